Context: an optimization exercise on an open-source flow, tuned for small area, a short achievable clock period and few clock cycles per item. The choices shown serve that exercise and are no tape-out recipe.
RTL that was checked went through simulation tests only; none was proved equivalent to the original.
The runs stand in the order in which they began. Some may have run side by side, so a run need not build on the results above it, and the first need not be the original design.
Some runs may be left out. An edit can pass the tests and still lose a function that they never use.
Function not checked in runs 2, 8 to 10 and 12: the RTL went through the layout flow alone.

===== design/flow/design.v =====
module tea_iter_core #(
  parameter int ROUNDS = 32,
  parameter int UNROLL = 1
) (
  input  logic             clk,
  input  logic             rst,
  input  logic             in_valid,
  output logic             in_ready,
  input  logic             in_decrypt,
  input  logic [63:0]      in_v,
  input  logic [127:0]     in_k,
  output logic             out_valid,
  input  logic             out_ready,
  output logic [63:0]      out_v,
  output logic             out_decrypt
);
  localparam logic [31:0] DELTA        = 32'h9E3779B9;
  localparam int          STEPS        = ROUNDS / UNROLL;
  localparam int          CNT_W        = (STEPS > 1) ? $clog2(STEPS) : 1;
  localparam logic [31:0] SUM_DEC_INIT = 32'(ROUNDS) * DELTA;
  if (ROUNDS < 1 || UNROLL < 1 || (ROUNDS % UNROLL) != 0) begin : g_bad_cfg
    $error("tea_iter_core: ROUNDS must be >= 1 and UNROLL must divide ROUNDS");
  end
  typedef enum logic [1:0] {IDLE, RUN, DONE} state_e;
  state_e       state_q, state_d;
  logic [31:0]  v0_q, v1_q, sum_q;
  logic [127:0] k_q;
  logic         dec_q;
  logic [CNT_W-1:0] cnt_q;
  logic [63:0]  out_v_q;
  logic         out_dec_q;
  logic [31:0]  v0_n, v1_n, sum_n;
  logic         in_rdy;
  logic         accept;
  logic         last_step;
  function automatic logic [31:0] tea_f(input logic [31:0] x,
                                        input logic [63:0] kp,
                                        input logic [31:0] s);
    tea_f = ((x << 4) + kp[63:32]) ^ (x + s) ^ ((x >> 5) + kp[31:0]);
  endfunction
  always_comb begin
    v0_n  = v0_q;
    v1_n  = v1_q;
    sum_n = sum_q;
    for (int i = 0; i < UNROLL; i++) begin
      if (dec_q) begin
        v1_n  = v1_n - tea_f(v0_n, k_q[127:64], sum_n);
        v0_n  = v0_n - tea_f(v1_n, k_q[63:0], sum_n);
        sum_n = sum_n - DELTA;
      end else begin
        sum_n = sum_n + DELTA;
        v0_n  = v0_n + tea_f(v1_n, k_q[63:0], sum_n);
        v1_n  = v1_n + tea_f(v0_n, k_q[127:64], sum_n);
      end
    end
  end
  assign last_step = (cnt_q == CNT_W'(STEPS - 1));
  always_comb begin
    state_d = state_q;
    in_rdy  = 1'b0;
    unique case (state_q)
      IDLE: begin
        in_rdy = 1'b1;
        if (in_valid) state_d = RUN;
      end
      RUN: begin
        if (last_step) state_d = DONE;
      end
      DONE: begin
        if (out_ready) begin
          in_rdy  = 1'b1;
          state_d = in_valid ? RUN : IDLE;
        end
      end
      default: state_d = IDLE;
    endcase
  end
  assign accept          = in_valid & in_rdy;
  assign in_ready    = in_rdy & ~rst;
  assign out_valid   = (state_q == DONE);
  assign out_v       = out_v_q;
  assign out_decrypt = out_dec_q;
  always_ff @(posedge clk) begin
    if (rst) begin
      state_q   <= IDLE;
      v0_q      <= '0;
      v1_q      <= '0;
      sum_q     <= '0;
      k_q       <= '0;
      dec_q     <= 1'b0;
      cnt_q     <= '0;
      out_v_q   <= '0;
      out_dec_q <= 1'b0;
    end else begin
      state_q <= state_d;
      if (accept) begin
        v0_q  <= in_v[63:32];
        v1_q  <= in_v[31:0];
        k_q   <= in_k;
        dec_q <= in_decrypt;
        sum_q <= in_decrypt ? SUM_DEC_INIT : 32'h0;
        cnt_q <= '0;
      end else if (state_q == RUN) begin
        v0_q  <= v0_n;
        v1_q  <= v1_n;
        sum_q <= sum_n;
        cnt_q <= cnt_q + 1'b1;
        if (last_step) begin
          out_v_q   <= {v0_n, v1_n};
          out_dec_q <= dec_q;
        end
      end
    end
  end
endmodule

===== design/flow/run.sh =====
#!/bin/bash
# synth_recipe.tcl (not shown) runs the flow's synth.tcl, then flattens the netlist and writes it again
# the make line also repeats each setting of config.mk as NAME=value (left out here)
make -C /OpenROAD-flow-scripts/flow DESIGN_CONFIG=/design/flow/config.mk WORK_HOME=/design/flow/orfs CLKGATE_MAP_FILE= SYNTH_SCRIPT=/design/flow/synth_recipe.tcl finish

===== design/flow/config.mk =====
export PLATFORM = sky130hd
export DESIGN_NAME = tea_iter_core
export DESIGN_NICKNAME = tea_iter_core
export VERILOG_FILES = /design/flow/design.v
export SDC_FILE = /design/flow/constraint.sdc
export NUM_CORES = 4
export LEC_CHECK = 0
export CAP_MARGIN = 20
export CORE_MARGIN = 2
export CORE_UTILIZATION = 40
export SLEW_MARGIN = 20

===== design/flow/constraint.sdc =====
create_clock -name core_clock -period 12.0 [get_ports {clk}]
set_input_delay 2.4000 -clock core_clock [delete_from_list [all_inputs] [get_ports {clk}]]
set_output_delay 2.4000 -clock core_clock [all_outputs]
set_load 0.01 [all_outputs]

==> flow_summary_export.csv, run 1 <==
group,metric,value,unit
setup_path,r2r_slack,840,ps
yosys,syn_nets,5395,
yosys,ys_types,82,
place,place_ws,944,ps
setup_path,slowest_stage,"a311o_1",
yosys,synthTopCellsByCount,"xnor2_1 (582), nand2_1 (527), a21oi_1 (524)",
global_routing,met3_usage,0.0542,
yosys,ys_warn_count,1,
global_routing,grt_util_all_layers,0.306,
timing,finalHoldViolations,0,
global_routing,grt_max_degree,138,
clock_tree,cts_tree,"built",
timing,max_freq,89.6,MHz
timing,setup_ws,841,ps
clock_tree,clk_latency,590,ps
global_routing,use_met1,0.460,
clock_tree,cts.path.max_buffers,3,
drt,finalWirelength,145000,um
setup_path,timing.rr.end,"out_v_q[31]$_SDFFE_PP0P_",
hold_path,min_to,"out_v_q[26]$_SDFFE_PP0P_",
cells_and_area,areaGrowthSynthToFinish,14.4,%
cells_and_area,fill_cells,9021,
floorplanning,die_area,92000,um2
timing,period_share,0.930,
global_routing,grt_most_used_layer,"met1",
floorplanning,start_util,0.404,
yosys,ys_ff_latch,297,
drt,drc_errors,0,
setup_path,crit_type,"flip-flop to flip-flop",
yosys,synth.top_cells.by_area,"ha_1 (17%), dfxtp_1 (17%), xnor2_1 (14%)",
floorplanning,die_x,303,um
status,status,"complete, no violations",
timing,drv_slew,0,
yosys,synth_area_per_cell,7.63,um2
setup_path,crit_path_end_kind,"flip-flop",
drt,ant_nets,0,
floorplanning,core_area,88600,um2
place,portBuffers,263,
timing,tightest_slew,1130,ps
hold_path,hold_depth,2,
run,cap_violations,0,
place,hpwl,117000,um
clock_tree,cts_sinks,297,
floorplanning,io_pins,264,
global_routing,use_met2,0.449,
yosys,synth_top_cell_area_share,0.169,
place,place_congestion,0.990,
setup_path,worstSetupStartpointType,"flip-flop",
cells_and_area,drive_gt1_frac,0.0323,
timing,slew_headroom,0.246,
timing,grt_setup_unrepaired,"no",
clock_tree,cts.clk_slew.worst_paths,60,ps
hold_path,hp-start,"out_v_q[26]$_SDFFE_PP0P_",
clock_tree,post_cts_buffers,0,
clock_tree,htreeDepth,2,
timing,fin_tns_setup,0,ps
setup_path,arrival,11650,ps
yosys,synthesis.area,35800,um2
floorplanning,rows,109,
setup_path,cp.buffers_inverters,0,
timing,holdWs,456,ps
drt,firstDrtPassIters,5,
hold_path,hold_path.class,"flip-flop to flip-flop",
setup_path,critPathMaxStageDelay,520,ps
timing,period_needed,11160,ps
clock_tree,cts_inserted_buffers,39,
clock_tree,root_buffer,"clkbuf_16",
global_routing,gr-total-overflow,0,
cells_and_area,nNetsFinal,5583,
setup_path,reg2reg_from,"sum_q[2]$_SDFFE_PP0P_",
yosys,synth_top_area_cell,"ha_1",
setup_path,path_delay_family,"compound AO/OA/AOI/OAI gates",
drt,detailedRoute.firstIterationViolations,3714,
yosys,synth.most_common_cell,"xnor2_1",
yosys,synth_edf_count,0,
drt,vias,36500,
global_routing,grt_pass1_vias,33700,
floorplanning,die_h,303,um
yosys,ys_seq_area_frac,0.166,
timing,final-setup-viol-count,0,
global_routing,grt_pass1_wl,212000,um
setup_path,r2r_cells,47,
drt,wl_per_cell,23.9,um
setup_path,crit_path_frequent_cell,"xnor2_1",
yosys,syn_inst,4699,
timing,finClkSkew,31.0,ps
yosys,synth_flop_cell,"dfxtp_1",
drt,vias_per_cell,5.99,
setup_path,cp_max_fo,12,
setup_path,required,12490,ps
global_routing,antenna_found_initial,0,
yosys,ys_async_sr_fraction,0,
-- worst max path at each step --
stage	from	endpoint	slack [ps]	cells past startpoint
finish	sum_q[2]$_SDFFE_PP0P_	out_v_q[31]$_SDFFE_PP0P_	840	47
global placement	sum_q[0]$_SDFFE_PP0P_	out_v_q[31]$_SDFFE_PP0P_	1230	46
floorplan	sum_q[1]$_SDFFE_PP0P_	out_v_q[31]$_SDFFE_PP0P_	2730	48
detailed placement	sum_q[1]$_SDFFE_PP0P_	out_v_q[31]$_SDFFE_PP0P_	940	49
CTS	sum_q[1]$_SDFFE_PP0P_	out_v_q[31]$_SDFFE_PP0P_	880	49
global route	sum_q[1]$_SDFFE_PP0P_	out_v_q[31]$_SDFFE_PP0P_	8	48
-- worst min-delay path: cells and delay by family, from the launching register on --
| kind | cells | cell delay (ps) |
|---|---|---|
| AND/OR/NAND/NOR | 1 | 50 |
| flip-flops | 1 | 310 |
| AO/OA/AOI/OAI | 1 | 50 |
-- layout make-up --
cell class,instances,area [um2],area share
antenna,1,2.50,0.0000610
clock buffer,50,1050,0.0255
clock inverter,19,233,0.00568
inverter,124,465,0.0114
multi-input combinational,4117,28900,0.704
sequential,297,5950,0.145
tap,1165,1460,0.0355
timing repair buffer,308,2990,0.0729
-- layer usage --
metal	wire length (um)	part of all wire
met5	0	0
met4	3190	0.022
met2	59000	0.41
met1	68100	0.47
met3	15100	0.10
-- cell families after synthesis --
logic type               Yosys count  share of synthesized area
AO/OA/AOI/OAI                   1514                      0.271
XOR/XNOR                         731                      0.182
adder cells (fa/ha/maj)          499                      0.178
buffers and inverters            285                     0.0303
flip-flops                       297                      0.166
multiplexers                      27                    0.00775
AND/OR/NAND/NOR                 1346                      0.166
-- flip-flops by register name (all words and copies together) (netlist names) --
| signal | count |
|---|---|
| v0_q | 32 |
| out_dec_q | 1 |
| cnt_q | 5 |
| dec_q | 1 |
| v1_q | 32 |
| state_q | 2 |
| sum_q | 32 |
| k_q | 128 |
| out_v_q | 64 |
-- repair_timing --
| action | in CTS | in global routing |
|---|---|---|
| gates resized for setup | 0 | 3 |
| hold buffers | 0 | 0 |
| setup endpoints to repair | 0 | 2 |
-- placed cells by master, fill, tap and decap left out, types with 13 or more instances in the layout --
cell	count
a211oi_1	61
a21boi_0	20
a21o_1	234
a21oi_1	524
a221oi_1	47
a22oi_1	51
a31o_2	13
a31oi_1	47
and2_1	15
and3_1	41
buf_4	44
clkbuf_16	39
clkdlybuf4s50_1	262
dfxtp_1	296
fa_1	16
ha_1	483
inv_1	123
mux2i_1	21
nand2_1	524
nand2b_1	49
nand3_1	87
nand4_1	22
nor2_1	409
nor2b_1	44
nor3_1	82
o211ai_1	21
o21a_1	71
o21ai_0	218
o21bai_1	58
o22ai_1	14
o31ai_1	21
or3_1	17
xnor2_1	582
xor2_1	140
-- stage by stage --
step / cells / util / area (um2)
final: 6081 / 0.463 / 41000
after CTS: 6080 / 0.462 / 41000
after detailed placement: 6011 / 0.448 / 39700
after global routing: 6080 / 0.463 / 41000
after floorplan: 4699 / - / 35800
after global placement: 6011 / 0.448 / 39700
Testbench counts, summed over its fixed seeds: cycles 12,680, items 384.
Power of run 1 is not shown: default switching activity piles up to over one toggle a cycle in this logic, so the estimate is an artifact.
==> run 2, diff against run 1 <==
==> design/flow/design.v (replaced) <==
module tea_iter_core (
  input  logic             clk,
  input  logic             rst,
  input  logic             in_valid,
  output logic             in_ready,
  input  logic             in_decrypt,
  input  logic [63:0]      in_v,
  input  logic [127:0]     in_k,
  output logic             out_valid,
  input  logic             out_ready,
  output logic [63:0]      out_v,
  output logic             out_decrypt
);
  localparam logic [31:0] DELTA        = 32'h9E3779B9;
  localparam logic [31:0] NEG_DELTA    = 32'h61C88647;   
  localparam logic [31:0] SUM_DEC_INIT = 32'hC6EF3720;   
  typedef enum logic [2:0] {IDLE, PRE, RUN, POST, DONE} state_e;
  state_e       state_q, state_d;
  logic [31:0]  a_q, b_q, sum_q;
  logic [63:0]  kx_q, ky_q;
  logic         dec_q;
  logic         ph_q;        
  logic         in_rdy, accept;
  logic         step, swap, last;
  logic [31:0]  f, b_step;
  assign f = ((b_q << 4) + kx_q[63:32]) ^ (b_q + sum_q) ^ ((b_q >> 5) + kx_q[31:0]);
  assign b_step = a_q + (f ^ {32{dec_q}}) + {31'b0, dec_q};
  assign step = (state_q == RUN);
  assign swap = (state_q == PRE) || (state_q == POST);
  assign last = ph_q & (dec_q ? (sum_q[12] & sum_q[16] & sum_q[28])
                              : (sum_q[5] & ~sum_q[27]));
  always_comb begin
    state_d = state_q;
    in_rdy  = 1'b0;
    unique case (state_q)
      IDLE: begin
        in_rdy = 1'b1;
        if (in_valid) state_d = in_decrypt ? PRE : RUN;
      end
      PRE:  state_d = RUN;
      RUN:  if (last) state_d = dec_q ? POST : DONE;
      POST: state_d = DONE;
      DONE: begin
        if (out_ready) begin
          in_rdy  = 1'b1;
          state_d = in_valid ? (in_decrypt ? PRE : RUN) : IDLE;
        end
      end
      default: state_d = IDLE;
    endcase
  end
  assign accept      = in_valid & in_rdy;
  assign in_ready    = in_rdy & ~rst;
  assign out_valid   = (state_q == DONE);
  assign out_v       = {a_q, b_q};
  assign out_decrypt = dec_q;
  always_ff @(posedge clk) begin
    if (rst) state_q <= IDLE;
    else     state_q <= state_d;
  end
  always_ff @(posedge clk) begin
    if (accept) begin
      kx_q <= in_k[63:0];
      ky_q <= in_k[127:64];
    end else begin
      kx_q <= ky_q;
      ky_q <= kx_q;
    end
  end
  always_ff @(posedge clk) begin
    if (accept) begin
      a_q   <= in_v[63:32];
      b_q   <= in_v[31:0];
      dec_q <= in_decrypt;
      sum_q <= in_decrypt ? SUM_DEC_INIT : DELTA;
      ph_q  <= 1'b0;
    end else if (step) begin
      a_q  <= b_q;
      b_q  <= b_step;
      ph_q <= ~ph_q;
      if (ph_q) sum_q <= sum_q + (dec_q ? NEG_DELTA : DELTA);
    end else if (swap) begin
      a_q <= b_q;
      b_q <= a_q;
    end
  end
endmodule
==> flow_summary_export.csv, run 2 <==
group,metric,value,unit
status,status,"complete, no violations",
timing,period_share,0.511,
hold_path,hold_depth,2,
clock_tree,cts_sinks,229,
setup_path,crit_type,"input port to output pin",
cells_and_area,fin_util,0.504,
global_routing,grt_util_all_layers,0.244,
cells_and_area,fill_cells,3982,
global_routing,grt_max_degree,128,
yosys,syn_nets,2378,
cells_and_area,areaGrowthSynthToFinish,24.9,%
yosys,synthAdderAreaFrac,0.120,
run,cap_violations,0,
timing,period_needed,6140,ps
cells_and_area,final_cell_mix,"nand2_1 (599), clkdlybuf4s50_1 (263), xnor2_1 (189), a21oi_1 (152), ha_1 (150)",
yosys,synth.most_common_cell,"nand2_1",
timing,grt_setup_unrepaired,"no",
yosys,yosys.area_share.simple,0.213,
clock_tree,cts_hold_buf,0,
yosys,ys_ff_latch,229,
drt,finalWirelength,53200,um
floorplanning,core_area,40700,um2
yosys,synth_top_area_cell,"edfxtp_1",
clock_tree,cts_resized,0,
yosys,synth_area_per_cell,8.12,um2
drt,drc_errors,0,
setup_path,slowest_stage,"clkdlybuf4s50_1",
global_routing,grt_pass1_wl,80700,um
place,portBuffers,263,
setup_path,crit_path_frequent_cell,"clkdlybuf4s50_1",
setup_path,critPathMaxStageDelay,540,ps
floorplanning,io_pins,264,
yosys,synth.top_cells.by_area,"edfxtp_1 (18%), dfxtp_1 (16%), nand2_1 (14%)",
setup_path,cp_max_fo,3,
floorplanning,start_util,0.404,
yosys,ys_async_sr_fraction,0,
cells_and_area,nNetsFinal,2615,
setup_path,cp.buffers_inverters,2,
yosys,ys_types,68,
setup_path,timing.rr.end,"b_q[31]$_DFFE_PP_",
floorplanning,die_x,207,um
global_routing,gr-total-overflow,0,
floorplanning,die_h,207,um
timing,holdWs,418,ps
hold_path,min_to,"kx_q[59]$_DFF_P_",
cells_and_area,multi_input_area,10600,um2
clock_tree,root_buffer,"clkbuf_16",
setup_path,worstSetupStartpointType,"input port",
timing,final-setup-viol-count,0,
floorplanning,rows,74,
timing,fin_tns_setup,0,ps
setup_path,crit_path_end_kind,"output pin",
clock_tree,cts.path.max_buffers,3,
drt,vias,15100,
cells_and_area,final_common_cell,"nand2_1",
cells_and_area,drive_gt1_frac,0.0320,
timing,finalHoldViolations,0,
clock_tree,cts_inserted_buffers,28,
yosys,synth_compound_area_frac,0.183,
timing,tightest_slew,974,ps
yosys,synth_top_cell_area_share,0.177,
yosys,ys_warn_count,1,
timing,finClkSkew,42.3,ps
clock_tree,clk_latency,580,ps
yosys,ys_seq_area_frac,0.338,
cells_and_area,seqCellArea,5560,um2
setup_path,crit_chain,"clkdlybuf4s50_1 > nand2b_1 > nand2_1 > nor2_1 > clkdlybuf4s50_1",
yosys,muxShareOfSynthArea,0.00220,
setup_path,arrival,3740,ps
place,place_congestion,0.907,
place,hpwl,40200,um
place,placed_cell_area,19600,um2
drt,firstDrtPassIters,5,
yosys,synthesis.area,16500,um2
drt,detailedRoute.firstIterationViolations,967,
drt,ant_nets,0,
timing,slew_headroom,0.351,
hold_path,hp-start,"ky_q[59]$_DFF_P_",
yosys,synth_edf_count,97,
yosys,synth_flop_cell,"dfxtp_1",
timing,drv_slew,0,
yosys,syn_inst,2026,
clock_tree,htreeDepth,1,
cells_and_area,reg.largest.list,"kx_q (64), ky_q (64)",
global_routing,antenna_found_initial,2,
drt,wl_per_cell,18.9,um
global_routing,grt_pass1_vias,14400,
drt,vias_per_cell,5.36,
setup_path,path_delay_family,"buffers and inverters",
setup_path,reg2reg_from,"b_q[5]$_DFFE_PP_",
yosys,synthTopCellsByCount,"nand2_1 (600), xnor2_1 (189), a21oi_1 (152)",
timing,max_freq,163,MHz
setup_path,r2r_slack,5960,ps
hold_path,hold_path.class,"flip-flop to flip-flop",
clock_tree,cts.clk_slew.worst_paths,60,ps
setup_path,r2r_cells,25,
clock_tree,post_cts_buffers,0,
cells_and_area,stdcell_area,20500,um2
yosys,synth_comb_area_leader,"simple AND/OR/NAND/NOR gates",
floorplanning,die_area,42800,um2
clock_tree,cts_tree,"built",
setup_path,required,9600,ps
yosys,synth_xor_area_frac,0.122,
==> run 2: worst register-to-register path, stage by stage, from the launching register on <==
cell and delay, ps:
edfxtp_1 500, ha_1 290, fa_1 410, a21o_1 180, a21o_1 190, a21oi_1 180, o21ai_0 210, a211o_1 310
a21o_1 200, a21o_1 170, a21o_1 190, a21o_1 180, a21oi_1 160, xnor2_1 250, ha_1 390, a21o_1 200
a21oi_1 160, o21ai_0 110, a21oi_1 200, o21ai_0 110, a211o_1 330, a221oi_2 270, xor2_1 210, o211ai_1 140
nand4_1 120, nand3_1 90
==> run 2: cells by family after synthesis <==
logic type | Yosys count
AO/OA/AOI/OAI | 473
XOR/XNOR | 228
buffers and inverters | 97
adder cells (fa/ha/maj) | 155
flip-flops | 229
multiplexers | 3
AND/OR/NAND/NOR | 841
==> run 2: area by class of cell <==
class,instances,share of cell area
inverters,33,0.00627
well taps,532,0.0324
flip-flops and latches,229,0.270
clock inverters,11,0.00554
diodes,2,0.000244
multi-input cells,1700,0.514
clock buffers,39,0.0401
repair buffers,271,0.131
==> run 2: per-layer routing <==
| metal | global-route usage | share of wire |
|---|---|---|
| met5 | 0 | 0 |
| met2 | 0.370 | 0.42 |
| met3 | 0.0344 | 0.067 |
| met4 | 0.0542 | 0.020 |
| met1 | 0.364 | 0.49 |
==> run 2: how the worst max path moves through the flow <==
stage / from / slack [ps] / cells past startpoint / end
final: out_ready / 5860 / 5 / in_ready
after global routing: b_q[0]$_DFFE_PP_ / 5490 / 25 / b_q[31]$_DFFE_PP_
after CTS: out_ready / 5840 / 5 / in_ready
after detailed placement: out_ready / 5860 / 5 / in_ready
after global placement: out_ready / 5860 / 5 / in_ready
after floorplan: out_ready / 5740 / 5 / a_q[0]$_DFFE_PP_
==> run 2: per-stage QoR <==
step           setup WS (ps)  instances
2_1_floorplan           5740       2026
3_3_place_gp            5860       2765
3_5_place_dp            5860       2765
4_1_cts                 5840       2815
5_1_grt                 5490       2817
6_report                5860       2817
Power of run 2 is left out for the same reason.
==> run 3, diff against run 2 <==
--- a/design/flow/design.v
+++ b/design/flow/design.v
@@ -16,2 +16,24 @@
   localparam logic [31:0] SUM_DEC_INIT = 32'hC6EF3720;   
+  function automatic logic [31:0] add32(input logic [31:0] x, input logic [31:0] y,
+                                        input logic cin);
+    logic [31:0] g, p, gg, pp, gn, pn;
+    g  = x & y;
+    p  = x ^ y;
+    gg = g;
+    pp = p;
+    gg[0] = g[0] | (p[0] & cin);
+    for (int l = 0; l < 5; l++) begin
+      gn = gg;
+      pn = pp;
+      for (int i = 0; i < 32; i++) begin
+        if ((i >> l) & 1) begin
+          gn[i] = gg[i] | (pp[i] & gg[((i >> l) << l) - 1]);
+          pn[i] = pp[i] & pp[((i >> l) << l) - 1];
+        end
+      end
+      gg = gn;
+      pp = pn;
+    end
+    add32 = p ^ {gg[30:0], cin};
+  endfunction
   typedef enum logic [2:0] {IDLE, PRE, RUN, POST, DONE} state_e;
@@ -25,4 +47,5 @@
   logic [31:0]  f, b_step;
-  assign f = ((b_q << 4) + kx_q[63:32]) ^ (b_q + sum_q) ^ ((b_q >> 5) + kx_q[31:0]);
-  assign b_step = a_q + (f ^ {32{dec_q}}) + {31'b0, dec_q};
+  assign f = add32(b_q << 4, kx_q[63:32], 1'b0) ^ add32(b_q, sum_q, 1'b0)
+           ^ add32(b_q >> 5, kx_q[31:0], 1'b0);
+  assign b_step = add32(a_q ^ {32{dec_q}}, f, 1'b0) ^ {32{dec_q}};
   assign step = (state_q == RUN);
==> design/flow/flow/run.sh (new file) <==
#!/bin/bash
# Layout flow: the standard flow (standard synthesis unchanged), with
# - plain buf_1 cells as the port buffers (every port is still buffered), and
# - a larger setup margin for ORFS's timing repair, so that repair works
#   towards the period the design can reach instead of stopping at 12 ns.
set -euo pipefail
bash standard.sh "BUFFER_PORTS_ARGS=-buffer_cell sky130_fd_sc_hd__buf_1" \
  SETUP_SLACK_MARGIN=6.5 finish > standard.log 2>&1
==> design/flow/standard.sh (new file) <==
#!/bin/bash
# synth_recipe.tcl (not shown) runs the flow's synth.tcl, then flattens the netlist and writes it again
# the make line also repeats each setting of config.mk as NAME=value (left out here)
make -C /OpenROAD-flow-scripts/flow DESIGN_CONFIG=/design/flow/config.mk WORK_HOME=/design/flow/orfs CLKGATE_MAP_FILE= SYNTH_SCRIPT=/design/flow/synth_recipe.tcl "${@:-finish}"
removed: design/flow/run.sh
==> flow_summary_export.csv, run 3 <==
group,metric,value,unit
setup_path,path_delay_family,"compound AO/OA/AOI/OAI gates",
setup_path,r2r_cells,23,
cells_and_area,final_cell_mix,"nand2_1 (539), buf_1 (263), xnor2_1 (160), ha_1 (137), dfxtp_1 (132)",
yosys,ys_types,64,
setup_path,timing.rr.end,"b_q[31]$_DFFE_PP_",
global_routing,grt_util_all_layers,0.238,
cells_and_area,final_common_cell,"nand2_1",
hold_path,hold_depth,2,
clock_tree,htreeDepth,1,
global_routing,antenna_found_initial,0,
timing,tightest_slew,992,ps
clock_tree,cts_sinks,229,
cells_and_area,fill_cells,3859,
clock_tree,cts_hold_buf,0,
floorplanning,die_area,40600,um2
floorplanning,io_pins,264,
setup_path,worstSetupStartpointType,"flip-flop",
drt,wl_met2,22400,um
yosys,ys_warn_count,1,
setup_path,crit_chain,"ha_2 > fa_2 > a211oi_2 > o21ai_2 > nor3_4 > o31ai_4 > a21o_1 > a21o_1 > a21oi_2 > o21bai_1 > xnor2_1 > xor2_1 > ha_1 > a21oi_2 > a31oi_1 > o311ai_1 > o21ai_2 > a21bo_2 > a31oi_2 > xor2_1 > xnor3_1 > o211ai_2 > or3b_1",
timing,grt_setup_unrepaired,"yes",
floorplanning,core_area,38600,um2
yosys,synth_comb_area_leader,"simple AND/OR/NAND/NOR gates",
global_routing,grt_pass1_vias,13100,
yosys,synth.most_common_cell,"nand2_1",
setup_path,r2r_slack,6300,ps
yosys,synthTopCellsByCount,"nand2_1 (540), xnor2_1 (163), ha_1 (142)",
timing,max_freq,175,MHz
yosys,syn_nets,2173,
hold_path,hold_path.class,"flip-flop to flip-flop",
drt,finalWirelength,49700,um
yosys,synth.top_cells.by_area,"edfxtp_1 (19%), dfxtp_1 (17%), nand2_1 (13%)",
global_routing,gr-total-overflow,0,
setup_path,reg2reg_from,"b_q[0]$_DFFE_PP_",
cells_and_area,nNetsFinal,2458,
cells_and_area,n_antenna_cell,0,
yosys,synth_area_per_cell,8.60,um2
timing,finClkSkew,22.4,ps
timing,fin_tns_setup,0,ps
yosys,yosys.area_share.simple,0.177,
yosys,synth_flop_cell,"dfxtp_1",
cells_and_area,areaGrowthSynthToFinish,19.3,%
setup_path,cp_max_fo,5,
drt,firstDrtPassIters,5,
clock_tree,cts_tree,"built",
drt,wl_per_cell,18.8,um
clock_tree,cts.path.max_buffers,3,
yosys,synthAdderAreaFrac,0.140,
setup_path,crit_path_end_kind,"flip-flop",
yosys,ys_async_sr_fraction,0,
timing,final-setup-viol-count,0,
drt,top_layer,"met4",
drt,ant_nets,0,
hold_path,min_to,"kx_q[10]$_DFF_P_",
setup_path,arrival,6010,ps
timing,slew_headroom,0.338,
floorplanning,start_util,0.404,
timing,drv_slew,0,
floorplanning,die_x,201,um
timing,finalHoldViolations,0,
setup_path,crit_type,"flip-flop to flip-flop",
timing,period_needed,5700,ps
global_routing,grt_max_degree,177,
clock_tree,cts_inserted_buffers,27,
yosys,ys_ff_latch,229,
cells_and_area,seqCellArea,5560,um2
cells_and_area,reg.largest.list,"kx_q (64), ky_q (64)",
cells_and_area,multi_input_area,9860,um2
clock_tree,root_buffer,"clkbuf_16",
cells_and_area,drive_gt1_frac,0.0731,
drt,detailedRoute.firstIterationViolations,981,
run,cap_violations,0,
drt,met1_length,23300,um
status,status,"complete, no violations",
global_routing,grt_pass1_wl,75500,um
setup_path,cp.buffers_inverters,0,
yosys,synth_compound_area_frac,0.151,
setup_path,critPathMaxStageDelay,440,ps
floorplanning,die_h,201,um
yosys,syn_inst,1814,
yosys,muxShareOfSynthArea,0.00128,
yosys,synth_edf_count,97,
yosys,synthesis.area,15600,um2
yosys,synth_top_cell_area_share,0.187,
clock_tree,cts.clk_slew.worst_paths,60,ps
floorplanning,rows,72,
hold_path,hp-start,"ky_q[10]$_DFF_P_",
clock_tree,clk_latency,570,ps
setup_path,slowest_stage,"edfxtp_1",
yosys,synth_top_area_cell,"edfxtp_1",
drt,routed-wl-met3,2800,um
drt,vias,13700,
place,portBuffers,263,
yosys,ys_seq_area_frac,0.356,
place,place_congestion,0.924,
drt,vias_per_cell,5.18,
timing,period_share,0.475,
yosys,synth_xor_area_frac,0.144,
place,hpwl,37200,um
drt,drc_errors,0,
setup_path,required,12300,ps
==> run 3: worst max path at each step <==
| stage | to | cells past startpoint | from | slack (ps) |
|---|---|---|---|---|
| after floorplan | b_q[31]$_DFFE_PP_ | 23 | b_q[0]$_DFFE_PP_ | 6520 |
| after global placement | b_q[31]$_DFFE_PP_ | 24 | b_q[5]$_DFFE_PP_ | 5860 |
| after detailed placement | b_q[31]$_DFFE_PP_ | 24 | b_q[5]$_DFFE_PP_ | 5780 |
| after CTS | b_q[31]$_DFFE_PP_ | 25 | b_q[0]$_DFFE_PP_ | 6390 |
| after global routing | b_q[31]$_DFFE_PP_ | 23 | b_q[0]$_DFFE_PP_ | 5990 |
| final | b_q[31]$_DFFE_PP_ | 23 | b_q[0]$_DFFE_PP_ | 6300 |
==> run 3: final cells by class <==
cell class | instances | share of cell area
Clock buffer | 35 | 0.0430
Clock inverter | 15 | 0.00525
Inverter | 66 | 0.0137
Multi-Input combinational cell | 1458 | 0.530
Sequential cell | 229 | 0.299
Tap cell | 518 | 0.0348
Timing Repair Buffer | 317 | 0.0748
==> run 3: per-stage QoR <==
stage / area [um2] / setup slack [ps] / util / instances / hold WS, ps
2_1_floorplan: 15600 / 6520 / - / 1814 / 399
3_5_place_dp: 17100 / 5780 / 0.444 / 2543 / 407
4_1_cts: 18400 / 6390 / 0.477 / 2621 / 422
3_3_place_gp: 17100 / 5860 / 0.444 / 2543 / 404
6_report: 18600 / 6300 / 0.483 / 2638 / 419
5_1_grt: 18600 / 5990 / 0.483 / 2638 / 430
==> run 3: cells by family (layout without fill, tap and decap cells) <==
family                   after synthesis  in the layout
buffers and inverters                127            433
XOR/XNOR                             253            253
AND/OR/NAND/NOR                      681            681
multiplexers                           2              2
AO/OA/AOI/OAI                        360            360
adder cells (fa/ha/maj)              162            162
flip-flops                           229            229
==> run 3: what timing repair did <==
item,CTS,global route
pin swaps,33,28
setup buffers,28,17
resized for setup,32,27
setup endpoints to repair,13,12
==> run 3: tightest hold or removal path: cells and delay by family (launching register included) <==
kind	cells	cell delay [ps]
flip-flops	1	300
AND/OR/NAND/NOR	2	90
==> run 3: routing by layer <==
| layer | track usage | up-vias |
|---|---|---|
| li1 | - | 6746 |
| met1 | 0.340 | 6487 |
| met2 | 0.380 | 359 |
| met3 | 0.0350 | 64 |
| met4 | 0.0538 | 0 |
| met5 | 0 | - |
Testbench counts for the RTL of run 3, summed over its fixed seeds: cycles 25,324, items 384.
Power of run 3 is left out for the same reason.
==> run 4, diff against run 3 <==
==> design/flow/design.v (replaced) <==
module tea_iter_core (
  input  logic             clk,
  input  logic             rst,
  input  logic             in_valid,
  output logic             in_ready,
  input  logic             in_decrypt,
  input  logic [63:0]      in_v,
  input  logic [127:0]     in_k,
  output logic             out_valid,
  input  logic             out_ready,
  output logic [63:0]      out_v,
  output logic             out_decrypt
);
  localparam logic [31:0] DELTA        = 32'h9E3779B9;
  localparam logic [31:0] NEG_DELTA    = 32'h61C88647;   
  localparam logic [31:0] SUM_DEC_INIT = 32'hC6EF3720;   
  function automatic logic [31:0] add32(input logic [31:0] x, input logic [31:0] y,
                                        input logic cin);
    logic [31:0] g, p, gg, pp, gn, pn;
    g  = x & y;
    p  = x ^ y;
    gg = g;
    pp = p;
    gg[0] = g[0] | (p[0] & cin);
    for (int l = 0; l < 5; l++) begin
      gn = gg;
      pn = pp;
      for (int i = 0; i < 32; i++) begin
        if ((i >> l) & 1) begin
          gn[i] = gg[i] | (pp[i] & gg[((i >> l) << l) - 1]);
          pn[i] = pp[i] & pp[((i >> l) << l) - 1];
        end
      end
      gg = gn;
      pp = pn;
    end
    add32 = p ^ {gg[30:0], cin};
  endfunction
  logic         run_q;       
  logic         sw_q;        
  logic         fin_q;       
  logic         done_q;      
  logic [31:0]  a_q, b_q, sum_q;
  logic [63:0]  kx_q, ky_q;
  logic         dec_q;
  logic         ph_q;        
  logic         in_rdy, accept;
  logic         step, last;
  logic [31:0]  f, b_step;
  assign f = add32(b_q << 4, kx_q[63:32], 1'b0) ^ add32(b_q, sum_q, 1'b0)
           ^ add32(b_q >> 5, kx_q[31:0], 1'b0);
  assign b_step = add32(a_q ^ {32{dec_q}}, f, 1'b0) ^ {32{dec_q}};
  assign step = run_q & ~sw_q;
  assign last = ph_q & (dec_q ? (sum_q[12] & sum_q[16] & sum_q[28])
                              : (sum_q[5] & ~sum_q[27]));
  assign in_rdy      = ~run_q & (~done_q | out_ready);
  assign accept      = in_valid & in_rdy;
  assign in_ready    = in_rdy & ~rst;
  assign out_valid   = done_q;
  assign out_v       = {a_q, b_q};
  assign out_decrypt = dec_q;
  always_ff @(posedge clk) begin
    if (rst) begin
      run_q  <= 1'b0;
      done_q <= 1'b0;
    end else if (accept) begin
      run_q  <= 1'b1;
      done_q <= 1'b0;
    end else if (run_q) begin
      if (sw_q ? fin_q : (last & ~dec_q)) begin
        run_q  <= 1'b0;
        done_q <= 1'b1;
      end
    end else if (out_ready) begin
      done_q <= 1'b0;
    end
  end
  always_ff @(posedge clk) begin
    if (accept) begin
      sw_q  <= in_decrypt;
      fin_q <= 1'b0;
    end else if (run_q) begin
      if (sw_q) sw_q <= 1'b0;
      else if (last) begin
        sw_q  <= 1'b1;
        fin_q <= 1'b1;
      end
    end
  end
  always_ff @(posedge clk) begin
    if (run_q) begin
      kx_q <= ky_q;
      ky_q <= kx_q;
      if (step) ph_q <= ~ph_q;
      if (step & ph_q) sum_q <= sum_q + (dec_q ? NEG_DELTA : DELTA);
    end else begin
      kx_q  <= in_k[63:0];
      ky_q  <= in_k[127:64];
      ph_q  <= 1'b0;
      sum_q <= in_decrypt ? SUM_DEC_INIT : DELTA;
    end
  end
  always_ff @(posedge clk) begin
    if (run_q) begin
      a_q <= b_q;
      b_q <= sw_q ? a_q : b_step;
    end else if (accept) begin
      a_q   <= in_v[63:32];
      b_q   <= in_v[31:0];
      dec_q <= in_decrypt;
    end
  end
endmodule
==> flow_summary_export.csv, run 4 <==
group,metric,value,unit
clock_tree,cts_tree,"built",
yosys,synth_area_per_cell,10.4,um2
timing,final-setup-viol-count,0,
drt,wl_per_cell,18.6,um
yosys,synth_edf_count,98,
yosys,ys_types,68,
hold_path,hold_depth,1,
cells_and_area,final_common_cell,"buf_1",
global_routing,grt_max_degree,191,
setup_path,r2r_cells,24,
cells_and_area,fill_cells,3688,
yosys,synthAdderAreaFrac,0.139,
setup_path,critPathMaxStageDelay,160,ps
clock_tree,clk_latency,550,ps
floorplanning,die_x,202,um
yosys,synthesis.area,15600,um2
yosys,ys_warn_count,1,
yosys,synth_compound_area_frac,0.139,
global_routing,gr-total-overflow,0,
yosys,synthTopCellsByCount,"xnor2_1 (169), mux2_2 (162), ha_1 (142)",
floorplanning,io_pins,264,
yosys,muxShareOfSynthArea,0.128,
yosys,ys_async_sr_fraction,0,
floorplanning,start_util,0.405,
floorplanning,core_area,38600,um2
clock_tree,cts.clk_slew.worst_paths,60,ps
place,hpwl,33200,um
timing,fin_tns_setup,0,ps
drt,vias_per_cell,5.24,
timing,max_freq,186,MHz
drt,detailedRoute.firstIterationViolations,798,
timing,finClkSkew,10.4,ps
status,status,"complete, no violations",
global_routing,grt_pass1_vias,12100,
setup_path,crit_path_end_kind,"output pin",
cells_and_area,seqCellArea,5590,um2
yosys,yosys.area_share.simple,0.0745,
drt,firstDrtPassIters,5,
floorplanning,die_h,202,um
timing,finalHoldViolations,0,
clock_tree,htreeDepth,1,
drt,finalWirelength,43300,um
setup_path,crit_path_frequent_cell,"buf_1",
cells_and_area,nNetsFinal,2153,
global_routing,antenna_found_initial,0,
timing,drv_slew,0,
timing,grt_setup_unrepaired,"yes",
setup_path,cp_max_fo,2,
place,portBuffers,263,
global_routing,grt_pass1_wl,67000,um
drt,ant_nets,0,
cells_and_area,areaGrowthSynthToFinish,18.9,%
setup_path,worstSetupStartpointType,"input port",
clock_tree,root_buffer,"clkbuf_16",
yosys,synth_flop_cell,"dfxtp_1",
setup_path,arrival,2970,ps
yosys,ys_seq_area_frac,0.358,
timing,period_share,0.448,
cells_and_area,multi_input_area,9810,um2
setup_path,slowest_stage,"a21oi_1",
place,place_congestion,0.884,
clock_tree,cts.path.max_buffers,3,
timing,slew_headroom,0.287,
yosys,synth_top_cell_area_share,0.188,
cells_and_area,fin_cells,2334,
cells_and_area,n_antenna_cell,0,
global_routing,grt_util_all_layers,0.209,
cells_and_area,reg.largest.list,"kx_q (64), ky_q (64)",
clock_tree,cts_sinks,230,
cells_and_area,final_cell_mix,"buf_1 (263), xnor2_1 (168), mux2_2 (162), ha_1 (139), dfxtp_1 (131)",
yosys,synth_top_area_cell,"edfxtp_1",
hold_path,hold_path.class,"flip-flop to flip-flop",
yosys,syn_inst,1498,
setup_path,crit_type,"input port to output pin",
yosys,ys_ff_latch,230,
setup_path,required,9600,ps
timing,tightest_slew,1070,ps
yosys,syn_nets,1857,
clock_tree,cts_inserted_buffers,29,
floorplanning,die_area,40600,um2
drt,vias,12200,
setup_path,crit_chain,"buf_1 > inv_1 > a21oi_1 > nor2b_1 > buf_1",
floorplanning,rows,72,
place,dp.cells,2244,
yosys,synth.most_common_cell,"xnor2_1",
drt,drc_errors,0,
yosys,synth.top_cells.by_area,"edfxtp_1 (19%), dfxtp_1 (17%), mux2_2 (12%)",
yosys,synth_comb_area_leader,"adder cells",
timing,period_needed,5370,ps
yosys,synth_xor_area_frac,0.139,
cells_and_area,drive_gt1_frac,0.161,
run,cap_violations,0,
run 4: cell families after synthesis:
kind of cell	count (synthesis)
AOI/OAI and AO/OA	334
muxes	180
xor gates and xnor gates	247
and+or+nand+nor	252
adders and majority gates	162
DFF	230
buffers and inverters	93
run 4: cell type report:
class,count,area share
sequential,230,0.301
clock inverter,8,0.00283
inverter,51,0.0103
multi-input combinational,1175,0.529
timing repair buffer,307,0.0717
tap,518,0.0349
clock buffer,45,0.0503
run 4: metrics by stage:
stage               hold slack [ps]  cell area (um2)  utilization  setup WS, ps
detailed placement              438            17200        0.445          6340
CTS                             451            18200        0.471          6500
finish                          452            18600        0.481          6630
floorplan                       433            15600            -          6800
global route                    457            18600        0.481          6400
global placement                436            17200        0.445          6460
run 4: layer usage:
| metal | share of wire | global-route usage | wire (um) | up-vias |
|---|---|---|---|---|
| met5 | 0 | 0 | 0 | - |
| met2 | 0.43 | 0.325 | 18800 | 321 |
| li1 | - | - | - | 5997 |
| met3 | 0.054 | 0.0280 | 2330 | 51 |
| met1 | 0.49 | 0.310 | 21400 | 5864 |
| met4 | 0.018 | 0.0394 | 777 | 0 |
run 4: what timing repair did:
| action | in CTS | in global routing |
|---|---|---|
| setup buffers | 2 | 35 |
| setup endpoints to repair | 4 | 12 |
| gates cloned | 0 | 0 |
| pin swaps | 2 | 27 |
| hold buffers | 0 | 0 |
| gates resized for setup | 4 | 30 |
run 4: worst max-delay path: cells and delay by family:
family                 cells  cell delay (ps)
AO/OA/AOI/OAI              1              160
AND/OR/NAND/NOR            1              150
buffers and inverters      3              270
run 4: final timing paths:
path / start / end / slack (ps)
min: ky_q[43]$_DFF_P_ / kx_q[43]$_DFF_P_ / 450
max reg2reg: sum_q[0]$_DFFE_PP_ / b_q[31]$_DFFE_PP_ / 6680
max: out_ready / in_ready / 6630
min reg2reg: ky_q[43]$_DFF_P_ / kx_q[43]$_DFF_P_ / 450
Testbench counts for the RTL of run 4, summed over its fixed seeds: cycles 25,324, items 384.
Power of run 4 is left out for the same reason.
==> run 5, diff against run 4 <==
--- a/design/flow/flow/run.sh
+++ b/design/flow/flow/run.sh
@@ -7,2 +7,2 @@
 bash standard.sh "BUFFER_PORTS_ARGS=-buffer_cell sky130_fd_sc_hd__buf_1" \
-  SETUP_SLACK_MARGIN=6.5 finish > standard.log 2>&1
+  SETUP_SLACK_MARGIN=6.8 finish > standard.log 2>&1
--- a/design/flow/config.mk
+++ b/design/flow/config.mk
@@ -10,2 +10,6 @@
 export CORE_UTILIZATION = 40
+export CTS_BUF_LIST = sky130_fd_sc_hd__clkbuf_16
+export CTS_CLUSTER_DIAMETER = 100
+export CTS_CLUSTER_SIZE = 20
 export SLEW_MARGIN = 20
+export TNS_END_PERCENT = 0
==> flow_summary_export.csv, run 5 <==
group,metric,value,unit
status,status,"complete, no violations",
setup_path,crit_type,"input port to output pin",
setup_path,crit_path_end_kind,"output pin",
clock_tree,htreeDepth,1,
clock_tree,cts_sinks,230,
drt,vias,12100,
timing,finClkSkew,29.7,ps
floorplanning,die_x,202,um
setup_path,required,9600,ps
place,hpwl,33000,um
cells_and_area,final_cell_mix,"buf_1 (262), xnor2_1 (166), mux2_2 (162), ha_1 (139), dfxtp_1 (131)",
global_routing,gr-total-overflow,0,
yosys,synth.most_common_cell,"xnor2_1",
floorplanning,rows,72,
clock_tree,cts_hold_buf,0,
yosys,synth_area_per_cell,10.4,um2
yosys,synthTopCellsByCount,"xnor2_1 (169), mux2_2 (162), ha_1 (142)",
drt,ant_nets,0,
yosys,synthesis.area,15600,um2
timing,slew_headroom,0.260,
timing,final-setup-viol-count,0,
global_routing,grt_pass1_wl,65700,um
drt,vias_per_cell,5.24,
place,portBuffers,263,
cells_and_area,reg.largest.list,"kx_q (64), ky_q (64)",
cells_and_area,areaGrowthSynthToFinish,15.7,%
timing,fin_tns_setup,0,ps
global_routing,grt_pass1_vias,11700,
clock_tree,cts.clk_slew.worst_paths,80,ps
yosys,synth_top_cell_area_share,0.188,
timing,period_needed,5320,ps
drt,drc_errors,0,
yosys,syn_inst,1498,
cells_and_area,final_common_cell,"buf_1",
timing,finalHoldViolations,0,
place,place_congestion,0.912,
yosys,synth_edf_count,98,
yosys,synth_flop_cell,"dfxtp_1",
global_routing,grt_util_all_layers,0.207,
yosys,ys_warn_count,1,
cells_and_area,nNetsFinal,2132,
floorplanning,core_area,38600,um2
setup_path,arrival,2920,ps
clock_tree,root_buffer,"clkbuf_16",
clock_tree,cts_inserted_buffers,16,
drt,wl_per_cell,18.8,um
yosys,ys_seq_area_frac,0.358,
timing,drv_slew,0,
yosys,synth.top_cells.by_area,"edfxtp_1 (19%), dfxtp_1 (17%), mux2_2 (12%)",
yosys,syn_nets,1857,
setup_path,reg2reg_from,"b_q[5]$_DFFE_PP_",
drt,detailedRoute.firstIterationViolations,783,
yosys,ys_types,68,
yosys,synth_top_area_cell,"edfxtp_1",
drt,finalWirelength,43300,um
floorplanning,io_pins,264,
hold_path,hp-start,"ky_q[42]$_DFF_P_",
timing,grt_setup_unrepaired,"yes",
setup_path,setup.worst_path.start,"out_ready",
cells_and_area,drive_gt1_frac,0.154,
drt,firstDrtPassIters,5,
yosys,ys_ff_latch,230,
run,cap_violations,0,
setup_path,worstSetupStartpointType,"input port",
floorplanning,start_util,0.405,
global_routing,antenna_found_initial,1,
timing,tightest_slew,1110,ps
clock_tree,clk_latency,520,ps
floorplanning,die_h,202,um
global_routing,grt_max_degree,187,
hold_path,hold_path.class,"flip-flop to flip-flop",
clock_tree,cts_tree,"built",
yosys,ys_async_sr_fraction,0,
timing,max_freq,188,MHz
setup_path,cp_max_fo,2,
timing,period_share,0.443,
clock_tree,cts.path.max_buffers,3,
timing,holdWs,439,ps
floorplanning,die_area,40600,um2
run 5: cell count changes in the layout (fill, tap and decap cells not counted), sizes merged:
cell	change
diode	+1
inv	+7
buf	-8
clkinv	-4
clkbuf	-28
run 5: path summary, 6_finish.rpt:
check / slack, ps / cells past startpoint / to
worst max-delay path: 6680 / 5 / in_ready
worst min-delay path: 440 / 1 / kx_q[42]$_DFF_P_
worst min register to register: 440 / 1 / kx_q[42]$_DFF_P_
worst max register to register: 6720 / 23 / b_q[29]$_DFFE_PP_
run 5: metal layers:
layer  share of wire  vias to the layer above  GRT usage
met2            0.44                      324      0.326
met3           0.057                       41     0.0305
met5               0                        -          0
met4           0.019                        0     0.0412
met1            0.49                     5780      0.301
li1                -                     5924          -
run 5: critical path, stage by stage:
cell	delay [ps]
buf_1	90
inv_2	40
a21oi_2	120
nor2b_2	150
buf_2	130
run 5: cells by family (layout without fill, tap and decap cells):
group / after synthesis / after routing / share of synthesized area
AO/OA/AOI/OAI: 334 / 334 / 0.139
AND/OR/NAND/NOR: 252 / 252 / 0.0745
XOR/XNOR: 247 / 247 / 0.139
flip-flops: 230 / 230 / 0.358
multiplexers: 180 / 180 / 0.128
adder cells (fa/ha/maj): 162 / 162 / 0.139
buffers and inverters: 93 / 378 / 0.0226
other: 0 / 1 / 0
run 5: per-stage QoR:
stage | utilization | instances | setup slack [ps] | cell area, um2
after floorplan | - | 1498 | 6830 | 15600
after global placement | 0.445 | 2244 | 6420 | 17200
after detailed placement | 0.445 | 2244 | 6350 | 17200
after CTS | 0.462 | 2285 | 6680 | 17800
after global routing | 0.468 | 2302 | 6430 | 18100
final | 0.468 | 2302 | 6680 | 18100
run 5: cell type report:
type,count,area [um2]
multi-input cells,1175,9870
well taps,518,648
clock buffers,17,425
clock inverters,11,62.6
inverters,51,191
flip-flops and latches,230,5590
repair buffers,299,1270
diodes,1,2.50
fillers,3765,20500
run 5: what timing repair did:
item	in CTS	in global routing
resized for setup	18	29
setup endpoints to repair	14	17
setup buffers	13	16
pin swaps	15	27
Power of run 5 is left out for the same reason.
==> run 6, diff against run 5 <==
==> design/flow/flow/run.sh (replaced) <==
#!/bin/bash
# Layout flow: the standard flow with three changes.
# - Synthesis is the standard synthesis (synth_recipe.tcl and ORFS's
#   synth.tcl, unchanged, so the registers are the same) except that the
#   final ABC mapping uses flow/abc_tea.script: one delay-oriented &nf
#   mapping with pin permutation, instead of ORFS's five rounds of
#   restructuring, which leaves a smaller netlist at the same speed.
# - Plain buf_1 cells as the port buffers (every port is still buffered).
# - A larger setup margin for ORFS's timing repair, so that repair works
#   towards the period the design can reach instead of stopping at 12 ns.
set -euo pipefail
W=$(pwd)
sed 's|^  log_cmd abc {\*}\$abc_args$|  set abc_args [lreplace $abc_args 1 1 $::env(TEA_ABC_SCRIPT)]\n  log_cmd abc {*}$abc_args|' \
  "$FLOW_HOME/scripts/synth.tcl" > "$W/tea_synth.tcl"
grep -q TEA_ABC_SCRIPT "$W/tea_synth.tcl"
sed "s|source \$::env(SCRIPTS_DIR)/synth.tcl|source $W/tea_synth.tcl|" \
  "$W/synth_recipe.tcl" > "$W/tea_synth_recipe.tcl"
grep -q tea_synth.tcl "$W/tea_synth_recipe.tcl"
export TEA_ABC_SCRIPT="$W/flow/abc_tea.script"
bash standard.sh "BUFFER_PORTS_ARGS=-buffer_cell sky130_fd_sc_hd__buf_1" \
  SETUP_SLACK_MARGIN=6.8 "SYNTH_SCRIPT=$W/tea_synth_recipe.tcl" finish > standard.log 2>&1
==> design/flow/flow/abc_tea.script (new file) <==
&get -n
&st
&dch -f
&nf -p
&put
buffer -c
topo
stime -c
upsize -c
dnsize -c
==> flow_summary_export.csv, run 6 <==
group,metric,value,unit
cells_and_area,stdcell_area,17600,um2
clock_tree,clk_latency,520,ps
drt,wl_per_cell,18.3,um
yosys,synth_compound_area_frac,0.129,
timing,max_freq,188,MHz
timing,grt_setup_unrepaired,"yes",
yosys,ys_warn_count,1,
yosys,synth_area_per_cell,10.3,um2
place,hpwl,31600,um
global_routing,grt_util_all_layers,0.205,
yosys,synth_comb_area_leader,"XOR/XNOR gates",
yosys,synthesis.area,15300,um2
cells_and_area,final_cell_mix,"buf_1 (263), mux2_2 (165), xnor2_1 (149), a21oi_1 (142), ha_1 (142)",
drt,vias_per_cell,5.17,
floorplanning,start_util,0.407,
setup_path,cp_max_fo,3,
setup_path,crit_chain,"buf_1 > o21a_1 > nor2b_1 > buf_1",
clock_tree,htreeDepth,1,
timing,period_needed,5310,ps
place,place_congestion,0.871,
global_routing,antenna_found_initial,0,
setup_path,crit_type,"input port to output pin",
clock_tree,cts.clk_slew.worst_paths,80,ps
yosys,ys_seq_area_frac,0.364,
drt,detailedRoute.firstIterationViolations,580,
global_routing,grt_pass1_vias,11500,
clock_tree,cts_tree,"built",
cells_and_area,fill_cells,3686,
floorplanning,die_h,200,um
yosys,ys_async_sr_fraction,0,
timing,setup_ws,6690,ps
yosys,yosys.area_share.simple,0.0766,
yosys,ys_types,57,
yosys,synth.top_cells.by_area,"edfxtp_1 (19%), dfxtp_1 (17%), mux2_2 (12%)",
cells_and_area,n_antenna_cell,0,
yosys,synth.most_common_cell,"mux2_2",
global_routing,grt_max_degree,87,
yosys,synth_xor_area_frac,0.144,
yosys,synth_top_cell_area_share,0.192,
cells_and_area,final_common_cell,"buf_1",
global_routing,grt_pass1_wl,63600,um
floorplanning,die_x,200,um
yosys,synthAdderAreaFrac,0.142,
clock_tree,cts.path.max_buffers,3,
yosys,synthTopCellsByCount,"mux2_2 (165), a21oi_1 (149), xnor2_1 (149)",
setup_path,required,9600,ps
yosys,muxShareOfSynthArea,0.121,
yosys,syn_inst,1485,
timing,tightest_slew,1070,ps
setup_path,crit_path_frequent_cell,"buf_1",
floorplanning,die_area,39900,um2
run,cap_violations,0,
yosys,synth_edf_count,98,
yosys,synth_top_area_cell,"edfxtp_1",
clock_tree,cts_hold_buf,0,
setup_path,slowest_stage,"o21a_1",
global_routing,gr-total-overflow,0,
place,portBuffers,263,
setup_path,crit_path_end_kind,"output pin",
timing,final-setup-viol-count,0,
drt,vias,11700,
place,placed_cell_area,16900,um2
yosys,ys_ff_latch,230,
hold_path,hold_depth,1,
yosys,syn_nets,1844,
timing,slew_headroom,0.290,
timing,fin_tns_setup,0,ps
timing,finClkSkew,22.9,ps
hold_path,hold_path.class,"flip-flop to flip-flop",
drt,ant_nets,0,
timing,period_share,0.442,
clock_tree,cts_inserted_buffers,16,
drt,firstDrtPassIters,5,
floorplanning,rows,71,
cells_and_area,fin_util,0.468,
setup_path,arrival,2910,ps
cells_and_area,reg.largest.list,"kx_q (64), ky_q (64)",
setup_path,critPathMaxStageDelay,180,ps
drt,finalWirelength,41400,um
clock_tree,root_buffer,"clkbuf_16",
place,place_ws,5910,ps
floorplanning,core_area,37700,um2
setup_path,r2r_cells,17,
status,status,"complete, no violations",
drt,drc_errors,0,
yosys,synth_flop_cell,"dfxtp_1",
cells_and_area,drive_gt1_frac,0.142,
timing,drv_slew,0,
timing,finalHoldViolations,0,
floorplanning,io_pins,264,
clock_tree,cts_sinks,230,
cells_and_area,nNetsFinal,2105,
setup_path,worstSetupStartpointType,"input port",
cells_and_area,areaGrowthSynthToFinish,15.0,%
==> run 6: critical path: cells and delay by family <==
family / cells / cell delay [ps]
AO/OA/AOI/OAI: 1 / 180
buffers and inverters: 2 / 190
AND/OR/NAND/NOR: 1 / 130
==> run 6: timing repair <==
action                                  CTS  global route
pin swaps                                 6            25
endpoints found under the setup margin   16            20
gates resized for setup                  11            24
setup buffers                             8             9
==> run 6: path summary, 6_finish.rpt <==
check / start / end / slack, ps
hold reg to reg: ky_q[11]$_DFF_P_ / kx_q[11]$_DFF_P_ / 460
setup reg to reg: b_q[5]$_DFFE_PP_ / b_q[31]$_DFFE_PP_ / 6760
hold / removal: ky_q[11]$_DFF_P_ / kx_q[11]$_DFF_P_ / 460
setup / recovery: out_ready / in_ready / 6690
==> run 6: area by class of cell <==
class | count | area, um2 | area share
sequential | 230 | 5590 | 0.317
clock buffer | 18 | 450 | 0.0255
timing repair buffer | 286 | 1160 | 0.0658
inverter | 50 | 188 | 0.0106
tap | 511 | 639 | 0.0363
multi-input combinational | 1162 | 9550 | 0.542
clock inverter | 10 | 55.1 | 0.00312
==> run 6: per-layer routing <==
| metal | global-route usage | up-vias | wire, um |
|---|---|---|---|
| met3 | 0.0244 | 33 | 1670 |
| met1 | 0.284 | 5627 | 19500 |
| met4 | 0.0379 | 0 | 540 |
| li1 | - | 5842 | - |
| met5 | 0 | - | 0 |
| met2 | 0.345 | 222 | 19700 |
==> run 6: stage by stage <==
stage	hold slack, ps	instances
after detailed placement	442	2222
after global placement	436	2222
after floorplan	425	1485
after global routing	476	2267
final	457	2267
after CTS	460	2258
==> run 6: kinds of logic (layout without fill, tap and decap cells) <==
family / count (synthesis) / in the layout
XOR/XNOR: 241 / 241
adder cells (fa/ha/maj): 162 / 162
AO/OA/AOI/OAI: 329 / 329
multiplexers: 165 / 165
flip-flops: 230 / 230
buffers and inverters: 93 / 364
AND/OR/NAND/NOR: 265 / 265
Power of run 6 is left out for the same reason.
==> run 7, diff against run 6 <==
--- a/design/flow/design.v
+++ b/design/flow/design.v
@@ -94,3 +94,3 @@
       if (step) ph_q <= ~ph_q;
-      if (step & ph_q) sum_q <= sum_q + (dec_q ? NEG_DELTA : DELTA);
+      sum_q <= sum_q + ((dec_q ? NEG_DELTA : DELTA) & {32{step & ph_q}});
     end else begin
==> flow_summary_export.csv, run 7 <==
group,metric,value,unit
clock_tree,htreeDepth,1,
floorplanning,core_area,37500,um2
yosys,ys_types,62,
yosys,synth_flop_cell,"dfxtp_1",
yosys,syn_nets,1884,
cells_and_area,final_cell_mix,"buf_1 (262), mux2_2 (164), dfxtp_1 (163), a21oi_1 (147), xnor2_1 (144)",
place,hpwl,30500,um
floorplanning,die_x,199,um
timing,grt_setup_unrepaired,"yes",
global_routing,grt_pass1_wl,61000,um
drt,firstDrtPassIters,5,
yosys,synth_edf_count,66,
cells_and_area,final_common_cell,"buf_1",
clock_tree,cts_sinks,230,
cells_and_area,reg.largest.list,"kx_q (64), ky_q (64)",
setup_path,required,9600,ps
cells_and_area,n_antenna_cell,0,
floorplanning,die_area,39500,um2
drt,ant_nets,0,
yosys,syn_inst,1524,
yosys,ys_seq_area_frac,0.347,
yosys,synth_area_per_cell,9.95,um2
setup_path,slowest_stage,"nor2b_4",
drt,vias_per_cell,5.06,
clock_tree,cts.clk_slew.worst_paths,80,ps
drt,wl_per_cell,17.2,um
global_routing,antenna_found_initial,0,
yosys,ys_ff_latch,230,
yosys,ys_async_sr_fraction,0,
timing,holdWs,455,ps
clock_tree,cts.path.max_buffers,3,
floorplanning,io_pins,264,
place,place_ws,6440,ps
setup_path,arrival,2920,ps
setup_path,critPathMaxStageDelay,160,ps
floorplanning,rows,71,
timing,period_share,0.443,
floorplanning,start_util,0.405,
cells_and_area,fin_cells,2305,
status,status,"complete, no violations",
yosys,ys_warn_count,1,
setup_path,crit_path_end_kind,"output pin",
timing,max_freq,188,MHz
timing,period_needed,5320,ps
timing,setup_ws,6680,ps
cells_and_area,fill_cells,3682,
timing,finClkSkew,19.9,ps
drt,finalWirelength,39600,um
cells_and_area,nNetsFinal,2144,
setup_path,worstSetupStartpointType,"input port",
cells_and_area,areaGrowthSynthToFinish,14.7,%
cells_and_area,seqCellArea,5270,um2
global_routing,gr-total-overflow,0,
timing,finalHoldViolations,0,
timing,tightest_slew,879,ps
yosys,synth_top_cell_area_share,0.217,
setup_path,crit_chain,"buf_1 > inv_1 > a21oi_2 > nor2b_4 > buf_6",
clock_tree,cts_tree,"built",
place,dp.cells,2262,
setup_path,crit_type,"input port to output pin",
place,place_congestion,0.893,
timing,drv_slew,0,
place,portBuffers,263,
hold_path,hold_path.class,"flip-flop to flip-flop",
yosys,synth_top_area_cell,"dfxtp_1",
clock_tree,root_buffer,"clkbuf_16",
clock_tree,clk_latency,520,ps
drt,vias,11700,
timing,fin_tns_setup,0,ps
setup_path,cp_max_fo,2,
drt,drc_errors,0,
global_routing,grt_max_degree,73,
yosys,synthesis.area,15200,um2
timing,final-setup-viol-count,0,
yosys,synth.top_cells.by_area,"dfxtp_1 (22%), edfxtp_1 (13%), mux2_2 (12%)",
yosys,synthTopCellsByCount,"dfxtp_1 (164), mux2_2 (164), a21oi_1 (155)",
timing,slew_headroom,0.414,
run,cap_violations,0,
clock_tree,cts_inserted_buffers,16,
drt,detailedRoute.firstIterationViolations,415,
cells_and_area,drive_gt1_frac,0.138,
global_routing,grt_util_all_layers,0.197,
global_routing,grt_pass1_vias,11600,
cells_and_area,multi_input_area,9590,um2
floorplanning,die_h,199,um
run 7: metrics by stage:
step            util  cell area, um2
5_1_grt        0.464           17400
3_5_place_dp   0.446           16700
2_1_floorplan      -           15200
3_3_place_gp   0.446           16700
6_report       0.464           17400
4_1_cts        0.459           17200
run 7: final timing paths:
path	startpoint	to	slack, ps	cells past startpoint
hold / removal	ky_q[19]$_DFF_P_	kx_q[19]$_DFF_P_	460	1
hold reg to reg	ky_q[19]$_DFF_P_	kx_q[19]$_DFF_P_	460	1
setup reg to reg	b_q[0]$_DFFE_PP_	b_q[17]$_DFFE_PP_	6920	21
setup / recovery	out_ready	in_ready	6680	5
run 7: cells by family (layout without fill, tap and decap cells):
kind of cell | count (synthesis) | count (layout) | share of synthesized area
AOI/OAI and AO/OA | 338 | 338 | 0.133
and+or+nand+nor | 284 | 284 | 0.0846
xor gates and xnor gates | 236 | 236 | 0.142
DFF | 230 | 230 | 0.347
muxes | 164 | 164 | 0.122
adders and majority gates | 163 | 163 | 0.144
buffers and inverters | 109 | 379 | 0.0276
run 7: what timing repair did:
action,in CTS,in global routing
hold endpoints to repair,0,0
pin swaps,3,12
resized for setup,6,20
hold buffers,0,0
endpoints found under the setup margin,15,21
setup buffers,1,14
run 7: worst max-delay path, delay by kind of cell:
kind	cells	cell delay [ps]
and+or+nand+nor	1	160
buffers and inverters	3	210
AOI/OAI and AO/OA	1	140
run 7: cell type report:
type | count | share of cell area
clock buffer | 17 | 0.0244
tap | 511 | 0.0367
sequential | 230 | 0.303
multi-input combinational | 1185 | 0.551
inverter | 64 | 0.0138
clock inverter | 11 | 0.00345
timing repair buffer | 287 | 0.0675
run 7: routing by layer:
layer | share of wire | GRT usage | up-vias
li1 | - | - | 5909
met1 | 0.45 | 0.251 | 5498
met2 | 0.49 | 0.352 | 215
met3 | 0.040 | 0.0302 | 37
met4 | 0.017 | 0.0379 | 0
met5 | 0 | 0 | -
Testbench counts for the RTL of run 7, summed over its fixed seeds: cycles 25,324, items 384.
Power of run 7 is not shown: the default activity estimate is doubtful for this run.
==> run 8, diff against run 7 <==
--- a/design/flow/design.v
+++ b/design/flow/design.v
@@ -42,2 +42,3 @@
   logic         done_q;      
+  logic         idle_q;      
   logic [31:0]  a_q, b_q, sum_q;
@@ -55,3 +56,3 @@
                               : (sum_q[5] & ~sum_q[27]));
-  assign in_rdy      = ~run_q & (~done_q | out_ready);
+  assign in_rdy      = idle_q;
   assign accept      = in_valid & in_rdy;
@@ -65,5 +66,6 @@
       done_q <= 1'b0;
+      idle_q <= 1'b1;
     end else if (accept) begin
       run_q  <= 1'b1;
-      done_q <= 1'b0;
+      idle_q <= 1'b0;
     end else if (run_q) begin
@@ -73,4 +75,5 @@
       end
-    end else if (out_ready) begin
+    end else if (done_q & out_ready) begin
       done_q <= 1'b0;
+      idle_q <= 1'b1;
     end
--- a/design/flow/flow/run.sh
+++ b/design/flow/flow/run.sh
@@ -20,2 +20,2 @@
 bash standard.sh "BUFFER_PORTS_ARGS=-buffer_cell sky130_fd_sc_hd__buf_1" \
-  SETUP_SLACK_MARGIN=6.8 "SYNTH_SCRIPT=$W/tea_synth_recipe.tcl" finish > standard.log 2>&1
+  SETUP_SLACK_MARGIN=7 "SYNTH_SCRIPT=$W/tea_synth_recipe.tcl" finish > standard.log 2>&1
==> flow_summary_export.csv, run 8 <==
group,metric,value,unit
cells_and_area,final_common_cell,"buf_1",
yosys,synth.top_cells.by_area,"dfxtp_1 (22%), edfxtp_1 (13%), mux2_2 (12%)",
timing,slew_headroom,0.324,
yosys,synth_top_cell_area_share,0.217,
drt,detailedRoute.firstIterationViolations,457,
clock_tree,htreeDepth,1,
global_routing,grt_util_all_layers,0.197,
drt,wl_per_cell,17.3,um
cells_and_area,drive_gt1_frac,0.151,
timing,final-setup-viol-count,0,
setup_path,cp_max_fo,7,
clock_tree,cts_inserted_buffers,15,
clock_tree,cts_tree,"built",
timing,finalHoldViolations,0,
yosys,synth.most_common_cell,"mux2_2",
timing,finClkSkew,16.4,ps
yosys,synthesis.area,15200,um2
floorplanning,die_x,199,um
setup_path,worstSetupStartpointType,"flip-flop",
setup_path,crit_chain,"ha_4 > a21o_1 > a31o_2 > a31oi_4 > nor2_1 > o21a_1 > o21a_1 > or2_2 > xnor2_2 > xnor2_1 > ha_1 > a21oi_2 > o21ai_0 > a21oi_2 > o31ai_4 > a2111oi_4 > buf_6 > nor2_1 > a211oi_2 > xnor2_1 > o21ai_1 > mux2_2",
setup_path,slowest_stage,"edfxtp_1",
timing,tightest_slew,1010,ps
floorplanning,die_h,199,um
yosys,syn_inst,1511,
drt,vias,11700,
timing,fin_tns_setup,0,ps
global_routing,antenna_found_initial,0,
yosys,synth_area_per_cell,10.1,um2
yosys,syn_nets,1871,
yosys,ys_types,61,
hold_path,hold_path.class,"flip-flop to flip-flop",
global_routing,grt_max_degree,181,
yosys,synthTopCellsByCount,"mux2_2 (166), dfxtp_1 (165), ha_1 (143)",
clock_tree,cts_sinks,231,
drt,drc_errors,0,
place,place_congestion,0.842,
setup_path,crit_type,"flip-flop to flip-flop",
yosys,synth_top_area_cell,"dfxtp_1",
clock_tree,cts.clk_slew.worst_paths,90,ps
clock_tree,clk_latency,510,ps
timing,grt_setup_unrepaired,"yes",
cells_and_area,nNetsFinal,2151,
drt,ant_nets,0,
drt,firstDrtPassIters,5,
yosys,ys_ff_latch,231,
global_routing,grt_pass1_wl,61400,um
setup_path,required,12270,ps
yosys,synth_flop_cell,"dfxtp_1",
yosys,ys_seq_area_frac,0.347,
global_routing,grt_pass1_vias,11600,
setup_path,arrival,5450,ps
run,cap_violations,0,
status,status,"complete, no violations",
timing,max_freq,193,MHz
timing,period_needed,5180,ps
setup_path,critPathMaxStageDelay,520,ps
floorplanning,rows,71,
floorplanning,die_area,39600,um2
clock_tree,root_buffer,"clkbuf_16",
cells_and_area,reg.largest.list,"kx_q (64), ky_q (64)",
global_routing,gr-total-overflow,0,
floorplanning,start_util,0.405,
yosys,synth_edf_count,66,
yosys,ys_async_sr_fraction,0,
floorplanning,io_pins,264,
cells_and_area,n_antenna_cell,0,
cells_and_area,areaGrowthSynthToFinish,15.3,%
setup_path,crit_path_end_kind,"flip-flop",
place,hpwl,30100,um
drt,finalWirelength,39900,um
timing,period_share,0.432,
floorplanning,core_area,37600,um2
cells_and_area,fill_cells,3653,
clock_tree,cts_hold_buf,0,
clock_tree,cts.path.max_buffers,3,
place,portBuffers,263,
drt,vias_per_cell,5.06,
yosys,ys_warn_count,1,
timing,drv_slew,0,
cells_and_area,final_cell_mix,"buf_1 (263), mux2_2 (166), dfxtp_1 (164), xnor2_1 (139), ha_1 (138)",
run 8: stage by stage:
step | hold slack [ps] | util | instances | worst slack (ps) | cell area, um2
after detailed placement | 439 | 0.446 | 2246 | 6200 | 16800
final | 452 | 0.467 | 2309 | 6820 | 17600
after global placement | 436 | 0.446 | 2246 | 6310 | 16800
after floorplan | 433 | - | 1511 | 7010 | 15200
after global routing | 473 | 0.467 | 2309 | 6540 | 17600
after CTS | 453 | 0.462 | 2289 | 6770 | 17400
run 8: critical path, delay by kind of cell, from the launching register on:
kind | cells | cell delay (ps)
DFF | 1 | 520
AOI/OAI and AO/OA | 12 | 2350
and+or+nand+nor | 3 | 470
adders and majority gates | 2 | 660
xor gates and xnor gates | 3 | 420
muxes | 1 | 280
buffers and inverters | 1 | 190
run 8: logic make-up after synthesis:
kind of cell	count (synthesis)	share of synthesized area
AO/OA/AOI/OAI	330	0.138
AND/OR/NAND/NOR	291	0.0851
XOR/XNOR	240	0.141
flip-flops	231	0.347
multiplexers	166	0.123
adder cells (fa/ha/maj)	163	0.144
buffers and inverters	90	0.0223
run 8: final cells by class:
type / count / area [um2] / area share
clock buffers: 15 / 375 / 0.0214
clock inverters: 9 / 38.8 / 0.00221
inverters: 46 / 173 / 0.00983
repair buffers: 307 / 1340 / 0.0764
multi-input cells: 1190 / 9700 / 0.553
well taps: 511 / 639 / 0.0364
flip-flops and latches: 231 / 5290 / 0.301
run 8: path summary, 6_finish.rpt:
path,from,to,slack (ps),cells after the start
worst max register to register,b_q[5]$_DFFE_PP_,b_q[29]$_DFFE_PP_,6820,22
worst min register to register,ky_q[6]$_DFF_P_,kx_q[6]$_DFF_P_,450,1
worst max-delay path,b_q[5]$_DFFE_PP_,b_q[29]$_DFFE_PP_,6820,22
worst min-delay path,ky_q[6]$_DFF_P_,kx_q[6]$_DFF_P_,450,1
run 8: repair_timing:
action / in CTS / in global routing
setup endpoints to repair: 16 / 24
hold endpoints to repair: 0 / 0
setup buffers: 19 / 20
resized for setup: 14 / 13
pin swaps: 15 / 25
run 8: layer usage:
layer / vias up / part of all wire / global-route usage
met5: - / 0 / 0
li1: 5937 / - / -
met4: 0 / 0.018 / 0.0428
met3: 41 / 0.051 / 0.0376
met2: 253 / 0.48 / 0.344
met1: 5444 / 0.45 / 0.253
Power of run 8 is not shown: the default activity estimate is doubtful for this run.
==> run 9, diff against run 8 <==
--- a/design/flow/design.v
+++ b/design/flow/design.v
@@ -56,3 +56,3 @@
                               : (sum_q[5] & ~sum_q[27]));
-  assign in_rdy      = idle_q;
+  assign in_rdy      = idle_q | (done_q & out_ready);
   assign accept      = in_valid & in_rdy;
@@ -69,2 +69,3 @@
       run_q  <= 1'b1;
+      done_q <= 1'b0;
       idle_q <= 1'b0;
@@ -75,3 +76,3 @@
       end
-    end else if (done_q & out_ready) begin
+    end else if (out_ready) begin
       done_q <= 1'b0;
--- a/design/flow/flow/run.sh
+++ b/design/flow/flow/run.sh
@@ -20,2 +20,2 @@
 bash standard.sh "BUFFER_PORTS_ARGS=-buffer_cell sky130_fd_sc_hd__buf_1" \
-  SETUP_SLACK_MARGIN=7 "SYNTH_SCRIPT=$W/tea_synth_recipe.tcl" finish > standard.log 2>&1
+  SETUP_SLACK_MARGIN=6.8 "SYNTH_SCRIPT=$W/tea_synth_recipe.tcl" finish > standard.log 2>&1
==> flow_summary_export.csv, run 9 <==
group,metric,value,unit
yosys,synth.most_common_cell,"mux2_2",
cells_and_area,final_cell_mix,"buf_1 (263), mux2_2 (166), dfxtp_1 (164), xnor2_1 (140), ha_1 (140)",
yosys,synth_area_per_cell,10.1,um2
yosys,synthesis.area,15200,um2
drt,detailedRoute.firstIterationViolations,413,
setup_path,required,9600,ps
floorplanning,core_area,37600,um2
clock_tree,cts.path.max_buffers,3,
place,portBuffers,263,
drt,vias_per_cell,5.05,
global_routing,grt_pass1_wl,62100,um
timing,tightest_slew,1040,ps
yosys,synth_top_cell_area_share,0.217,
cells_and_area,n_antenna_cell,0,
yosys,syn_inst,1510,
global_routing,grt_pass1_vias,11700,
run,cap_violations,0,
yosys,ys_ff_latch,231,
timing,grt_setup_unrepaired,"yes",
setup_path,crit_path_end_kind,"output pin",
yosys,ys_async_sr_fraction,0,
global_routing,antenna_found_initial,0,
timing,finClkSkew,20.2,ps
global_routing,grt_util_all_layers,0.199,
yosys,synth_top_area_cell,"dfxtp_1",
timing,slew_headroom,0.305,
clock_tree,cts_inserted_buffers,15,
timing,final-setup-viol-count,0,
setup_path,critPathMaxStageDelay,150,ps
floorplanning,start_util,0.405,
clock_tree,root_buffer,"clkbuf_16",
yosys,synth_flop_cell,"dfxtp_1",
setup_path,cp_max_fo,2,
yosys,syn_nets,1870,
drt,drc_errors,0,
setup_path,crit_chain,"buf_1 > a21oi_2 > nor2_1 > buf_1",
drt,firstDrtPassIters,5,
timing,drv_slew,0,
timing,finalHoldViolations,0,
drt,vias,11700,
cells_and_area,fin_util,0.469,
clock_tree,cts.clk_slew.worst_paths,80,ps
cells_and_area,final_common_cell,"buf_1",
floorplanning,io_pins,264,
clock_tree,cts_tree,"built",
global_routing,grt_max_degree,188,
cells_and_area,reg.largest.list,"kx_q (64), ky_q (64)",
floorplanning,die_x,199,um
hold_path,hold_path.class,"flip-flop to flip-flop",
yosys,ys_seq_area_frac,0.347,
drt,ant_nets,0,
cells_and_area,drive_gt1_frac,0.156,
clock_tree,cts_sinks,231,
clock_tree,cts_hold_buf,0,
setup_path,crit_path_frequent_cell,"buf_1",
global_routing,gr-total-overflow,0,
drt,wl_per_cell,17.4,um
yosys,ys_types,62,
timing,period_needed,5210,ps
place,place_congestion,0.849,
floorplanning,die_area,39700,um2
cells_and_area,fill_cells,3647,
floorplanning,die_h,199,um
timing,max_freq,192,MHz
setup_path,worstSetupStartpointType,"input port",
timing,period_share,0.434,
setup_path,crit_type,"input port to output pin",
setup_path,slowest_stage,"buf_1",
yosys,synthTopCellsByCount,"mux2_2 (166), dfxtp_1 (165), ha_1 (143)",
timing,fin_tns_setup,0,ps
setup_path,arrival,2810,ps
yosys,synth_edf_count,66,
clock_tree,htreeDepth,1,
place,hpwl,30400,um
timing,holdWs,458,ps
status,status,"complete, no violations",
cells_and_area,nNetsFinal,2152,
drt,finalWirelength,40100,um
yosys,synth.top_cells.by_area,"dfxtp_1 (22%), edfxtp_1 (13%), mux2_2 (12%)",
floorplanning,rows,71,
clock_tree,clk_latency,520,ps
yosys,ys_warn_count,1,
cells_and_area,areaGrowthSynthToFinish,15.7,%
[run 9: cell types whose count changed after synthesis, sizes merged, moves of 3 or more]
cell	previous run	this run
nand2b	5	8
buf	16	10
clkbuf	28	34
nand2	115	111
[run 9: repair_timing]
| item | CTS | global route |
|---|---|---|
| pin swaps | 16 | 20 |
| gates resized for setup | 13 | 23 |
| setup endpoints to repair | 9 | 17 |
| setup buffers | 16 | 25 |
[run 9: cells by family after synthesis]
| kind of cell | after synthesis | synth area share |
|---|---|---|
| AO/OA/AOI/OAI | 329 | 0.138 |
| XOR/XNOR | 240 | 0.141 |
| adder cells (fa/ha/maj) | 163 | 0.144 |
| buffers and inverters | 91 | 0.0224 |
| flip-flops | 231 | 0.347 |
| multiplexers | 166 | 0.123 |
| AND/OR/NAND/NOR | 290 | 0.0855 |
[run 9: through the flow]
stage	instances	setup slack, ps	instance area (um2)
after floorplan	1510	6920	15200
after global placement	2245	6250	16800
after detailed placement	2245	6200	16800
after CTS	2285	6790	17300
after global routing	2310	6650	17600
final	2310	6790	17600
[run 9: worst max-delay path: cells and delay by family]
family / cells / cell delay [ps]
AOI/OAI and AO/OA: 1 / 70
buffers and inverters: 2 / 260
and+or+nand+nor: 1 / 80
[run 9: layout make-up]
cell class                      instances  area, um2  area share
Clock inverter                          9       38.8     0.00220
Tap cell                              511        639      0.0363
Timing Repair Buffer                  309       1370      0.0777
Multi-Input combinational cell       1188       9740       0.553
Clock buffer                           15        375      0.0213
Sequential cell                       231       5290       0.300
Inverter                               47        176      0.0100
[run 9: layer usage]
metal / global-route usage / share of wire / up-vias
met5: 0 / 0 / -
met4: 0.0357 / 0.016 / 0
met2: 0.349 / 0.49 / 217
met3: 0.0327 / 0.043 / 35
li1: - / - / 5941
met1: 0.259 / 0.45 / 5484
[run 9: worst paths after layout]
path,start,end,slack [ps],depth (start not counted)
max,out_ready,in_ready,6790,4
min,ky_q[29]$_DFF_P_,kx_q[29]$_DFF_P_,460,1
max reg2reg,b_q[0]$_DFFE_PP_,b_q[30]$_DFFE_PP_,6880,23
min reg2reg,ky_q[29]$_DFF_P_,kx_q[29]$_DFF_P_,460,1
Power of run 9 is not shown: the default activity estimate is doubtful for this run.
==> run 10, diff against run 9 <==
--- a/design/flow/design.v
+++ b/design/flow/design.v
@@ -42,3 +42,2 @@
   logic         done_q;      
-  logic         idle_q;      
   logic [31:0]  a_q, b_q, sum_q;
@@ -56,3 +55,3 @@
                               : (sum_q[5] & ~sum_q[27]));
-  assign in_rdy      = idle_q | (done_q & out_ready);
+  assign in_rdy      = ~run_q & (~done_q | out_ready);
   assign accept      = in_valid & in_rdy;
@@ -66,3 +65,2 @@
       done_q <= 1'b0;
-      idle_q <= 1'b1;
     end else if (accept) begin
@@ -70,3 +68,2 @@
       done_q <= 1'b0;
-      idle_q <= 1'b0;
     end else if (run_q) begin
@@ -78,3 +75,2 @@
       done_q <= 1'b0;
-      idle_q <= 1'b1;
     end
@@ -95,4 +91,4 @@
     if (run_q) begin
-      kx_q <= ky_q;
-      ky_q <= kx_q;
+      kx_q <= ~ky_q;
+      ky_q <= ~kx_q;
       if (step) ph_q <= ~ph_q;
@@ -101,3 +97,3 @@
       kx_q  <= in_k[63:0];
-      ky_q  <= in_k[127:64];
+      ky_q  <= ~in_k[127:64];
       ph_q  <= 1'b0;
==> flow_summary_export.csv, run 10 <==
group,metric,value,unit
timing,fin_tns_setup,0,ps
global_routing,gr-total-overflow,0,
setup_path,crit_type,"input port to output pin",
clock_tree,cts_hold_buf,0,
cells_and_area,drive_gt1_frac,0.0805,
cells_and_area,final_common_cell,"buf_1",
setup_path,crit_path_end_kind,"output pin",
setup_path,r2r_slack,6730,ps
hold_path,hold_path.class,"flip-flop to flip-flop",
global_routing,grt_util_all_layers,0.209,
yosys,ys_seq_area_frac,0.354,
yosys,syn_nets,1934,
drt,ant_nets,0,
global_routing,grt_max_degree,173,
yosys,synthTopCellsByCount,"a21oi_1 (212), dfxtp_1 (164), xnor2_1 (149)",
timing,grt_setup_unrepaired,"yes",
place,portBuffers,263,
clock_tree,cts_tree,"built",
clock_tree,htreeDepth,1,
yosys,synth_top_cell_area_share,0.221,
setup_path,timing.rr.end,"b_q[31]$_DFFE_PP_",
drt,vias,12100,
timing,max_freq,188,MHz
setup_path,r2r_cells,25,
floorplanning,die_area,38700,um2
yosys,syn_inst,1574,
cells_and_area,nNetsFinal,2201,
floorplanning,die_h,197,um
timing,slew_headroom,0.301,
setup_path,arrival,2910,ps
drt,firstDrtPassIters,7,
hold_path,min_to,"kx_q[42]$_DFF_P_",
run,cap_violations,0,
yosys,synth.top_cells.by_area,"dfxtp_1 (22%), edfxtp_1 (13%), ha_1 (12%)",
yosys,synth_edf_count,66,
clock_tree,cts.clk_slew.worst_paths,80,ps
yosys,synth.most_common_cell,"a21oi_1",
setup_path,cp_max_fo,2,
cells_and_area,areaGrowthSynthToFinish,16.0,%
place,hpwl,31500,um
setup_path,reg2reg_from,"b_q[0]$_DFFE_PP_",
timing,period_needed,5310,ps
clock_tree,cts_inserted_buffers,16,
timing,period_share,0.443,
drt,wl_per_cell,17.9,um
yosys,ys_ff_latch,230,
yosys,synth_top_area_cell,"dfxtp_1",
clock_tree,cts.path.max_buffers,3,
floorplanning,rows,70,
timing,finalHoldViolations,0,
clock_tree,cts_sinks,230,
timing,final-setup-viol-count,0,
status,status,"complete, no violations",
setup_path,required,9600,ps
place,place_congestion,0.876,
drt,vias_per_cell,5.20,
global_routing,grt_pass1_wl,63600,um
yosys,synth_flop_cell,"dfxtp_1",
place,place_ws,5960,ps
global_routing,antenna_found_initial,1,
timing,holdWs,395,ps
yosys,ys_async_sr_fraction,0,
floorplanning,start_util,0.406,
floorplanning,io_pins,264,
floorplanning,core_area,36600,um2
yosys,synth_area_per_cell,9.45,um2
yosys,ys_types,53,
timing,drv_slew,0,
drt,detailedRoute.firstIterationViolations,606,
floorplanning,die_x,197,um
cells_and_area,reg.largest.list,"kx_q (64), ky_q (64)",
cells_and_area,n_antenna_cell,0,
timing,finClkSkew,30.7,ps
yosys,synthesis.area,14900,um2
hold_path,hp-start,"ky_q[42]$_DFF_P_",
timing,setup_ws,6690,ps
clock_tree,clk_latency,520,ps
timing,tightest_slew,1050,ps
drt,finalWirelength,41500,um
yosys,ys_warn_count,1,
drt,drc_errors,0,
clock_tree,root_buffer,"clkbuf_16",
setup_path,worstSetupStartpointType,"input port",
global_routing,grt_pass1_vias,11500,
hold_path,hold_depth,1,
cells_and_area,final_cell_mix,"buf_1 (262), a21oi_1 (203), dfxtp_1 (163), xnor2_1 (149), ha_1 (141)",
==> run 10: cell families after synthesis <==
| group | count (synthesis) | synth area share |
|---|---|---|
| compound gates | 396 | 0.155 |
| simple gates | 323 | 0.0934 |
| xor+xnor | 241 | 0.147 |
| flops | 230 | 0.354 |
| fa+ha+maj | 163 | 0.147 |
| buf+inv | 114 | 0.0288 |
| mux | 107 | 0.0756 |
==> run 10: worst max-delay path by stage <==
stage / start / end / slack [ps] / cells after the start
finish: out_ready / in_ready / 6690 / 5
global route: b_q[0]$_DFFE_PP_ / b_q[31]$_DFFE_PP_ / 6450 / 24
CTS: out_ready / in_ready / 6690 / 5
detailed placement: b_q[0]$_DFFE_PP_ / b_q[31]$_DFFE_PP_ / 5960 / 23
global placement: b_q[0]$_DFFE_PP_ / b_q[31]$_DFFE_PP_ / 6040 / 23
floorplan: out_ready / in_ready / 6790 / 3
==> run 10: cell type report <==
class	count	area, um2
clock inverters	11	66.3
flip-flops and latches	230	5270
repair buffers	300	1290
well taps	468	586
multi-input cells	1230	9380
clock buffers	17	425
fillers	3594	19400
inverters	63	236
==> run 10: per-stage QoR <==
step / utilization / cells / instance area [um2]
after floorplan: - / 1574 / 14900
after global placement: 0.446 / 2259 / 16300
after detailed placement: 0.446 / 2259 / 16300
after CTS: 0.464 / 2299 / 17000
after global routing: 0.471 / 2319 / 17300
final: 0.471 / 2319 / 17300
==> run 10: layer usage <==
layer	GRT usage	routed length, um	vias to the layer above
met3	0.0299	2030	29
li1	-	-	6059
met1	0.301	20300	5692
met4	0.0334	482	2
met5	0	13	-
met2	0.338	18700	285
==> run 10: timing repair <==
action,CTS,global route
setup endpoints to repair,17,28
pin swaps,10,31
gates resized for setup,18,28
setup buffers,12,20
gates cloned,0,0
==> run 10: critical path, stage by stage <==
cell and delay (ps):
buf_1 70, inv_1 40, a21oi_2 130, nor2b_4 170, buf_6 100
Power of run 10 is not shown: default switching activity piles up to over one toggle a cycle in this logic, so the estimate is an artifact.
==> run 11, diff against run 10 <==
--- a/design/flow/design.v
+++ b/design/flow/design.v
@@ -42,2 +42,3 @@
   logic         done_q;      
+  logic         idle_q;      
   logic [31:0]  a_q, b_q, sum_q;
@@ -55,3 +56,3 @@
                               : (sum_q[5] & ~sum_q[27]));
-  assign in_rdy      = ~run_q & (~done_q | out_ready);
+  assign in_rdy      = idle_q | (done_q & out_ready);
   assign accept      = in_valid & in_rdy;
@@ -65,2 +66,3 @@
       done_q <= 1'b0;
+      idle_q <= 1'b1;
     end else if (accept) begin
@@ -68,2 +70,3 @@
       done_q <= 1'b0;
+      idle_q <= 1'b0;
     end else if (run_q) begin
@@ -75,2 +78,3 @@
       done_q <= 1'b0;
+      idle_q <= 1'b1;
     end
==> flow_summary_export.csv, run 11 <==
group,metric,value,unit
global_routing,grt_pass1_vias,11500,
setup_path,cp.buffers_inverters,2,
floorplanning,start_util,0.407,
setup_path,path_delay_family,"buffers and inverters",
yosys,synth_top_area_cell,"dfxtp_1",
setup_path,arrival,2820,ps
cells_and_area,fill_cells,3565,
setup_path,worstSetupStartpointType,"input port",
yosys,syn_inst,1563,
drt,ant_nets,0,
timing,fin_tns_setup,0,ps
yosys,synth_flop_cell,"dfxtp_1",
clock_tree,htreeDepth,1,
floorplanning,die_area,38800,um2
yosys,synth_top_cell_area_share,0.222,
drt,firstDrtPassIters,5,
yosys,ys_types,58,
hold_path,hold_depth,1,
timing,finalHoldViolations,0,
cells_and_area,drive_gt1_frac,0.0804,
timing,slew_headroom,0.289,
yosys,synthesis.area,14900,um2
yosys,ys_seq_area_frac,0.355,
setup_path,cp.depth,4,
clock_tree,cts_inserted_buffers,16,
cells_and_area,areaGrowthSynthToFinish,15.6,%
timing,period_share,0.435,
timing,grt_setup_unrepaired,"yes",
floorplanning,io_pins,264,
yosys,synthTopCellsByCount,"a21oi_1 (209), dfxtp_1 (165), ha_1 (143)",
timing,drv_slew,0,
yosys,synth_area_per_cell,9.54,um2
cells_and_area,final_common_cell,"buf_1",
floorplanning,die_x,197,um
clock_tree,cts_sinks,231,
cells_and_area,reg.largest.list,"kx_q (64), ky_q (64)",
yosys,ys_async_sr_fraction,0,
yosys,synth_edf_count,66,
global_routing,antenna_found_initial,1,
drt,vias,11800,
yosys,synth.most_common_cell,"a21oi_1",
clock_tree,clk_latency,520,ps
yosys,synth_comb_area_leader,"compound AO/OA/AOI/OAI gates",
setup_path,cp_max_fo,2,
place,portBuffers,263,
clock_tree,cts.clk_slew.worst_paths,80,ps
drt,drc_errors,0,
setup_path,critPathMaxStageDelay,140,ps
floorplanning,rows,70,
floorplanning,core_area,36600,um2
drt,vias_per_cell,5.10,
cells_and_area,nNetsFinal,2190,
yosys,muxShareOfSynthArea,0.0770,
global_routing,grt_util_all_layers,0.197,
floorplanning,die_h,197,um
setup_path,slowest_stage,"a21oi_4",
clock_tree,cts.path.max_buffers,3,
drt,finalWirelength,39200,um
setup_path,crit_chain,"buf_6 > a21oi_4 > nor2_2 > buf_2",
timing,final-setup-viol-count,0,
hold_path,hold_path.class,"flip-flop to flip-flop",
yosys,synth.top_cells.by_area,"dfxtp_1 (22%), edfxtp_1 (13%), ha_1 (12%)",
yosys,synth_xor_area_frac,0.148,
cells_and_area,seqCellArea,5290,um2
yosys,synthAdderAreaFrac,0.147,
yosys,ys_ff_latch,231,
setup_path,required,9600,ps
setup_path,r2r_cells,22,
timing,period_needed,5220,ps
global_routing,grt_max_degree,98,
yosys,synth_compound_area_frac,0.148,
clock_tree,root_buffer,"clkbuf_16",
global_routing,gr-total-overflow,0,
setup_path,crit_path_end_kind,"output pin",
cells_and_area,multi_input_area,9390,um2
status,status,"complete, no violations",
drt,detailedRoute.firstIterationViolations,466,
place,hpwl,29900,um
setup_path,crit_type,"input port to output pin",
timing,finClkSkew,21.1,ps
clock_tree,cts_hold_buf,0,
place,place_congestion,0.843,
clock_tree,cts_tree,"built",
run,cap_violations,0,
drt,wl_per_cell,17.0,um
yosys,syn_nets,1923,
global_routing,grt_pass1_wl,60500,um
yosys,ys_warn_count,1,
timing,tightest_slew,1070,ps
cells_and_area,final_cell_mix,"buf_1 (261), a21oi_1 (200), dfxtp_1 (164), ha_1 (143), xnor2_1 (139)",
timing,max_freq,192,MHz
yosys,yosys.area_share.simple,0.0988,
[run 11: final timing paths]
kind | startpoint | end | slack (ps)
hold / removal | ky_q[36]$_DFF_P_ | kx_q[36]$_DFF_P_ | 390
hold reg to reg | ky_q[36]$_DFF_P_ | kx_q[36]$_DFF_P_ | 390
setup reg to reg | b_q[7]$_DFFE_PP_ | b_q[29]$_DFFE_PP_ | 6940
setup / recovery | out_ready | in_ready | 6780
[run 11: kinds of logic after synthesis]
logic type,Yosys count
mux,109
buf+inv,102
simple gates,333
fa+ha+maj,163
xor+xnor,238
flops,231
compound gates,387
[run 11: per-layer routing]
| layer | part of all wire | wire, um | global-route usage |
|---|---|---|---|
| met1 | 0.44 | 17400 | 0.250 |
| met2 | 0.48 | 18800 | 0.344 |
| met3 | 0.053 | 2090 | 0.0369 |
| met4 | 0.022 | 863 | 0.0485 |
| met5 | 0 | 0 | 0 |
[run 11: what timing repair did]
item / CTS / global route
gates resized for setup: 15 / 29
setup endpoints to repair: 17 / 19
pin swaps: 4 / 22
endpoints found under the hold margin: 0 / 0
setup buffers: 6 / 24
[run 11: cell type report]
class / count / share of cell area
Clock inverter: 11 / 0.00385
Timing Repair Buffer: 300 / 0.0748
Antenna cell: 1 / 0.000145
Multi-Input combinational cell: 1230 / 0.545
Sequential cell: 231 / 0.307
Tap cell: 468 / 0.0340
Inverter: 51 / 0.0111
Clock buffer: 17 / 0.0247
[run 11: through the flow]
| stage | hold WS, ps | setup WS (ps) | instances | utilization | cell area, um2 |
|---|---|---|---|---|---|
| finish | 393 | 6780 | 2309 | 0.471 | 17200 |
| global route | 399 | 6700 | 2309 | 0.471 | 17200 |
| CTS | 394 | 6790 | 2284 | 0.463 | 17000 |
| detailed placement | 394 | 6080 | 2250 | 0.446 | 16300 |
| global placement | 390 | 6190 | 2250 | 0.446 | 16300 |
| floorplan | 388 | 6950 | 1563 | - | 14900 |
Testbench counts for the RTL of run 11, summed over its fixed seeds: cycles 25,324, items 384.
Power of run 11 is not shown: the default activity estimate is doubtful for this run.
==> run 12, diff against run 11 <==
--- a/design/flow/design.v
+++ b/design/flow/design.v
@@ -56,3 +56,3 @@
                               : (sum_q[5] & ~sum_q[27]));
-  assign in_rdy      = idle_q | (done_q & out_ready);
+  assign in_rdy      = idle_q;
   assign accept      = in_valid & in_rdy;
@@ -69,3 +69,2 @@
       run_q  <= 1'b1;
-      done_q <= 1'b0;
       idle_q <= 1'b0;
@@ -76,3 +75,3 @@
       end
-    end else if (out_ready) begin
+    end else if (done_q & out_ready) begin
       done_q <= 1'b0;
--- a/design/flow/flow/run.sh
+++ b/design/flow/flow/run.sh
@@ -20,2 +20,2 @@
 bash standard.sh "BUFFER_PORTS_ARGS=-buffer_cell sky130_fd_sc_hd__buf_1" \
-  SETUP_SLACK_MARGIN=6.8 "SYNTH_SCRIPT=$W/tea_synth_recipe.tcl" finish > standard.log 2>&1
+  SETUP_SLACK_MARGIN=7 "SYNTH_SCRIPT=$W/tea_synth_recipe.tcl" finish > standard.log 2>&1
==> flow_summary_export.csv, run 12 <==
group,metric,value,unit
floorplanning,die_area,38900,um2
clock_tree,clk_latency,530,ps
timing,finalHoldViolations,0,
timing,grt_setup_unrepaired,"yes",
setup_path,critPathMaxStageDelay,510,ps
place,hpwl,29700,um
setup_path,worstSetupStartpointType,"flip-flop",
clock_tree,cts.clk_slew.worst_paths,90,ps
drt,detailedRoute.firstIterationViolations,458,
clock_tree,cts_tree,"built",
yosys,syn_inst,1573,
setup_path,crit_path_end_kind,"flip-flop",
global_routing,antenna_found_initial,0,
global_routing,grt_util_all_layers,0.199,
timing,period_share,0.430,
setup_path,crit_path_frequent_cell,"xnor2_1",
floorplanning,io_pins,264,
drt,vias_per_cell,5.10,
cells_and_area,final_cell_mix,"buf_1 (261), a21oi_1 (206), dfxtp_1 (164), ha_1 (141), xnor2_1 (140)",
setup_path,crit_chain,"ha_2 > inv_1 > fa_2 > nand3b_1 > a21oi_2 > a2111o_1 > a311oi_4 > buf_6 > inv_2 > fa_1 > xnor2_1 > xnor2_1 > xnor2_1 > ha_1 > a21oi_2 > o21ai_2 > a21oi_2 > o21ai_2 > a31oi_4 > nor2_2 > a211oi_2 > xnor2_1 > o21ai_0 > mux2_2",
drt,drc_errors,0,
global_routing,gr-total-overflow,0,
yosys,syn_nets,1933,
yosys,ys_async_sr_fraction,0,
yosys,synth.most_common_cell,"a21oi_1",
setup_path,slowest_stage,"a2111o_1",
cells_and_area,areaGrowthSynthToFinish,15.9,%
clock_tree,cts_inserted_buffers,16,
drt,ant_nets,0,
timing,max_freq,194,MHz
yosys,synth_flop_cell,"dfxtp_1",
clock_tree,cts_sinks,231,
yosys,ys_types,63,
global_routing,grt_pass1_wl,61500,um
cells_and_area,nNetsFinal,2204,
place,placed_cell_area,16400,um2
floorplanning,die_h,197,um
floorplanning,rows,70,
clock_tree,cts.path.max_buffers,3,
yosys,synth_area_per_cell,9.49,um2
timing,holdWs,393,ps
timing,finClkSkew,32.2,ps
timing,drv_slew,0,
yosys,synth_top_area_cell,"dfxtp_1",
setup_path,crit_type,"flip-flop to flip-flop",
global_routing,grt_pass1_vias,11800,
setup_path,path_delay_family,"compound AO/OA/AOI/OAI gates",
cells_and_area,stdcell_area,17300,um2
yosys,ys_seq_area_frac,0.354,
place,place_congestion,0.871,
floorplanning,die_x,197,um
yosys,ys_ff_latch,231,
cells_and_area,fin_util,0.472,
drt,wl_per_cell,16.8,um
global_routing,grt_max_degree,86,
yosys,synthesis.area,14900,um2
yosys,synth_edf_count,66,
setup_path,cp_max_fo,6,
status,status,"complete, no violations",
run,cap_violations,0,
drt,finalWirelength,39000,um
timing,fin_tns_setup,0,ps
setup_path,arrival,5420,ps
timing,slew_headroom,0.321,
cells_and_area,n_antenna_cell,0,
yosys,synth.top_cells.by_area,"dfxtp_1 (22%), edfxtp_1 (13%), ha_1 (12%)",
timing,period_needed,5160,ps
floorplanning,core_area,36700,um2
floorplanning,start_util,0.407,
place,portBuffers,263,
timing,final-setup-viol-count,0,
clock_tree,htreeDepth,1,
setup_path,required,12270,ps
yosys,synthTopCellsByCount,"a21oi_1 (216), dfxtp_1 (165), ha_1 (143)",
timing,tightest_slew,1020,ps
cells_and_area,reg.largest.list,"kx_q (64), ky_q (64)",
cells_and_area,drive_gt1_frac,0.0863,
yosys,ys_warn_count,1,
setup_path,cp.buffers_inverters,3,
drt,vias,11900,
cells_and_area,final_common_cell,"buf_1",
hold_path,hold_path.class,"flip-flop to flip-flop",
drt,firstDrtPassIters,4,
yosys,synth_top_cell_area_share,0.221,
clock_tree,root_buffer,"clkbuf_16",
==> run 12: cell count changes after synthesis, sizes merged, moves of 3 or more <==
cell    change
a21o        -7
a21oi       +9
a31oi       -3
and2        +3
buf         +4
clkbuf      -5
nand2       +3
nand4       -3
nor2        +4
o21ai       +4
o31a        +3
==> run 12: logic make-up after synthesis <==
| kind of cell | count (synthesis) | synth area share |
|---|---|---|
| AO/OA/AOI/OAI | 393 | 0.150 |
| XOR/XNOR | 239 | 0.147 |
| adder cells (fa/ha/maj) | 163 | 0.147 |
| buffers and inverters | 102 | 0.0273 |
| flip-flops | 231 | 0.354 |
| multiplexers | 110 | 0.0776 |
| AND/OR/NAND/NOR | 335 | 0.0980 |
==> run 12: path summary, 6_finish.rpt <==
path                    start                end  slack (ps)  cells after the start
max          b_q[0]$_DFFE_PP_  b_q[29]$_DFFE_PP_        6840                     24
min          ky_q[48]$_DFF_P_   kx_q[48]$_DFF_P_         390                      1
min reg2reg  ky_q[48]$_DFF_P_   kx_q[48]$_DFF_P_         390                      1
max reg2reg  b_q[0]$_DFFE_PP_  b_q[29]$_DFFE_PP_        6840                     24
==> run 12: what timing repair did <==
action,4_1_cts,5_1_grt
hold buffers,0,0
gates resized for setup,41,14
endpoints found under the setup margin,19,20
setup buffers,23,10
endpoints found under the hold margin,0,0
pin swaps,23,27
==> run 12: worst reg2reg max path, cell delays in order (launching register included) <==
cell and delay (ps):
edfxtp_1 420, ha_2 190, inv_1 70, fa_2 200, nand3b_1 150, a21oi_2 90, a2111o_1 510, a311oi_4 240
buf_6 160, inv_2 70, fa_1 380, xnor2_1 200, xnor2_1 150, xnor2_1 100, ha_1 340, a21oi_2 180
o21ai_2 90, a21oi_2 160, o21ai_2 80, a31oi_4 310, nor2_2 70, a211oi_2 250, xnor2_1 130, o21ai_0 80
mux2_2 280
==> run 12: area by class of cell <==
class / count / area, um2
Sequential cell: 231 / 5290
Fill cell: 3570 / 19400
Tap cell: 468 / 586
Timing Repair Buffer: 303 / 1300
Multi-Input combinational cell: 1240 / 9450
Clock inverter: 11 / 58.8
Inverter: 52 / 195
Clock buffer: 17 / 425
==> run 12: stage by stage <==
step	worst slack, ps	cells
3_5_place_dp	6110	2261
6_report	6840	2322
5_1_grt	6580	2322
2_1_floorplan	7020	1573
3_3_place_gp	6340	2261
4_1_cts	6870	2312
==> run 12: routing by layer <==
| metal | vias up | GRT usage | routed length, um |
|---|---|---|---|
| met5 | - | 0 | 0 |
| met4 | 0 | 0.0359 | 586 |
| met1 | 5535 | 0.254 | 17600 |
| li1 | 6079 | - | - |
| met2 | 206 | 0.360 | 19200 |
| met3 | 31 | 0.0278 | 1600 |
Power of run 12 is not shown: the default activity estimate is doubtful for this run.
==> run 13, diff against run 12 <==
--- a/design/flow/design.v
+++ b/design/flow/design.v
@@ -56,3 +56,3 @@
                               : (sum_q[5] & ~sum_q[27]));
-  assign in_rdy      = idle_q;
+  assign in_rdy      = idle_q | (done_q & out_ready);
   assign accept      = in_valid & in_rdy;
@@ -69,2 +69,3 @@
       run_q  <= 1'b1;
+      done_q <= 1'b0;
       idle_q <= 1'b0;
@@ -75,3 +76,3 @@
       end
-    end else if (done_q & out_ready) begin
+    end else if (out_ready) begin
       done_q <= 1'b0;
--- a/design/flow/flow/run.sh
+++ b/design/flow/flow/run.sh
@@ -20,2 +20,2 @@
 bash standard.sh "BUFFER_PORTS_ARGS=-buffer_cell sky130_fd_sc_hd__buf_1" \
-  SETUP_SLACK_MARGIN=7 "SYNTH_SCRIPT=$W/tea_synth_recipe.tcl" finish > standard.log 2>&1
+  SETUP_SLACK_MARGIN=6.6 "SYNTH_SCRIPT=$W/tea_synth_recipe.tcl" finish > standard.log 2>&1
==> flow_summary_export.csv, run 13 <==
group,metric,value,unit
status,status,"complete, no violations",
drt,vias_per_cell,5.11,
clock_tree,cts.clk_slew.worst_paths,80,ps
cells_and_area,fill_cells,3581,
yosys,synth_area_per_cell,9.54,um2
yosys,ys_ff_latch,231,
drt,wl_per_cell,17.0,um
drt,ant_nets,0,
yosys,syn_inst,1563,
yosys,synth.most_common_cell,"a21oi_1",
yosys,ys_async_sr_fraction,0,
setup_path,arrival,2850,ps
place,place_congestion,0.843,
place,placed_cell_area,16300,um2
timing,grt_setup_unrepaired,"yes",
yosys,syn_nets,1923,
global_routing,antenna_found_initial,2,
clock_tree,root_buffer,"clkbuf_16",
global_routing,grt_pass1_vias,11500,
yosys,synth_xor_area_frac,0.148,
floorplanning,die_x,197,um
yosys,ys_seq_area_frac,0.355,
setup_path,worstSetupStartpointType,"input port",
clock_tree,clk_latency,520,ps
timing,tightest_slew,1070,ps
clock_tree,cts_inserted_buffers,16,
setup_path,cp_max_fo,2,
clock_tree,cts.path.max_buffers,3,
global_routing,grt_pass1_wl,60300,um
timing,finalHoldViolations,0,
cells_and_area,final_cell_mix,"buf_1 (263), a21oi_1 (204), dfxtp_1 (164), ha_1 (143), xnor2_1 (139)",
clock_tree,cts_hold_buf,0,
hold_path,hold_path.class,"flip-flop to flip-flop",
timing,slew_headroom,0.288,
timing,final-setup-viol-count,0,
yosys,yosys.area_share.simple,0.0988,
setup_path,critPathMaxStageDelay,170,ps
floorplanning,die_area,38800,um2
floorplanning,io_pins,264,
timing,drv_slew,0,
cells_and_area,fin_util,0.464,
yosys,ys_types,58,
timing,period_needed,5250,ps
timing,holdWs,392,ps
yosys,synth_flop_cell,"dfxtp_1",
global_routing,grt_util_all_layers,0.196,
yosys,synth_top_cell_area_share,0.222,
yosys,muxShareOfSynthArea,0.0770,
global_routing,grt_max_degree,98,
setup_path,slowest_stage,"a21oi_1",
place,hpwl,29900,um
timing,finClkSkew,20.7,ps
drt,detailedRoute.firstIterationViolations,447,
floorplanning,die_h,197,um
yosys,synth_compound_area_frac,0.148,
yosys,synth_top_area_cell,"dfxtp_1",
floorplanning,core_area,36600,um2
setup_path,crit_path_end_kind,"output pin",
yosys,synth_comb_area_leader,"compound AO/OA/AOI/OAI gates",
yosys,synth_edf_count,66,
yosys,synthAdderAreaFrac,0.147,
setup_path,required,9600,ps
yosys,ys_warn_count,1,
setup_path,r2r_slack,6770,ps
drt,vias,11700,
cells_and_area,nNetsFinal,2168,
cells_and_area,areaGrowthSynthToFinish,14.0,%
yosys,synthesis.area,14900,um2
place,portBuffers,263,
setup_path,crit_chain,"buf_1 > a21oi_1 > nor2_1 > buf_1",
floorplanning,rows,70,
cells_and_area,stdcell_area,17000,um2
drt,firstDrtPassIters,5,
clock_tree,cts_tree,"built",
setup_path,crit_path_frequent_cell,"buf_1",
floorplanning,start_util,0.407,
cells_and_area,drive_gt1_frac,0.0611,
clock_tree,cts_sinks,231,
setup_path,crit_type,"input port to output pin",
clock_tree,htreeDepth,1,
timing,fin_tns_setup,0,ps
drt,drc_errors,0,
run,cap_violations,0,
yosys,synthTopCellsByCount,"a21oi_1 (209), dfxtp_1 (165), ha_1 (143)",
global_routing,gr-total-overflow,0,
cells_and_area,final_common_cell,"buf_1",
timing,period_share,0.437,
drt,finalWirelength,38900,um
yosys,synth.top_cells.by_area,"dfxtp_1 (22%), edfxtp_1 (13%), ha_1 (12%)",
timing,max_freq,191,MHz
cells_and_area,reg.largest.list,"kx_q (64), ky_q (64)",
run 13: cell count changes after synthesis, moves of 4 or more:
| cell | delta |
|---|---|
| a21oi_1 | -7 |
| a21o_1 | +9 |
| and2_1 | -4 |
| o21ai_0 | -9 |
| nor2_1 | -4 |
| clkbuf_1 | +5 |
| o21ai_1 | +4 |
run 13: logic make-up (layout without fill, tap and decap cells):
logic type	after synthesis	count (layout)
AND/OR/NAND/NOR	333	333
AO/OA/AOI/OAI	387	387
flip-flops	231	231
multiplexers	109	109
other	0	2
buffers and inverters	102	357
XOR/XNOR	238	238
adder cells (fa/ha/maj)	163	163
run 13: worst max-delay path: cells and delay by family:
family,cells,cell delay [ps]
and+or+nand+nor,1,60
AOI/OAI and AO/OA,1,170
buffers and inverters,2,210
run 13: cell type report:
class,instances,area (um2),share of cell area
Inverter,51,191,0.0113
Tap cell,468,586,0.0345
Timing Repair Buffer,278,1100,0.0647
Multi-Input combinational cell,1230,9330,0.549
Sequential cell,231,5290,0.311
Antenna cell,2,5.00,0.000295
Clock inverter,11,66.3,0.00390
Clock buffer,17,425,0.0250
run 13: layer usage:
| metal | vias up | routed length [um] | global-route usage |
|---|---|---|---|
| li1 | 5990 | - | - |
| met1 | 5395 | 17400 | 0.250 |
| met2 | 253 | 18600 | 0.342 |
| met3 | 43 | 2040 | 0.0369 |
| met4 | 0 | 908 | 0.0485 |
| met5 | - | 0 | 0 |
run 13: stage by stage:
stage,worst slack [ps],std cells
floorplan,6950,1563
global placement,6190,2250
detailed placement,6080,2250
CTS,6550,2281
global route,6480,2287
finish,6750,2288
run 13: worst paths after layout:
check | endpoint | depth (start not counted) | from
min | kx_q[36]$_DFF_P_ | 1 | ky_q[36]$_DFF_P_
max reg2reg | b_q[29]$_DFFE_PP_ | 24 | b_q[5]$_DFFE_PP_
min reg2reg | kx_q[36]$_DFF_P_ | 1 | ky_q[36]$_DFF_P_
max | in_ready | 4 | out_ready
run 13: timing repair:
action                                  CTS  global route
gates resized for setup                   6            16
pin swaps                                 1             8
endpoints found under the setup margin   14            18
setup buffers                             3             5
Testbench counts for the RTL of run 13, summed over its fixed seeds: cycles 25,324, items 384.
Power of run 13 is not shown: the default activity estimate is doubtful for this run.
==> run 14, diff against run 13 <==
--- a/design/flow/design.v
+++ b/design/flow/design.v
@@ -52,3 +52,7 @@
            ^ add32(b_q >> 5, kx_q[31:0], 1'b0);
-  assign b_step = add32(a_q ^ {32{dec_q}}, f, 1'b0) ^ {32{dec_q}};
+  logic [31:0] f_st;
+  logic        d_st;
+  assign f_st   = f & {32{~sw_q}};
+  assign d_st   = dec_q & ~sw_q;
+  assign b_step = add32(a_q ^ {32{d_st}}, f_st, 1'b0) ^ {32{d_st}};
   assign step = run_q & ~sw_q;
@@ -109,3 +113,3 @@
       a_q <= b_q;
-      b_q <= sw_q ? a_q : b_step;
+      b_q <= b_step;
     end else if (accept) begin
--- a/design/flow/flow/run.sh
+++ b/design/flow/flow/run.sh
@@ -20,2 +20,2 @@
 bash standard.sh "BUFFER_PORTS_ARGS=-buffer_cell sky130_fd_sc_hd__buf_1" \
-  SETUP_SLACK_MARGIN=6.6 "SYNTH_SCRIPT=$W/tea_synth_recipe.tcl" finish > standard.log 2>&1
+  SETUP_SLACK_MARGIN=6.8 "SYNTH_SCRIPT=$W/tea_synth_recipe.tcl" finish > standard.log 2>&1
==> flow_summary_export.csv, run 14 <==
group,metric,value,unit
setup_path,crit_path_end_kind,"output pin",
yosys,synth_edf_count,66,
drt,vias_per_cell,5.26,
place,place_congestion,0.906,
yosys,syn_nets,1924,
setup_path,timing.rr.end,"b_q[27]$_DFFE_PP_",
clock_tree,root_buffer,"clkbuf_16",
drt,firstDrtPassIters,5,
yosys,syn_inst,1564,
cells_and_area,n_antenna_cell,0,
global_routing,antenna_found_initial,0,
setup_path,crit_chain,"buf_1 > a21oi_2 > nor2_1 > clkbuf_2",
place,dp.cells,2252,
drt,wl_per_cell,18.6,um
timing,drv_slew,0,
global_routing,grt_pass1_wl,65400,um
clock_tree,cts.clk_slew.worst_paths,90,ps
floorplanning,io_pins,264,
yosys,synthesis.area,14800,um2
floorplanning,rows,70,
timing,final-setup-viol-count,0,
setup_path,required,9600,ps
clock_tree,cts_inserted_buffers,16,
setup_path,crit_type,"input port to output pin",
timing,tightest_slew,1090,ps
floorplanning,core_area,36400,um2
yosys,synthTopCellsByCount,"a21oi_1 (221), nor2_1 (185), xnor2_1 (172)",
yosys,synth_flop_cell,"dfxtp_1",
drt,vias,12100,
global_routing,gr-total-overflow,0,
timing,grt_setup_unrepaired,"yes",
yosys,synth_top_area_cell,"dfxtp_1",
cells_and_area,reg.largest.list,"kx_q (64), ky_q (64)",
setup_path,reg2reg_from,"b_q[10]$_DFFE_PP_",
timing,finClkSkew,35.0,ps
setup_path,r2r_cells,21,
setup_path,arrival,2790,ps
setup_path,crit_end,"in_ready",
timing,max_freq,193,MHz
clock_tree,clk_latency,530,ps
yosys,ys_ff_latch,231,
floorplanning,start_util,0.405,
floorplanning,die_area,38400,um2
timing,holdWs,395,ps
timing,period_share,0.433,
cells_and_area,nNetsFinal,2187,
setup_path,slowest_stage,"a21oi_2",
hold_path,hold_path.class,"flip-flop to flip-flop",
setup_path,cp_max_fo,2,
clock_tree,cts_tree,"built",
yosys,synth_area_per_cell,9.43,um2
yosys,ys_seq_area_frac,0.358,
cells_and_area,areaGrowthSynthToFinish,15.5,%
setup_path,r2r_slack,7000,ps
cells_and_area,fill_cells,3586,
yosys,synth.most_common_cell,"a21oi_1",
cells_and_area,seqCellArea,5290,um2
global_routing,grt_util_all_layers,0.218,
global_routing,grt_pass1_vias,11900,
setup_path,worstSetupStartpointType,"input port",
yosys,ys_types,57,
yosys,synth.top_cells.by_area,"dfxtp_1 (22%), edfxtp_1 (13%), ha_1 (12%)",
drt,ant_nets,0,
cells_and_area,final_cell_mix,"buf_1 (262), a21oi_1 (214), nor2_1 (184), xnor2_1 (172), dfxtp_1 (164)",
clock_tree,cts.path.max_buffers,3,
global_routing,grt_max_degree,95,
status,status,"complete, no violations",
floorplanning,die_h,196,um
timing,slew_headroom,0.272,
yosys,ys_warn_count,1,
clock_tree,cts_sinks,231,
cells_and_area,final_common_cell,"buf_1",
run,cap_violations,0,
cells_and_area,multi_input_area,9280,um2
clock_tree,htreeDepth,1,
drt,finalWirelength,42800,um
drt,drc_errors,0,
yosys,synth_top_cell_area_share,0.224,
setup_path,critPathMaxStageDelay,130,ps
cells_and_area,drive_gt1_frac,0.0631,
timing,fin_tns_setup,0,ps
place,portBuffers,263,
yosys,ys_async_sr_fraction,0,
setup_path,setup.worst_path.start,"out_ready",
cells_and_area,fin_cells,2305,
timing,finalHoldViolations,0,
drt,detailedRoute.firstIterationViolations,554,
floorplanning,die_x,196,um
timing,period_needed,5190,ps
place,hpwl,33200,um
[run 14: changes by cell type in the layout (fill, tap and decap cells not counted), moves of 8 or more]
| cell | previous run | this run |
|---|---|---|
| nor2_1 | 129 | 184 |
| xnor2_1 | 139 | 172 |
| o21ai_0 | 74 | 44 |
| xor2_1 | 90 | 64 |
| mux2_2 | 45 | 24 |
| buf_4 | 15 | 33 |
| nand2_1 | 110 | 94 |
| a21oi_1 | 204 | 214 |
| inv_1 | 59 | 51 |
[run 14: per-stage QoR]
stage | util | instance area [um2] | worst slack (ps)
after global placement | 0.445 | 16200 | 6700
after floorplan | - | 14800 | 6980
after detailed placement | 0.445 | 16200 | 6610
after CTS | 0.458 | 16700 | 6760
final | 0.468 | 17000 | 6810
after global routing | 0.468 | 17000 | 6730
[run 14: cells by family (layout without fill, tap and decap cells)]
family          Yosys count  count (layout)  synth area share
simple gates            361             361             0.104
flops                   231             231             0.358
mux                      88              88            0.0618
xor+xnor                245             245             0.153
buf+inv                  98             371            0.0250
fa+ha+maj               163             163             0.148
compound gates          378             378             0.150
[run 14: how the worst min path moves through the flow]
stage                           startpoint                to  slack (ps)  cells past startpoint
after floorplan            ky_q[0]$_DFF_P_   kx_q[0]$_DFF_P_         390                      1
after global placement    ky_q[41]$_DFF_P_  kx_q[41]$_DFF_P_         390                      1
after detailed placement  ky_q[12]$_DFF_P_  kx_q[12]$_DFF_P_         390                      1
after CTS                  ky_q[4]$_DFF_P_   kx_q[4]$_DFF_P_         410                      1
after global routing       ky_q[4]$_DFF_P_   kx_q[4]$_DFF_P_         410                      1
final                      ky_q[4]$_DFF_P_   kx_q[4]$_DFF_P_         390                      1
[run 14: cell type report]
class | count | share of cell area
multi-input combinational | 1235 | 0.544
sequential | 231 | 0.310
timing repair buffer | 296 | 0.0725
tap | 468 | 0.0344
clock buffer | 16 | 0.0235
inverter | 47 | 0.0105
clock inverter | 12 | 0.00440
[run 14: repair_timing]
action | 4_1_cts | 5_1_grt
hold buffers | 0 | 0
setup buffers | 0 | 25
setup endpoints to repair | 9 | 16
pin swaps | 0 | 15
resized for setup | 4 | 34
endpoints found under the hold margin | 0 | 0
[run 14: critical path, delay by kind of cell]
kind / cells / cell delay [ps]
buffers and inverters: 2 / 220
AO/OA/AOI/OAI: 1 / 130
AND/OR/NAND/NOR: 1 / 50
[run 14: per-layer routing]
layer  part of all wire  vias to the layer above  track usage
met2               0.47                      377        0.378
met1               0.43                     5635        0.274
met3              0.058                       76       0.0368
met4              0.044                        0       0.0811
li1                   -                     6036            -
met5                  0                        -            0
Testbench counts for the RTL of run 14, summed over its fixed seeds: cycles 25,324, items 384.
Power of run 14 is not shown: the default activity estimate is doubtful for this run.
==> run 15, diff against run 14 <==
--- a/design/flow/flow/run.sh
+++ b/design/flow/flow/run.sh
@@ -20,2 +20,2 @@
 bash standard.sh "BUFFER_PORTS_ARGS=-buffer_cell sky130_fd_sc_hd__buf_1" \
-  SETUP_SLACK_MARGIN=6.8 "SYNTH_SCRIPT=$W/tea_synth_recipe.tcl" finish > standard.log 2>&1
+  SETUP_SLACK_MARGIN=6.6 "SYNTH_SCRIPT=$W/tea_synth_recipe.tcl" finish > standard.log 2>&1
==> flow_summary_export.csv, run 15 <==
group,metric,value,unit
clock_tree,root_buffer,"clkbuf_16",
yosys,syn_nets,1924,
setup_path,slowest_stage,"a21oi_1",
place,portBuffers,263,
clock_tree,htreeDepth,1,
yosys,synth_top_area_cell,"dfxtp_1",
cells_and_area,fill_cells,3610,
drt,vias_per_cell,5.26,
cells_and_area,nNetsFinal,2168,
place,place_congestion,0.906,
drt,vias,12000,
drt,routed-wl-met3,2580,um
cells_and_area,drive_gt1_frac,0.0429,
clock_tree,cts.clk_slew.worst_paths,90,ps
hold_path,hold_path.class,"flip-flop to flip-flop",
cells_and_area,areaGrowthSynthToFinish,13.6,%
setup_path,cp_max_fo,2,
global_routing,grt_pass1_wl,65400,um
drt,drc_errors,0,
clock_tree,cts_hold_buf,0,
floorplanning,io_pins,264,
clock_tree,cts_tree,"built",
hold_path,hp-start,"ky_q[4]$_DFF_P_",
setup_path,crit_chain,"buf_1 > a21oi_1 > nor2_1 > buf_1",
clock_tree,clk_latency,530,ps
global_routing,antenna_found_initial,0,
timing,final-setup-viol-count,0,
setup_path,crit_type,"input port to output pin",
clock_tree,cts_sinks,231,
yosys,ys_warn_count,1,
floorplanning,die_h,196,um
cells_and_area,final_common_cell,"buf_1",
global_routing,grt_util_all_layers,0.218,
drt,met1_length,18200,um
setup_path,crit_path_end_kind,"output pin",
setup_path,reg2reg_from,"b_q[9]$_DFFE_PP_",
cells_and_area,multi_input_area,9140,um2
drt,top_layer,"met4",
setup_path,path_delay_family,"buffers and inverters",
floorplanning,die_area,38400,um2
yosys,synth_flop_cell,"dfxtp_1",
run,cap_violations,0,
timing,slew_headroom,0.275,
setup_path,crit_path_frequent_cell,"buf_1",
setup_path,required,9600,ps
cells_and_area,seqCellArea,5290,um2
timing,finClkSkew,34.4,ps
timing,max_freq,191,MHz
setup_path,critPathMaxStageDelay,170,ps
drt,wl_met2,19800,um
drt,finalWirelength,42400,um
timing,period_needed,5230,ps
global_routing,grt_max_degree,95,
yosys,synth.top_cells.by_area,"dfxtp_1 (22%), edfxtp_1 (13%), ha_1 (12%)",
yosys,synthesis.area,14800,um2
floorplanning,die_x,196,um
timing,grt_setup_unrepaired,"yes",
setup_path,cp.buffers_inverters,2,
timing,holdWs,394,ps
drt,wl_per_cell,18.6,um
yosys,synth.most_common_cell,"a21oi_1",
global_routing,gr-total-overflow,0,
timing,finalHoldViolations,0,
clock_tree,cts_inserted_buffers,16,
drt,ant_nets,0,
cells_and_area,n_antenna_cell,0,
cells_and_area,reg.largest.list,"kx_q (64), ky_q (64)",
cells_and_area,final_cell_mix,"buf_1 (263), a21oi_1 (219), nor2_1 (185), xnor2_1 (172), dfxtp_1 (164)",
floorplanning,rows,70,
drt,firstDrtPassIters,5,
timing,period_share,0.436,
setup_path,worstSetupStartpointType,"input port",
floorplanning,start_util,0.405,
yosys,synth_edf_count,66,
setup_path,arrival,2830,ps
yosys,ys_ff_latch,231,
yosys,synth_top_cell_area_share,0.224,
yosys,ys_async_sr_fraction,0,
timing,drv_slew,0,
timing,fin_tns_setup,0,ps
global_routing,grt_pass1_vias,11900,
yosys,syn_inst,1564,
setup_path,setup.worst_path.start,"out_ready",
clock_tree,cts.path.max_buffers,3,
yosys,synth_area_per_cell,9.43,um2
status,status,"complete, no violations",
yosys,ys_seq_area_frac,0.358,
yosys,ys_types,57,
drt,detailedRoute.firstIterationViolations,547,
floorplanning,core_area,36400,um2
yosys,synthTopCellsByCount,"a21oi_1 (221), nor2_1 (185), xnor2_1 (172)",
cells_and_area,fin_util,0.460,
timing,tightest_slew,1090,ps
place,hpwl,33200,um
-- run 15: cell count changes in the layout (fill, tap and decap cells not counted), moves of 2 or more --
| cell | before | now |
|---|---|---|
| a21oi_2 | 7 | 2 |
| ha_4 | 5 | 0 |
| o21ai_1 | 8 | 6 |
| ha_1 | 136 | 143 |
| o21ai_0 | 44 | 46 |
| ha_2 | 2 | 0 |
| buf_4 | 33 | 14 |
| a21oi_1 | 214 | 219 |
-- run 15: final cells by class --
| type | instances | area share |
|---|---|---|
| Multi-Input combinational cell | 1235 | 0.545 |
| Clock buffer | 16 | 0.0239 |
| Tap cell | 468 | 0.0349 |
| Clock inverter | 12 | 0.00448 |
| Timing Repair Buffer | 277 | 0.0652 |
| Sequential cell | 231 | 0.316 |
| Inverter | 47 | 0.0106 |
-- run 15: timing repair --
item,CTS,global route
gates resized for setup,1,13
endpoints found under the setup margin,1,10
pin swaps,0,3
setup buffers,0,6
-- run 15: worst register-to-register path: stages, from the launching register on --
cell	delay [ps]
edfxtp_1	500
ha_1	400
a21oi_1	170
o21ai_0	170
a21oi_1	170
o41a_1	270
clkinv_2	150
fa_1	400
xnor2_1	190
xnor2_1	160
xnor2_1	140
nor2_1	60
ha_1	360
a21o_1	220
a31oi_2	270
nor2_1	90
nor3_2	230
buf_4	150
o21ai_0	60
a31oi_1	190
xor2_1	230
xnor2_1	150
a21oi_1	90
-- run 15: kinds of logic after synthesis --
logic type | synth area share
DFF | 0.358
AOI/OAI and AO/OA | 0.150
buffers and inverters | 0.0250
xor gates and xnor gates | 0.153
muxes | 0.0618
and+or+nand+nor | 0.104
adders and majority gates | 0.148
-- run 15: path summary, 6_finish.rpt --
path | to | slack, ps | cells past startpoint
setup reg to reg | b_q[27]$_DFFE_PP_ | 6890 | 22
hold / removal | kx_q[4]$_DFF_P_ | 390 | 1
hold reg to reg | kx_q[4]$_DFF_P_ | 390 | 1
setup / recovery | in_ready | 6770 | 4
-- run 15: stage by stage --
stage               instances  instance area [um2]  setup slack (ps)
floorplan                1564                14800              6980
global placement         2252                16200              6700
detailed placement       2252                16200              6610
CTS                      2280                16700              6670
global route             2286                16800              6560
finish                   2286                16800              6770
-- run 15: layer usage --
layer  vias up  GRT usage
li1       5995          -
met1      5563      0.274
met2       388      0.378
met3        71     0.0368
met4         0     0.0811
met5         -          0
Power of run 15 is not shown: the default activity estimate is doubtful for this run.
==> run 16, diff against run 15 <==
--- a/design/flow/flow/run.sh
+++ b/design/flow/flow/run.sh
@@ -20,2 +20,2 @@
 bash standard.sh "BUFFER_PORTS_ARGS=-buffer_cell sky130_fd_sc_hd__buf_1" \
-  SETUP_SLACK_MARGIN=6.6 "SYNTH_SCRIPT=$W/tea_synth_recipe.tcl" finish > standard.log 2>&1
+  SETUP_SLACK_MARGIN=6.4 "SYNTH_SCRIPT=$W/tea_synth_recipe.tcl" finish > standard.log 2>&1
==> flow_summary_export.csv, run 16 <==
group,metric,value,unit
status,status,"complete, no violations",
floorplanning,die_area,38400,um2
yosys,synth.top_cells.by_area,"dfxtp_1 (22%), edfxtp_1 (13%), ha_1 (12%)",
cells_and_area,nNetsFinal,2162,
global_routing,grt_pass1_wl,65300,um
global_routing,grt_util_all_layers,0.218,
global_routing,antenna_found_initial,0,
cells_and_area,final_common_cell,"buf_1",
clock_tree,cts.clk_slew.worst_paths,90,ps
yosys,syn_nets,1924,
floorplanning,die_h,196,um
drt,vias,12000,
yosys,ys_types,57,
setup_path,arrival,2830,ps
drt,wl_per_cell,18.6,um
yosys,synthesis.area,14800,um2
cells_and_area,drive_gt1_frac,0.0386,
timing,finalHoldViolations,0,
cells_and_area,areaGrowthSynthToFinish,13.2,%
yosys,synth.most_common_cell,"a21oi_1",
floorplanning,start_util,0.405,
drt,vias_per_cell,5.26,
timing,drv_slew,0,
setup_path,setup.worst_path.start,"out_ready",
drt,ant_nets,0,
cells_and_area,n_antenna_cell,0,
clock_tree,cts.path.max_buffers,3,
setup_path,crit_type,"input port to output pin",
place,portBuffers,263,
timing,tightest_slew,1090,ps
yosys,synth_top_cell_area_share,0.224,
yosys,syn_inst,1564,
yosys,synth_flop_cell,"dfxtp_1",
timing,max_freq,191,MHz
global_routing,gr-total-overflow,0,
clock_tree,cts_sinks,231,
place,hpwl,33200,um
yosys,ys_async_sr_fraction,0,
setup_path,required,9600,ps
floorplanning,core_area,36400,um2
setup_path,cp_max_fo,2,
yosys,synthTopCellsByCount,"a21oi_1 (221), nor2_1 (185), xnor2_1 (172)",
cells_and_area,final_cell_mix,"buf_1 (263), a21oi_1 (220), nor2_1 (185), xnor2_1 (172), dfxtp_1 (164)",
timing,period_needed,5230,ps
global_routing,grt_pass1_vias,11900,
drt,firstDrtPassIters,5,
clock_tree,root_buffer,"clkbuf_16",
clock_tree,htreeDepth,1,
drt,finalWirelength,42400,um
cells_and_area,fill_cells,3613,
floorplanning,die_x,196,um
floorplanning,rows,70,
drt,drc_errors,0,
cells_and_area,reg.largest.list,"kx_q (64), ky_q (64)",
yosys,synth_top_area_cell,"dfxtp_1",
yosys,ys_seq_area_frac,0.358,
run,cap_violations,0,
timing,grt_setup_unrepaired,"yes",
clock_tree,clk_latency,530,ps
setup_path,worstSetupStartpointType,"input port",
timing,period_share,0.436,
clock_tree,cts_tree,"built",
timing,fin_tns_setup,0,ps
hold_path,hp-start,"ky_q[4]$_DFF_P_",
clock_tree,cts_inserted_buffers,16,
timing,slew_headroom,0.276,
setup_path,crit_path_end_kind,"output pin",
yosys,ys_ff_latch,231,
timing,finClkSkew,33.8,ps
yosys,synth_edf_count,66,
global_routing,grt_max_degree,95,
floorplanning,io_pins,264,
clock_tree,post_cts_buffers,0,
drt,detailedRoute.firstIterationViolations,567,
yosys,ys_warn_count,1,
yosys,synth_area_per_cell,9.43,um2
place,place_congestion,0.906,
timing,final-setup-viol-count,0,
hold_path,hold_path.class,"flip-flop to flip-flop",
setup_path,reg2reg_from,"b_q[5]$_DFFE_PP_",
-- run 16: cell counts after synthesis --
Identical to the previous run, type by type.
-- run 16: worst paths after layout --
kind	depth (start not counted)	endpoint	slack [ps]
worst max register to register	21	b_q[26]$_DFFE_PP_	6770
worst min-delay path	1	kx_q[4]$_DFF_P_	390
worst max-delay path	4	in_ready	6770
worst min register to register	1	kx_q[4]$_DFF_P_	390
-- run 16: timing repair --
action                     in CTS  in global routing
setup endpoints to repair       0                  8
gates resized for setup         0                  6
hold buffers                    0                  0
-- run 16: cell families after synthesis --
logic type	after synthesis	share of synthesized area
simple gates	361	0.104
fa+ha+maj	163	0.148
flops	231	0.358
compound gates	378	0.150
mux	88	0.0618
buf+inv	98	0.0250
xor+xnor	245	0.153
-- run 16: area by class of cell --
type	instances	area, um2	share of cell area
flip-flops and latches	231	5290	0.317
inverters	47	178	0.0106
clock inverters	12	75.1	0.00450
repair buffers	271	1050	0.0627
multi-input cells	1235	9120	0.546
clock buffers	16	400	0.0240
well taps	468	586	0.0351
-- run 16: metal layers --
layer / vias up / GRT usage / part of all wire
li1: 5989 / - / -
met1: 5568 / 0.274 / 0.43
met2: 368 / 0.377 / 0.47
met3: 73 / 0.0368 / 0.060
met4: 0 / 0.0811 / 0.042
met5: - / 0 / 0
-- run 16: worst max-delay path: stages --
cell,delay [ps]
buf_1,80
a21oi_1,170
nor2_1,50
buf_1,130
-- run 16: through the flow --
step           setup WS, ps   util  instances  hold WS [ps]  cell area (um2)
6_report               6770  0.458       2280           394            16700
5_1_grt                6320  0.458       2280           410            16700
2_1_floorplan          6980      -       1564           388            14800
3_5_place_dp           6610  0.445       2252           392            16200
4_1_cts                6560  0.458       2280           406            16700
3_3_place_gp           6700  0.445       2252           390            16200
Power of run 16 is not shown: the default activity estimate is doubtful for this run.
==> run 17, diff against run 16 <==
--- a/design/flow/flow/run.sh
+++ b/design/flow/flow/run.sh
@@ -20,2 +20,2 @@
 bash standard.sh "BUFFER_PORTS_ARGS=-buffer_cell sky130_fd_sc_hd__buf_1" \
-  SETUP_SLACK_MARGIN=6.4 "SYNTH_SCRIPT=$W/tea_synth_recipe.tcl" finish > standard.log 2>&1
+  SETUP_SLACK_MARGIN=6.5 "SYNTH_SCRIPT=$W/tea_synth_recipe.tcl" finish > standard.log 2>&1
==> flow_summary_export.csv, run 17 <==
group,metric,value,unit
status,status,"complete, no violations",
cells_and_area,final_cell_mix,"buf_1 (263), a21oi_1 (219), nor2_1 (185), xnor2_1 (172), dfxtp_1 (164)",
clock_tree,cts_tree,"built",
yosys,ys_async_sr_fraction,0,
setup_path,crit_path_end_kind,"output pin",
drt,wl_per_cell,18.6,um
clock_tree,root_buffer,"clkbuf_16",
setup_path,cp_max_fo,2,
clock_tree,cts.clk_slew.worst_paths,90,ps
cells_and_area,drive_gt1_frac,0.0413,
yosys,ys_ff_latch,231,
clock_tree,clk_latency,530,ps
cells_and_area,multi_input_area,9130,um2
floorplanning,io_pins,264,
timing,finalHoldViolations,0,
cells_and_area,areaGrowthSynthToFinish,13.5,%
setup_path,critPathMaxStageDelay,170,ps
global_routing,grt_pass1_vias,11900,
yosys,synthTopCellsByCount,"a21oi_1 (221), nor2_1 (185), xnor2_1 (172)",
run,cap_violations,0,
yosys,ys_seq_area_frac,0.358,
timing,period_needed,5230,ps
yosys,synth_edf_count,66,
drt,detailedRoute.firstIterationViolations,586,
clock_tree,htreeDepth,1,
yosys,synth_top_area_cell,"dfxtp_1",
yosys,synth.most_common_cell,"a21oi_1",
timing,tightest_slew,1090,ps
place,placed_cell_area,16200,um2
yosys,ys_warn_count,1,
setup_path,arrival,2830,ps
place,portBuffers,263,
timing,fin_tns_setup,0,ps
cells_and_area,fill_cells,3609,
global_routing,antenna_found_initial,0,
clock_tree,cts_sinks,231,
drt,drc_errors,0,
yosys,syn_nets,1924,
setup_path,crit_path_frequent_cell,"buf_1",
drt,vias,12000,
cells_and_area,nNetsFinal,2166,
setup_path,slowest_stage,"a21oi_1",
floorplanning,die_h,196,um
cells_and_area,final_common_cell,"buf_1",
global_routing,grt_pass1_wl,65300,um
timing,period_share,0.436,
cells_and_area,seqCellArea,5290,um2
yosys,synth_area_per_cell,9.43,um2
timing,final-setup-viol-count,0,
cells_and_area,n_antenna_cell,0,
cells_and_area,reg.largest.list,"kx_q (64), ky_q (64)",
cells_and_area,stdcell_area,16700,um2
place,hpwl,33200,um
timing,finClkSkew,33.6,ps
drt,vias_per_cell,5.26,
timing,max_freq,191,MHz
setup_path,worstSetupStartpointType,"input port",
global_routing,grt_max_degree,95,
place,place_congestion,0.906,
setup_path,required,9600,ps
yosys,syn_inst,1564,
yosys,ys_types,57,
timing,slew_headroom,0.271,
yosys,synth.top_cells.by_area,"dfxtp_1 (22%), edfxtp_1 (13%), ha_1 (12%)",
yosys,synth_flop_cell,"dfxtp_1",
hold_path,hold_path.class,"flip-flop to flip-flop",
floorplanning,die_area,38400,um2
floorplanning,start_util,0.405,
global_routing,grt_util_all_layers,0.218,
clock_tree,cts_inserted_buffers,16,
yosys,synthesis.area,14800,um2
floorplanning,rows,70,
timing,drv_slew,0,
drt,ant_nets,0,
floorplanning,core_area,36400,um2
timing,holdWs,394,ps
drt,firstDrtPassIters,5,
clock_tree,cts.path.max_buffers,3,
setup_path,crit_type,"input port to output pin",
timing,grt_setup_unrepaired,"yes",
yosys,synth_top_cell_area_share,0.224,
floorplanning,die_x,196,um
global_routing,gr-total-overflow,0,
setup_path,crit_chain,"buf_1 > a21oi_1 > nor2_1 > buf_1",
drt,finalWirelength,42500,um
## run 17: cell families (layout without fill, tap and decap cells)
kind of cell             count (synthesis)  after routing  share of synthesized area
AO/OA/AOI/OAI                          378            378                      0.150
AND/OR/NAND/NOR                        361            361                      0.104
XOR/XNOR                               245            245                      0.153
flip-flops                             231            231                      0.358
adder cells (fa/ha/maj)                163            163                      0.148
buffers and inverters                   98            350                     0.0250
multiplexers                            88             88                     0.0618
## run 17: through the flow
step	util	cells	setup slack, ps
2_1_floorplan	-	1564	6980
3_3_place_gp	0.445	2252	6700
5_1_grt	0.459	2284	6410
6_report	0.459	2284	6770
3_5_place_dp	0.445	2252	6610
4_1_cts	0.458	2280	6560
## run 17: what timing repair did
item	in CTS	in global routing
setup buffers	0	4
gates resized for setup	0	10
hold buffers	0	0
endpoints found under the setup margin	0	10
## run 17: worst paths after layout
check | from | end | slack (ps) | depth (start not counted)
max | out_ready | in_ready | 6770 | 4
min | ky_q[4]$_DFF_P_ | kx_q[4]$_DFF_P_ | 390 | 1
max reg2reg | b_q[9]$_DFFE_PP_ | b_q[26]$_DFFE_PP_ | 6820 | 21
min reg2reg | ky_q[4]$_DFF_P_ | kx_q[4]$_DFF_P_ | 390 | 1
## run 17: final cells by class
cell class / instances / share of cell area
Clock buffer: 16 / 0.0239
Clock inverter: 12 / 0.00448
Inverter: 47 / 0.0106
Multi-Input combinational cell: 1235 / 0.546
Sequential cell: 231 / 0.316
Tap cell: 468 / 0.0350
Timing Repair Buffer: 275 / 0.0644
## run 17: routing by layer
metal	up-vias	wire (um)	global-route usage
li1	6001	-	-
met1	5551	18200	0.274
met2	381	19900	0.377
met3	73	2620	0.0368
met4	0	1800	0.0811
met5	-	0	0
## run 17: worst max-delay path: cells and delay by family
kind                   cells  cell delay, ps
and+or+nand+nor            1              50
buffers and inverters      2             200
AOI/OAI and AO/OA          1             170
Power of run 17 is not shown: the default activity estimate is doubtful for this run.

[port drivers added, routing unchanged]
The results above use ideal ports. As a check the final layouts listed here were re-extracted and re-timed, cells and wires unchanged.
Step 1 assumes that a clkbuf_16 drives the clock port and a buf_2 every other input.
Step 2 times the ports against the registers' clock, not the clock port: input delays grow and output delays shrink by t, the midpoint of the rising clock arrivals with the driver on.
a / b / c = no drivers / after step 1 / after step 2; a / b = the first two.
run | shift t [ns] | slack for setup (ns) | worst setup path after step 2 | latest minus earliest clock arrival (ns)
run 1 | 0.643 | 0.841 / 0.841 / 0.841 | register to register | 0.032 / 0.031
run 2 | 0.614 | 5.862 / 5.840 / 5.840 | input to output | 0.043 / 0.042
run 3 | 0.608 | 6.299 / 6.299 / 6.299 | register to register | 0.023 / 0.022
run 4 | 0.593 | 6.629 / 6.604 / 6.604 | input to output | 0.011 / 0.011
run 5 | 0.562 | 6.680 / 6.658 / 6.658 | input to output | 0.030 / 0.030
run 6 | 0.556 | 6.695 / 6.672 / 6.672 | input to output | 0.024 / 0.024
run 7 | 0.560 | 6.679 / 6.655 / 6.655 | input to output | 0.021 / 0.021
run 8 | 0.557 | 6.819 / 6.804 / 6.804 | input to output | 0.019 / 0.018
run 9 | 0.552 | 6.786 / 6.765 / 6.765 | input to output | 0.021 / 0.022
run 10 | 0.558 | 6.689 / 6.665 / 6.665 | input to output | 0.034 / 0.034
run 11 | 0.562 | 6.779 / 6.749 / 6.749 | input to output | 0.023 / 0.022
run 12 | 0.568 | 6.845 / 6.827 / 6.827 | input to output | 0.032 / 0.032
run 13 | 0.560 | 6.754 / 6.734 / 6.734 | input to output | 0.022 / 0.023
run 14 | 0.567 | 6.806 / 6.786 / 6.786 | input to output | 0.036 / 0.036
run 15 | 0.564 | 6.771 / 6.752 / 6.752 | input to output | 0.035 / 0.036
run 16 | 0.567 | 6.771 / 6.751 / 6.751 | input to output | 0.035 / 0.035
run 17 | 0.565 | 6.771 / 6.752 / 6.752 | input to output | 0.035 / 0.036
After both steps setup and hold are still met in every run listed. The setup slack of run 11, which loses most, moves by -0.030 ns with the drivers and by -0.030 ns with both steps.
